Background: an optimization exercise with open tools, aiming at small area, a short achievable clock period and few clock cycles per item. Do not read the settings as production practice. RTL that was checked went through simulation tests only; none was proved equivalent to the original. The runs stand in the order in which they began. Some may have run side by side, so a run need not build on the results above it, and the first need not be the original design. Not every run is shown, and edits may drop behaviour that the tests do not exercise. Only the layout flow was run in run 3; the RTL was not checked for function there. Power and IR drop assume default switching activity.

<file path="config.mk">
export PLATFORM = sky130hd
export DESIGN_NAME = cpu_core
export DESIGN_NICKNAME = cpu_core
export VERILOG_FILES = /design/flow/design.v
export SDC_FILE = /design/flow/constraint.sdc
export NUM_CORES = 4
export LEC_CHECK = 0
export CAP_MARGIN = 20
export CELL_PAD_IN_SITES_DETAIL_PLACEMENT = 1
export CELL_PAD_IN_SITES_GLOBAL_PLACEMENT = 2
export CORE_MARGIN = 2
export CORE_UTILIZATION = 35
export SLEW_MARGIN = 20
</file>
<file path="constraint.sdc">
create_clock -name core_clock -period 9.0 [get_ports {clk}]
set_input_delay 1.8000 -clock core_clock [delete_from_list [all_inputs] [get_ports {clk}]]
set_output_delay 1.8000 -clock core_clock [all_outputs]
set_load 0.01 [all_outputs]
</file>
<file path="design.v">
`default_nettype none
package cpu_pkg;
    typedef enum logic [3:0] {
        ADD,
        SUB,
        SLL,
        SLT,
        SLTU,
        XOR,
        SRL,
        SRA,
        OR,
        AND
    } alu_op_e;
    typedef struct packed {
        logic                      valid;
        logic [2-1:0]     tag;
        logic [3:0]                op;
        logic [32-1:0]      a;
        logic [32-1:0]      b;     
        logic [5-1:0] dest;
    } issue_t;
    typedef struct packed {
        logic                      valid;
        logic [2-1:0]     tag;
        logic [5-1:0] dest;
        logic [32-1:0]      value;
    } result_t;
endpackage
`default_nettype wire
`default_nettype none
module register_file (
    input  wire                        clk,
    input  wire                        rstn,
    input  wire [5-1:0]   rd_idx_a,
    input  wire [5-1:0]   rd_idx_b,
    input  wire [5-1:0]   rd_idx_host,
    output logic [32-1:0]       rd_data_a,
    output logic [32-1:0]       rd_data_b,
    output logic [32-1:0]       rd_data_host,
    input  wire cpu_pkg::result_t      wr
);
    logic [32-1:0] regs [32];
    always_ff @(posedge clk or negedge rstn) begin
        if (!rstn) begin
            for (int i = 0; i < 32; i++) begin
                regs[i] <= '0;
            end
        end else if (wr.valid && wr.dest != '0) begin
            regs[wr.dest] <= wr.value;
        end
    end
    assign rd_data_a    = regs[rd_idx_a];
    assign rd_data_b    = regs[rd_idx_b];
    assign rd_data_host = regs[rd_idx_host];
endmodule
`default_nettype wire
`default_nettype none
module dispatch_unit (
    input  wire                          clk,
    input  wire                          rstn,
    input  wire                          psel,
    input  wire                          penable,
    input  wire                          pwrite,
    input  wire [12-1:0]    paddr,
    input  wire [32-1:0]          pwdata,
    output logic [32-1:0]         prdata,
    output logic                         pready,
    output logic                         pslverr,
    output logic [5-1:0]    rd_idx_a,
    output logic [5-1:0]    rd_idx_b,
    output logic [5-1:0]    rd_idx_host,
    input  wire [32-1:0]          rd_data_a,
    input  wire [32-1:0]          rd_data_b,
    input  wire [32-1:0]          rd_data_host,
    output cpu_pkg::issue_t              issue0,
    output cpu_pkg::issue_t              issue1,
    input  wire cpu_pkg::result_t        retired
);
    localparam int CNT_W = $clog2(4 + 1);
    localparam logic [CNT_W-1:0] FULL = CNT_W'(4);
    localparam int REG_WIN_END = 12'h080 + 4 * 32;
    logic                        access;
    logic                        instr_wr;
    logic                        status_rd;
    logic                        reg_rd;
    logic [6:0]                  opcode;
    logic [6:0]                  funct7;
    logic [6:0]                  f7_eff;
    logic [2:0]                  funct3;
    logic [5-1:0]   rs1;
    logic [5-1:0]   rs2;
    logic [5-1:0]   rd;
    logic [32-1:0]        imm;
    logic                        is_op;
    logic                        is_imm;
    logic                        known;
    logic                        legal;
    logic                        hazard;
    logic                        accept;
    cpu_pkg::alu_op_e                     op;
    logic [32-1:0]   busy;
    logic [CNT_W-1:0]            in_flight;
    logic [2-1:0]       next_tag;
    logic                        lane_sel;
    logic                        issue0_v;
    logic                        issue1_v;
    cpu_pkg::issue_t                      issue_q;
    assign access    = psel & penable;
    assign instr_wr  = access & pwrite & (paddr == 12'h000);
    assign status_rd = paddr == 12'h004;
    assign reg_rd    = paddr >= 12'h080 && paddr < REG_WIN_END && paddr[1:0] == 2'b00;
    assign opcode = pwdata[6:0];
    assign rd     = pwdata[11:7];
    assign funct3 = pwdata[14:12];
    assign rs1    = pwdata[19:15];
    assign rs2    = pwdata[24:20];
    assign funct7 = pwdata[31:25];
    assign imm    = {{(32 - 12){pwdata[31]}}, pwdata[31:20]};
    assign is_op  = opcode == 7'b0110011;
    assign is_imm = opcode == 7'b0010011;
    assign f7_eff = (is_op || funct3[1:0] == 2'b01) ? funct7 : 7'h00;
    always_comb begin
        op    = cpu_pkg::ADD;
        known = 1'b1;
        case ({f7_eff, funct3})
            {7'h00, 3'b000}: op = cpu_pkg::ADD;
            {7'h20, 3'b000}: op = cpu_pkg::SUB;
            {7'h00, 3'b001}: op = cpu_pkg::SLL;
            {7'h00, 3'b010}: op = cpu_pkg::SLT;
            {7'h00, 3'b011}: op = cpu_pkg::SLTU;
            {7'h00, 3'b100}: op = cpu_pkg::XOR;
            {7'h00, 3'b101}: op = cpu_pkg::SRL;
            {7'h20, 3'b101}: op = cpu_pkg::SRA;
            {7'h00, 3'b110}: op = cpu_pkg::OR;
            {7'h00, 3'b111}: op = cpu_pkg::AND;
            default:         known = 1'b0;
        endcase
    end
    assign legal  = (is_op | is_imm) & known;
    assign hazard = busy[rs1] | (is_op & busy[rs2]) | busy[rd] | (in_flight == FULL);
    assign accept = instr_wr & legal & ~hazard;
    always_comb begin
        pslverr = 1'b0;
        pready  = 1'b0;
        if (access) begin
            if (pwrite) begin
                pslverr = paddr != 12'h000 || !legal;
                pready  = pslverr | ~hazard;
            end else begin
                pslverr = ~(status_rd | reg_rd);
                pready  = 1'b1;
            end
        end
    end
    always_comb begin
        prdata = '0;
        if (status_rd) begin
            prdata[CNT_W-1:0] = in_flight;
        end else if (reg_rd) begin
            prdata = rd_data_host;
        end
    end
    assign rd_idx_a    = rs1;
    assign rd_idx_b    = rs2;
    assign rd_idx_host = paddr[2 +: 5];
    always_ff @(posedge clk or negedge rstn) begin
        if (!rstn) begin
            busy      <= '0;
            in_flight <= '0;
            next_tag  <= '0;
            lane_sel  <= 1'b0;
            issue0_v  <= 1'b0;
            issue1_v  <= 1'b0;
        end else begin
            if (retired.valid) begin
                busy[retired.dest] <= 1'b0;
            end
            if (accept && rd != '0) begin
                busy[rd] <= 1'b1;
            end
            case ({accept, retired.valid})
                2'b10:   in_flight <= in_flight + 1'b1;
                2'b01:   in_flight <= in_flight - 1'b1;
                default: in_flight <= in_flight;
            endcase
            issue0_v <= accept & ~lane_sel;
            issue1_v <= accept & lane_sel;
            if (accept) begin
                next_tag <= next_tag + 1'b1;
                lane_sel <= ~lane_sel;
            end
        end
    end
    always_ff @(posedge clk) begin
        if (accept) begin
            issue_q.valid <= 1'b1;
            issue_q.tag   <= next_tag;
            issue_q.op    <= op;
            issue_q.a     <= rd_data_a;
            issue_q.b     <= is_imm ? imm : rd_data_b;
            issue_q.dest  <= rd;
        end
    end
    always_comb begin
        issue0       = issue_q;
        issue0.valid = issue0_v;
        issue1       = issue_q;
        issue1.valid = issue1_v;
    end
endmodule
`default_nettype wire
`default_nettype none
module alu_lane #(
    parameter int LATENCY = 1
) (
    input  wire                    clk,
    input  wire                    rstn,
    input  wire cpu_pkg::issue_t   issue,
    output cpu_pkg::result_t       result
);
    logic [32-1:0] alu_out;
    logic [4:0]           shamt;
    logic [LATENCY-1:0]   stage_v;
    cpu_pkg::result_t     stage_d;
    logic [32+5+2:0] stage_q [LATENCY];
    assign shamt = issue.b[4:0];
    always_comb begin
        case (issue.op)
            cpu_pkg::ADD:     alu_out = issue.a + issue.b;
            cpu_pkg::SUB:     alu_out = issue.a - issue.b;
            cpu_pkg::SLL:     alu_out = issue.a << shamt;
            cpu_pkg::SLT:     alu_out = {{(32 - 1){1'b0}}, $signed(issue.a) < $signed(issue.b)};
            cpu_pkg::SLTU:    alu_out = {{(32 - 1){1'b0}}, issue.a < issue.b};
            cpu_pkg::XOR:     alu_out = issue.a ^ issue.b;
            cpu_pkg::SRL:     alu_out = issue.a >> shamt;
            cpu_pkg::SRA:     alu_out = $signed(issue.a) >>> shamt;
            cpu_pkg::OR:      alu_out = issue.a | issue.b;
            cpu_pkg::AND:     alu_out = issue.a & issue.b;
            default: alu_out = '0;
        endcase
    end
    always_comb begin
        stage_d.valid = 1'b1;
        stage_d.tag   = issue.tag;
        stage_d.dest  = issue.dest;
        stage_d.value = alu_out;
    end
    always_ff @(posedge clk or negedge rstn) begin
        if (!rstn) begin
            stage_v <= '0;
        end else begin
            stage_v[0] <= issue.valid;
            for (int i = 1; i < LATENCY; i++) begin
                stage_v[i] <= stage_v[i-1];
            end
        end
    end
    always_ff @(posedge clk) begin
        stage_q[0] <= stage_d;
        for (int i = 1; i < LATENCY; i++) begin
            stage_q[i] <= stage_q[i-1];
        end
    end
    always_comb begin
        result       = stage_q[LATENCY-1];
        result.valid = stage_v[LATENCY-1];
    end
endmodule
`default_nettype wire
`default_nettype none
module retire_unit (
    input  wire                     clk,
    input  wire                     rstn,
    input  wire cpu_pkg::result_t   result0,
    input  wire cpu_pkg::result_t   result1,
    output cpu_pkg::result_t        retired
);
    logic [4-1:0] slot_valid;
    logic [5-1:0] slot_dest  [4];
    logic [32-1:0]      slot_value [4];
    logic [2-1:0]     head;
    logic                      head_ready;
    logic                      retired_v;
    cpu_pkg::result_t                   retired_q;
    assign head_ready = slot_valid[head];
    always_ff @(posedge clk or negedge rstn) begin
        if (!rstn) begin
            slot_valid <= '0;
            head       <= '0;
            retired_v  <= 1'b0;
        end else begin
            if (head_ready) begin
                slot_valid[head] <= 1'b0;
                head             <= head + 1'b1;
            end
            if (result0.valid) begin
                slot_valid[result0.tag] <= 1'b1;
            end
            if (result1.valid) begin
                slot_valid[result1.tag] <= 1'b1;
            end
            retired_v <= head_ready;
        end
    end
    always_ff @(posedge clk) begin
        if (result0.valid) begin
            slot_dest[result0.tag]  <= result0.dest;
            slot_value[result0.tag] <= result0.value;
        end
        if (result1.valid) begin
            slot_dest[result1.tag]  <= result1.dest;
            slot_value[result1.tag] <= result1.value;
        end
        if (head_ready) begin
            retired_q.valid <= 1'b1;
            retired_q.tag   <= head;
            retired_q.dest  <= slot_dest[head];
            retired_q.value <= slot_value[head];
        end
    end
    always_comb begin
        retired       = retired_q;
        retired.valid = retired_v;
    end
endmodule
`default_nettype wire
`default_nettype none
module cpu_core (
    input  wire                         clk,
    input  wire                         rstn,
    input  wire                         psel,
    input  wire                         penable,
    input  wire                         pwrite,
    input  wire [12-1:0]   paddr,
    input  wire [32-1:0]         pwdata,
    output logic [32-1:0]        prdata,
    output logic                        pready,
    output logic                        pslverr
);
    logic [5-1:0] rd_idx_a;
    logic [5-1:0] rd_idx_b;
    logic [5-1:0] rd_idx_host;
    logic [32-1:0]      rd_data_a;
    logic [32-1:0]      rd_data_b;
    logic [32-1:0]      rd_data_host;
    cpu_pkg::issue_t                    issue0;
    cpu_pkg::issue_t                    issue1;
    cpu_pkg::result_t                   result0;
    cpu_pkg::result_t                   result1;
    cpu_pkg::result_t                   retired;
    dispatch_unit u_dispatch (.*);
    register_file u_regs (
        .*,
        .wr (retired)
    );
    alu_lane #(.LATENCY(1)) lane0 (
        .clk,
        .rstn,
        .issue  (issue0),
        .result (result0)
    );
    alu_lane #(.LATENCY(3)) lane1 (
        .clk,
        .rstn,
        .issue  (issue1),
        .result (result1)
    );
    retire_unit u_retire (.*);
endmodule
`default_nettype wire
</file>
<file path="run.sh">
#!/bin/bash
# synth_recipe.tcl (not shown) runs the flow's synth.tcl, then flattens the netlist and writes it again
# the make line also repeats each setting of config.mk as NAME=value (left out here)
make -C /OpenROAD-flow-scripts/flow DESIGN_CONFIG=/design/flow/config.mk WORK_HOME=/design/flow/orfs CLKGATE_MAP_FILE= SYNTH_SCRIPT=/design/flow/synth_recipe.tcl finish
</file>
==> results of run 1 <==
path summary, 6_finish.rpt:
| check | startpoint | to | slack, ns | depth (start not counted) |
|---|---|---|---|---|
| worst min-delay path | lane1.stage_q[1][9]$_DFF_P_ | lane1.stage_q[2][9]$_DFF_P_ | 0.31 | 0 |
| worst max-delay path | paddr[2] | prdata[9] | 0.65 | 10 |
| min in group asynchronous | rstn | u_regs.regs[6][18]$_DFFE_PN0P_ | 0.92 | 1 |
| max in group asynchronous | rstn | u_regs.regs[0][0]$_DFFE_PN0P_ | 5.99 | 3 |
| worst min register to register | lane1.stage_q[1][9]$_DFF_P_ | lane1.stage_q[2][9]$_DFF_P_ | 0.31 | 0 |
| worst max register to register | u_dispatch.issue_q[6]$_DFFE_PP_ | lane0.stage_q[0][0]$_DFF_P_ | 3.10 | 12 |
cell usage after synthesis (all sizes together), types with 11 or more instances:
| cell | instances |
|---|---|
| o32ai | 11 |
| o2111ai | 16 |
| o31ai | 11 |
| clkbuf | 542 |
| a22oi | 519 |
| o21ai | 246 |
| a221oi | 479 |
| or2 | 13 |
| o22ai | 13 |
| inv | 108 |
| nor2b | 18 |
| a211oi | 30 |
| nand3 | 151 |
| ha | 113 |
| dfxtp | 117 |
| nand2b | 17 |
| a22o | 468 |
| nand3b | 19 |
| dfrtp | 1075 |
| o32a | 33 |
| nand2 | 164 |
| mux2i | 45 |
| nor3 | 80 |
| a221o | 13 |
| o221ai | 15 |
| a21o | 14 |
| or3 | 15 |
| buf | 147 |
| o211ai | 21 |
| nor4 | 18 |
| mux2 | 1151 |
| mux4 | 113 |
| a21oi | 213 |
| edfxtp | 260 |
| a211o | 11 |
| nor2 | 326 |
| xnor2 | 11 |
| nand4 | 194 |
sequential cells by signal (all words and copies together) (netlist names), 2 cells and up:
signal / count
u_dispatch.in_flight: 3
u_retire.head: 2
u_retire.slot_dest: 20
u_dispatch.busy: 32
u_retire.retired_q: 37
lane0.stage_q: 39
u_retire.slot_value: 128
u_dispatch.next_tag: 2
u_dispatch.issue_q: 75
lane1.stage_q: 78
lane1.stage_v: 3
u_retire.slot_valid: 4
u_regs.regs: 1024
cell families (layout without fill, tap and decap cells):
logic type	Yosys count	after routing	share of synthesized area, %
DFF	1452	1452	46.53
other	0	42	0
xor gates and xnor gates	17	17	0.1870
and+or+nand+nor	1063	1063	6.573
adders and majority gates	116	116	1.851
AOI/OAI and AO/OA	2187	2187	20.98
buffers and inverters	798	812	3.839
muxes	1309	1309	20.04
power by group through the flow:
stage	sequential, mW	combinational [mW]	clock (mW)
after floorplan	6.79	0.115	0
after global placement	6.79	0.498	0
after detailed placement	6.79	0.503	0
after CTS	6.66	0.504	7.38
after global routing	6.66	0.532	7.65
final	6.66	0.546	7.32
metal layers:
metal,up-vias,GRT usage [%]
met5,-,1.429
met1,39570,56.16
met4,53,25.85
met3,2210,19.12
li1,27350,-
met2,7186,56.27
through the flow:
stage / cells / setup slack, ns / cell area [um2] / hold slack, ns / utilization (%)
finish: 10010 / 0.6459 / 91530 / 0.3094 / 40.35
global route: 9975 / 0.8285 / 91450 / 0.3278 / 40.31
CTS: 9953 / 1.011 / 91200 / 0.3011 / 40.20
detailed placement: 9648 / 1.014 / 85350 / 0.3135 / 37.62
global placement: 9637 / 1.116 / 85150 / 0.3104 / 37.54
floorplan: 6942 / 3.269 / 79630 / 0.3096 / -
critical path: stages:
cell and delay, ns:
clkdlybuf4s50_1 0.73, nand2b_1 0.62, nor2_4 0.96, buf_4 0.51, a22o_1 0.19, a221oi_1 0.05
nand4_1 0.19, nor3_1 0.07, nor2_1 0.69, clkdlybuf4s50_1 0.70
cell type report:
| class | count | share of cell area, % |
|---|---|---|
| Antenna cell | 42 | 0.1148 |
| Clock buffer | 231 | 5.236 |
| Clock inverter | 74 | 1.156 |
| Inverter | 109 | 0.4497 |
| Multi-Input combinational cell | 4692 | 44.32 |
| Sequential cell | 1452 | 40.48 |
| Tap cell | 3009 | 4.113 |
| Timing Repair Buffer | 398 | 4.126 |
==> out/qor.txt, run 1 <==
I/O Pins -> 83
Vias per Instance -> 7.631
Crit Path Class -> in2out
Post-cts sizing count -> 0
Hold bufs inserted after CTS -> 0
Drt first pass iters -> 10
Buffers added on ports -> 82
Routed WL per cell -> 50.51 um
Post-synth cell types -> 84
Final hold vios -> 0
Fin crit period -> 8.354 ns
Critical path launch point type -> input pin
Setup-failing EPs final -> 0
Leakage -> 37.63 nW
RSZ-0062 raised after global routing -> false
CP Capture Type -> primary output
Most common cell after layout, fill and taps aside -> mux2_2
Top layer in use -> met5
M1 wire length -> 200.6 mm
Largest area contributor in the netlist -> dfrtp_1
Power consumption -> 14.54 mW
Clock Pin Slew Worst Setup and Hold Paths -> 0.06 ns
Max-cap violation count -> 0
Antenna Nets Post-Route -> 0
FF+latch count, synth -> 1452
CP Data Arrival Time -> 6.55 ns
Chip height -> 481.0 um
Post-DP HPWL -> 316.7 mm
P_int -> 10.90 mW
Total gr overflow -> 0
Starting DRC count in detailed routing -> 14120
Multi-input combinational cell area -> 40570 um2
Post-CTS setup buffers -> 0
Die Footprint -> 231300 um2
Register area share after synthesis -> 46.53%
Synth async-reset ratio -> 74.04%
Fin. max-slew vios -> 0
Met3 WL -> 70.49 mm
Worst slew pin tran -> 1.352 ns
Bufs on Longest Clock Path -> 3
Synth Net Count -> 7107
Most frequent cells in the layout -> 1151 x mux2_2, 1073 x dfrtp_1, 519 x a22oi_1
Detailed-route via count -> 76360
Initial Util -> 35.10%
CTS tree -> done
Critical Path RT -> 7.20 ns
Status -> no timing/DRC/antenna violations
Htree depth -> 4
Vias in the first global route -> 73220
Final worst path period share -> 92.82%
Remaining DRCs -> 0
Post-synth EDFFs -> 260
Slew margin rel. -> 9.835%
First-pass GRT wire length -> 672.8 mm
Sequential share of power -> 45.8%
Net Sw Frac -> 24.98%
Max frequency -> 119.7 MHz
Final #Nets -> 6984
Crit path max fanout -> 13
Row Count -> 175
Routability cong. -> 1.017
Worst-Skew Late Latency -> 0.89 ns
Clock group share of total power -> 50.4%
GRT Overall Usage -> 42.61%
Filler instances -> 23910
Seq. cell area -> 37060 um2
Core ar. -> 226800 um2
Syn Inst Count -> 6942
Top cell type's share of synthesized area -> 33.78%
Number of synthesis warnings -> 8
Largest net degree at the start of global routing -> 169
Root buf cell -> clkbuf_16
Sw Pwr -> 3.632 mW
Synth area leaders -> dfrtp_1 34%, mux2_2 16%, edfxtp_1 9.8%, a221oi_1 5.3%, a22o_1 5.1%
Die W -> 481.0 um
Cts bufs inserted -> 166
Clk sinks -> 1452
Share of layout cells above drive strength 1 -> 29.28%
Worst vdd ir -> 0.0001871 V
Sum Neg Setup Slack -> 0 ns
Final wirelength -> 505.4 mm
Routed length on met2 -> 193.3 mm
Antenna violations before repair -> 62
Ys flop type -> dfrtp_1
Layout area overhead -> 14.94%
Syn avg cell area -> 11.47 um2
Pwr dens -> 158.8 nW/um2
Comb pwr share -> 3.8%
HP Class -> reg2reg
Post-Route Skew -> 0.07578 ns
Cell area after synthesis -> 79630 um2
Testbench counts, summed over its fixed seeds: cycles 8,466, instrs 2,400.
==> inputs of run 2 (changes only) <==
==> design.v (replaced) <==
`default_nettype none
package cpu_pkg;
    localparam logic [2:0] F3_ADD  = 3'b000;
    localparam logic [2:0] F3_SLL  = 3'b001;
    localparam logic [2:0] F3_SLT  = 3'b010;
    localparam logic [2:0] F3_SLTU = 3'b011;
    localparam logic [2:0] F3_XOR  = 3'b100;
    localparam logic [2:0] F3_SR   = 3'b101;
    localparam logic [2:0] F3_OR   = 3'b110;
    localparam logic [2:0] F3_AND  = 3'b111;
endpackage
`default_nettype wire
`default_nettype none
module register_file (
    input  wire                        clk,
    input  wire                        rstn,
    input  wire [5-1:0]   rd_idx_a,
    input  wire [5-1:0]   rd_idx_b,
    input  wire                        rd_zero_a,    
    output logic [32-1:0]       rd_data_a,
    output logic [32-1:0]       rd_data_b,
    input  wire                        wr_en,
    input  wire [5-1:0]   wr_idx,
    input  wire [32-1:0]        wr_data
);
    logic [32-1:0]      regs  [32];
    logic [32-1:0] valid;
    assign valid[0] = 1'b0;
    for (genvar i = 1; i < 32; i++) begin : g_valid
        always_ff @(posedge clk or negedge rstn) begin
            if (!rstn) begin
                valid[i] <= 1'b0;
            end else if (wr_en && wr_idx == i) begin
                valid[i] <= 1'b1;
            end
        end
    end
    assign regs[0] = '0;
    for (genvar i = 1; i < 32; i++) begin : g_reg
        always_ff @(posedge clk) begin
            if (wr_en && wr_idx == i) begin
                regs[i] <= wr_data;
            end
        end
    end
    assign rd_data_a = (valid[rd_idx_a] && !rd_zero_a) ? regs[rd_idx_a] : '0;
    assign rd_data_b = valid[rd_idx_b] ? regs[rd_idx_b] : '0;
endmodule
`default_nettype wire
`default_nettype none
module dispatch_unit (
    input  wire                          clk,
    input  wire                          rstn,
    input  wire                          psel,
    input  wire                          penable,
    input  wire                          pwrite,
    input  wire [12-1:0]    paddr,
    input  wire [32-1:0]          pwdata,
    output logic [32-1:0]         prdata,
    output logic                         pready,
    output logic                         pslverr,
    output logic [5-1:0]    rd_idx_a,
    output logic [5-1:0]    rd_idx_b,
    output logic                         rd_zero_a,
    input  wire [32-1:0]          rd_data_a,
    input  wire [32-1:0]          rd_data_b,
    output logic [2:0]                   ex_f3,
    output logic                         ex_alt,
    output logic [32-1:0]         ex_a,
    output logic [32-1:0]         ex_b,
    output logic                         wr_en,
    output logic [5-1:0]    wr_idx
);
    logic                        setup;
    logic                        instr_addr;
    logic                        status_addr;
    logic                        reg_addr;
    logic [6:0]                  opcode;
    logic [2:0]                  funct3;
    logic [6:0]                  funct7;
    logic                        is_op;
    logic                        is_imm;
    logic                        legal;
    logic                        err;
    logic [32-1:0]        opa_q;
    logic                        err_q;
    assign setup       = psel & ~penable;
    assign instr_addr  = paddr == 12'h000;
    assign status_addr = paddr == 12'h004;
    assign reg_addr    = paddr[11:7] == 5'b00001 && paddr[1:0] == 2'b00;
    assign opcode = pwdata[6:0];
    assign funct3 = pwdata[14:12];
    assign funct7 = pwdata[31:25];
    assign is_op  = opcode == 7'b0110011;
    assign is_imm = opcode == 7'b0010011;
    always_comb begin
        legal = 1'b0;
        if (is_op) begin
            legal = funct7 == 7'h00 || (funct7 == 7'h20 && (funct3 == 3'b000 || funct3 == 3'b101));
        end else if (is_imm) begin
            if (funct3 == 3'b001)      legal = funct7 == 7'h00;
            else if (funct3 == 3'b101) legal = funct7 == 7'h00 || funct7 == 7'h20;
            else                       legal = 1'b1;
        end
    end
    assign err = pwrite ? !(instr_addr && legal) : !(status_addr || reg_addr);
    assign rd_idx_a  = pwrite ? pwdata[19:15] : paddr[2 +: 5];
    assign rd_idx_b  = pwdata[24:20];
    assign rd_zero_a = !pwrite && !paddr[7];
    always_ff @(posedge clk) begin
        opa_q  <= rd_data_a;
        ex_b   <= is_imm ? {{(32 - 12){pwdata[31]}}, pwdata[31:20]} : rd_data_b;
        ex_f3  <= funct3;
        ex_alt <= pwdata[30] && (is_op || funct3 == 3'b101);
        wr_idx <= pwdata[11:7];
        err_q  <= err;
    end
    always_ff @(posedge clk or negedge rstn) begin
        if (!rstn) begin
            wr_en <= 1'b0;
        end else begin
            wr_en <= setup && pwrite && instr_addr && legal && pwdata[11:7] != '0;
        end
    end
    assign ex_a    = opa_q;
    assign prdata  = opa_q;
    assign pready  = 1'b1;
    assign pslverr = err_q;
endmodule
`default_nettype wire
`default_nettype none
module alu_lane (
    input  wire [2:0]              f3,
    input  wire                    alt,     
    input  wire [32-1:0]    a,
    input  wire [32-1:0]    b,
    output logic [32-1:0]   y
);
    logic [4:0]           shamt;
    logic                 sub;
    logic [32:0]   diff;
    logic                 lt;
    logic                 ltu;
    logic [32-1:0] sra;
    assign sra   = $signed(a) >>> shamt;
    assign shamt = b[4:0];
    assign sub   = alt | f3[1];
    assign diff  = {1'b0, a} + {1'b0, sub ? ~b : b} + {{32{1'b0}}, sub};
    assign lt    = (a[31] ^ b[31]) ? a[31] : diff[31];
    assign ltu   = (a[31] ^ b[31]) ? b[31] : diff[31];
    always_comb begin
        case (f3)
            cpu_pkg::F3_ADD:  y = diff[32-1:0];
            cpu_pkg::F3_SLL:  y = a << shamt;
            cpu_pkg::F3_SLT:  y = {{(32 - 1){1'b0}}, lt};
            cpu_pkg::F3_SLTU: y = {{(32 - 1){1'b0}}, ltu};
            cpu_pkg::F3_XOR:  y = a ^ b;
            cpu_pkg::F3_SR:   y = alt ? sra : a >> shamt;
            cpu_pkg::F3_OR:   y = a | b;
            default:          y = a & b;
        endcase
    end
endmodule
`default_nettype wire
`default_nettype none
module cpu_core (
    input  wire                         clk,
    input  wire                         rstn,
    input  wire                         psel,
    input  wire                         penable,
    input  wire                         pwrite,
    input  wire [12-1:0]   paddr,
    input  wire [32-1:0]         pwdata,
    output logic [32-1:0]        prdata,
    output logic                        pready,
    output logic                        pslverr
);
    logic [5-1:0] rd_idx_a;
    logic [5-1:0] rd_idx_b;
    logic                      rd_zero_a;
    logic [32-1:0]      rd_data_a;
    logic [32-1:0]      rd_data_b;
    logic [2:0]                ex_f3;
    logic                      ex_alt;
    logic [32-1:0]      ex_a;
    logic [32-1:0]      ex_b;
    logic                      wr_en;
    logic [5-1:0] wr_idx;
    logic [32-1:0]      wr_data;
    dispatch_unit u_dispatch (.*);
    alu_lane u_alu (
        .f3  (ex_f3),
        .alt (ex_alt),
        .a   (ex_a),
        .b   (ex_b),
        .y   (wr_data)
    );
    register_file u_regs (.*);
endmodule
`default_nettype wire
==> out/qor.txt, run 2 <==
Status -> no timing/DRC/antenna violations
Drt first pass iters -> 10
Fin. max-slew vios -> 0
Detailed-route via count -> 44740
CP Capture Type -> register
HP Class -> reg2reg
Sum Neg Setup Slack -> 0 ns
Clk sinks -> 1098
Worst slew pin tran -> 1.292 ns
Routability cong. -> 0.9189
Clock Pin Slew Worst Setup and Hold Paths -> 0.06 ns
Crit path max fanout -> 20
Post-synth cell types -> 77
CP Data Arrival Time -> 6.16 ns
Synth area leaders -> edfxtp_1 57%, a22o_1 5.3%, a221oi_1 5.1%, a22oi_1 4.8%, dfxtp_1 2.9%
Post-DP HPWL -> 174.0 mm
Placed Cells -> 5920
Largest Register -> u_regs.regs
Htree depth -> 3
Multi-input combinational cell area -> 19150 um2
Cell chain of the critical path -> clkdlybuf4s50_1, o32ai_1, nand2_1, nor2_4, buf_4, a22o_1, a221oi_1, nand4_1, nor3_1, nor2_1
Setup-failing EPs final -> 0
I/O Pins -> 83
Register area share after synthesis -> 61.87%
Remaining DRCs -> 0
Critical Path RT -> 9.65 ns
Share of layout cells above drive strength 1 -> 14.77%
GRT Overall Usage -> 37.62%
Final worst setup slack -> 3.487 ns
Hold bufs inserted after CTS -> 0
Power consumption -> 11.75 mW
Synth async-reset ratio -> 2.914%
Ys flop type -> edfxtp_1
First-pass GRT wire length -> 387.7 mm
Fin crit period -> 5.513 ns
Setup WS pre-CTS -> 2.877 ns
Syn Inst Count -> 3999
Total gr overflow -> 0
Die W -> 388.9 um
Final worst path period share -> 61.26%
Bufs on Longest Clock Path -> 3
Max frequency -> 181.4 MHz
Most frequent cell after synthesis -> edfxtp_1
Largest net degree at the start of global routing -> 64
Filler instances -> 15080
Regs by FF count -> u_regs.regs: 992 flops, u_dispatch.ex_b: 32 flops, u_dispatch.opa_q: 32 flops
Worst-Skew Late Latency -> 0.75 ns
Cell area after synthesis -> 51840 um2
Die Footprint -> 151200 um2
Vias in the first global route -> 43160
Pwr dens -> 194.6 nW/um2
Most frequent cells in the layout -> 992 x edfxtp_1, 331 x a22oi_1, 311 x a22o_1
Crit Path Class -> in2reg
Routed WL per cell -> 47.48 um
Slowest CP cell -> o32ai_1
Number of synthesis warnings -> 4
Synth Net Count -> 4146
Max reg flops -> 992
Antenna Nets Post-Route -> 0
Max-cap violation count -> 0
Final hold vios -> 0
Critical path launch point type -> input pin
Chip height -> 388.9 um
FF+latch count, synth -> 1098
Most common cell after layout, fill and taps aside -> edfxtp_1
Post-cts sizing count -> 0
Syn avg cell area -> 12.96 um2
Slew margin rel. -> 13.89%
Row Count -> 141
Core ar. -> 147300 um2
Worst vdd ir -> 0.0001876 V
Layout area overhead -> 16.49%
Final wirelength -> 291.8 mm
Post-CTS setup buffers -> 0
Final #Nets -> 4256
RSZ-0062 raised after global routing -> false
Largest area contributor in the netlist -> edfxtp_1
Leakage -> 20.09 nW
Top cells by count, synth -> 992 x edfxtp_1, 331 x a22oi_1, 311 x a22o_1
Final Non-Filler Cells -> 6146
CTS tree -> done
Crit path largest cell delay -> 0.92 ns
Buffers added on ports -> 81
Top cell type's share of synthesized area -> 57.46%
Cts bufs inserted -> 115
Antenna violations before repair -> 11
Post-synth EDFFs -> 992
Vias per Instance -> 7.280
Root buf cell -> clkbuf_16
Starting DRC count in detailed routing -> 8495
Post-Route Skew -> 0.04656 ns
Initial Util -> 35.19%
Seq. cell area -> 32080 um2
==> run 2: critical path: cells and delay by family <==
kind | cells | cell delay (ns)
AOI/OAI and AO/OA | 3 | 1.22
buffers and inverters | 2 | 1.46
and+or+nand+nor | 5 | 1.65
==> run 2: worst paths after layout <==
kind | start | endpoint | slack [ns] | depth (start not counted)
worst max-delay path | pwrite | u_dispatch.opa_q[13]$_SDFF_PN0_ | 3.49 | 10
worst min-delay path | u_regs.valid[29]$_DFFE_PN0P_ | u_regs.valid[29]$_DFFE_PN0P_ | 0.49 | 1
worst max register to register | u_dispatch.ex_alt$_DFF_P_ | u_regs.regs[11][28]$_DFFE_PP_ | 3.90 | 15
worst min register to register | u_regs.valid[29]$_DFFE_PN0P_ | u_regs.valid[29]$_DFFE_PN0P_ | 0.49 | 1
max in group asynchronous | rstn | u_regs.valid[2]$_DFFE_PN0P_ | 7.23 | 2
min in group asynchronous | rstn | u_regs.valid[21]$_DFFE_PN0P_ | 1.47 | 2
==> run 2: cell families (layout without fill, tap and decap cells) <==
logic type / count (synthesis) / after routing / synth area share (%)
buffers and inverters: 377 / 588 / 2.947
DFF: 1098 / 1098 / 61.87
adders and majority gates: 98 / 98 / 2.380
and+or+nand+nor: 843 / 843 / 7.658
muxes: 104 / 104 / 2.817
AOI/OAI and AO/OA: 1422 / 1422 / 21.38
other: 1 / 7 / 0.007234
xor gates and xnor gates: 56 / 56 / 0.9461
==> run 2: per-stage QoR <==
stage / utilization, % / hold slack, ns / instance area [um2]
floorplan: - / 0.4522 / 51840
detailed placement: 38.29 / 0.4823 / 56410
global route: 40.98 / 0.5137 / 60370
CTS: 40.96 / 0.4960 / 60330
global placement: 38.21 / 0.4717 / 56290
finish: 40.99 / 0.4920 / 60390
==> run 2: area by class of cell <==
class	count	share of cell area, %
antenna	6	0.02486
clock buffer	140	5.180
clock inverter	78	1.316
inverter	76	0.4724
multi-input combinational	2524	31.71
sequential	1098	53.13
tap	1930	3.999
timing repair buffer	294	4.171
==> run 2: report_power, final <==
part	total, mW	switching, mW	leakage, nW	internal [mW]
clock	5.03	2.14	1.91	2.90
combinational	1.03	0.727	8.06	0.305
sequential	5.69	0.0434	10.1	5.64
==> run 2: metal layers <==
| layer | routed length [um] | global-route usage, % | vias to the layer above |
|---|---|---|---|
| li1 | - | - | 16790 |
| met1 | 107400 | 48.14 | 22980 |
| met2 | 127900 | 57.81 | 3904 |
| met3 | 35930 | 9.843 | 1063 |
| met4 | 20530 | 21.46 | 2 |
| met5 | 33 | 0 | - |
Testbench counts for the RTL of run 2, summed over its fixed seeds: cycles 4,816, instrs 2,400.
==> inputs of run 3 (changes only) <==
--- a/design.v
+++ b/design.v
@@ -15,9 +15,7 @@
     input  wire                        clk,
     input  wire                        rstn,
-    input  wire [5-1:0]   rd_idx_a,
-    input  wire [5-1:0]   rd_idx_b,
-    input  wire                        rd_zero_a,    
-    output logic [32-1:0]       rd_data_a,
-    output logic [32-1:0]       rd_data_b,
+    input  wire [5-1:0]   rd_idx,
+    input  wire                        rd_zero,      
+    output logic [32-1:0]       rd_data,
     input  wire                        wr_en,
     input  wire [5-1:0]   wr_idx,
@@ -44,6 +42,10 @@
         end
     end
-    assign rd_data_a = (valid[rd_idx_a] && !rd_zero_a) ? regs[rd_idx_a] : '0;
-    assign rd_data_b = valid[rd_idx_b] ? regs[rd_idx_b] : '0;
+    always_comb begin
+        rd_data = '0;
+        for (int i = 1; i < 32; i++) begin
+            rd_data = rd_data | (regs[i] & {32{valid[i] && !rd_zero && rd_idx == i}});
+        end
+    end
 endmodule
 `default_nettype wire
@@ -60,17 +62,15 @@
     output logic                         pready,
     output logic                         pslverr,
-    output logic [5-1:0]    rd_idx_a,
-    output logic [5-1:0]    rd_idx_b,
-    output logic                         rd_zero_a,
-    input  wire [32-1:0]          rd_data_a,
-    input  wire [32-1:0]          rd_data_b,
+    output logic [5-1:0]    rd_idx,
+    output logic                         rd_zero,
+    input  wire [32-1:0]          rd_data,
     output logic [2:0]                   ex_f3,
     output logic                         ex_alt,
     output logic [32-1:0]         ex_a,
     output logic [32-1:0]         ex_b,
+    input  wire [32-1:0]          ex_y,
     output logic                         wr_en,
     output logic [5-1:0]    wr_idx
 );
-    logic                        setup;
     logic                        instr_addr;
     logic                        status_addr;
@@ -83,7 +83,8 @@
     logic                        legal;
     logic                        err;
+    logic                        fwd;
+    logic [32-1:0]        opnd;
     logic [32-1:0]        opa_q;
     logic                        err_q;
-    assign setup       = psel & ~penable;
     assign instr_addr  = paddr == 12'h000;
     assign status_addr = paddr == 12'h004;
@@ -105,10 +106,15 @@
     end
     assign err = pwrite ? !(instr_addr && legal) : !(status_addr || reg_addr);
-    assign rd_idx_a  = pwrite ? pwdata[19:15] : paddr[2 +: 5];
-    assign rd_idx_b  = pwdata[24:20];
-    assign rd_zero_a = !pwrite && !paddr[7];
+    assign rd_idx  = penable ? pwdata[24:20] : pwrite ? pwdata[19:15] : paddr[2 +: 5];
+    assign rd_zero = !penable && !pwrite && !paddr[7];
+    assign fwd  = wr_en && wr_idx == rd_idx && !rd_zero;
+    assign opnd = fwd ? ex_y : rd_data;
     always_ff @(posedge clk) begin
-        opa_q  <= rd_data_a;
-        ex_b   <= is_imm ? {{(32 - 12){pwdata[31]}}, pwdata[31:20]} : rd_data_b;
+        if (!penable) begin
+            opa_q <= opnd;
+        end
+    end
+    always_ff @(posedge clk) begin
+        ex_b   <= is_imm ? {{(32 - 12){pwdata[31]}}, pwdata[31:20]} : opnd;
         ex_f3  <= funct3;
         ex_alt <= pwdata[30] && (is_op || funct3 == 3'b101);
@@ -120,5 +126,5 @@
             wr_en <= 1'b0;
         end else begin
-            wr_en <= setup && pwrite && instr_addr && legal && pwdata[11:7] != '0;
+            wr_en <= psel && penable && pwrite && instr_addr && legal && pwdata[11:7] != '0;
         end
     end
@@ -139,22 +145,34 @@
     logic [4:0]           shamt;
     logic                 sub;
-    logic [32:0]   diff;
+    logic [32-1:0] sum;
     logic                 lt;
     logic                 ltu;
-    logic [32-1:0] sra;
-    assign sra   = $signed(a) >>> shamt;
+    logic                 left;
+    logic                 fill;
+    logic [32-1:0] a_rev;
+    logic [32-1:0] sh_in;
+    logic [32-1:0] sh_out;
+    logic [32-1:0] sh_rev;
     assign shamt = b[4:0];
     assign sub   = alt | f3[1];
-    assign diff  = {1'b0, a} + {1'b0, sub ? ~b : b} + {{32{1'b0}}, sub};
-    assign lt    = (a[31] ^ b[31]) ? a[31] : diff[31];
-    assign ltu   = (a[31] ^ b[31]) ? b[31] : diff[31];
+    assign sum   = a + (b ^ {32{sub}}) + {{(32 - 1){1'b0}}, sub};
+    assign lt    = (a[31] ^ b[31]) ? a[31] : sum[31];
+    assign ltu   = (a[31] ^ b[31]) ? b[31] : sum[31];
+    for (genvar i = 0; i < 32; i++) begin : g_rev
+        assign a_rev[i]  = a[32-1-i];
+        assign sh_rev[i] = sh_out[32-1-i];
+    end
+    assign left   = ~f3[2];
+    assign fill   = alt & a[31] & ~left;
+    assign sh_in  = left ? a_rev : a;
+    assign sh_out = $signed({fill, sh_in}) >>> shamt;
     always_comb begin
         case (f3)
-            cpu_pkg::F3_ADD:  y = diff[32-1:0];
-            cpu_pkg::F3_SLL:  y = a << shamt;
+            cpu_pkg::F3_ADD:  y = sum;
+            cpu_pkg::F3_SLL:  y = sh_rev;
             cpu_pkg::F3_SLT:  y = {{(32 - 1){1'b0}}, lt};
             cpu_pkg::F3_SLTU: y = {{(32 - 1){1'b0}}, ltu};
             cpu_pkg::F3_XOR:  y = a ^ b;
-            cpu_pkg::F3_SR:   y = alt ? sra : a >> shamt;
+            cpu_pkg::F3_SR:   y = sh_out;
             cpu_pkg::F3_OR:   y = a | b;
             default:          y = a & b;
@@ -176,16 +194,14 @@
     output logic                        pslverr
 );
-    logic [5-1:0] rd_idx_a;
-    logic [5-1:0] rd_idx_b;
-    logic                      rd_zero_a;
-    logic [32-1:0]      rd_data_a;
-    logic [32-1:0]      rd_data_b;
+    logic [5-1:0] rd_idx;
+    logic                      rd_zero;
+    logic [32-1:0]      rd_data;
     logic [2:0]                ex_f3;
     logic                      ex_alt;
     logic [32-1:0]      ex_a;
     logic [32-1:0]      ex_b;
+    logic [32-1:0]      ex_y;
     logic                      wr_en;
     logic [5-1:0] wr_idx;
-    logic [32-1:0]      wr_data;
     dispatch_unit u_dispatch (.*);
     alu_lane u_alu (
@@ -194,7 +210,10 @@
         .a   (ex_a),
         .b   (ex_b),
-        .y   (wr_data)
+        .y   (ex_y)
     );
-    register_file u_regs (.*);
-endmodule
-`default_nettype wire
+    register_file u_regs (
+        .*,
+        .wr_data (ex_y)
+    );
+endmodule
+`default_nettype wire
--- a/config.mk
+++ b/config.mk
@@ -6,4 +6,5 @@
 export NUM_CORES = 4
 export LEC_CHECK = 0
+export ABC_CLOCK_PERIOD_IN_PS = 3500
 export CAP_MARGIN = 20
 export CELL_PAD_IN_SITES_DETAIL_PLACEMENT = 1
@@ -11,3 +12,4 @@
 export CORE_MARGIN = 2
 export CORE_UTILIZATION = 35
+export SETUP_SLACK_MARGIN = 5
 export SLEW_MARGIN = 20
==> out/qor.txt, run 3 <==
Synth area leaders -> edfxtp_1 64%, a22oi_1 5.1%, mux4_2 2.6%, ha_1 2.4%, dfxtp_1 1.7%
Status -> no timing/DRC/antenna violations
Routability cong. -> 0.8746
Syn avg cell area -> 14.28 um2
CTS tree -> done
Most frequent cells in the layout -> 1024 x edfxtp_1, 291 x a22oi_1, 261 x buf_4
Vias in the first global route -> 34680
Detailed-route via count -> 35620
Clk sinks -> 1098
Top cell type's share of synthesized area -> 63.96%
Final worst path period share -> 46.99%
Crit Path Class -> in2reg
Critical path launch point type -> input pin
Final Util -> 44.58%
Number of synthesis warnings -> 4
Largest area contributor in the netlist -> edfxtp_1
Initial Util -> 35.36%
Max frequency -> 236.5 MHz
Top cells by count, synth -> 1024 x edfxtp_1, 327 x a22oi_1, 170 x nand2_1
Filler instances -> 13410
FF+latch count, synth -> 1098
CP Data Arrival Time -> 4.68 ns
Layout area overhead -> 26.09%
Clock Pin Slew Worst Setup and Hold Paths -> 0.06 ns
Final hold vios -> 0
Antenna violations before repair -> 15
Synth Net Count -> 3510
Htree depth -> 3
I/O Pins -> 83
Fin crit period -> 4.229 ns
Fin. max-slew vios -> 0
Synth async-reset ratio -> 2.914%
Post-Route Skew -> 0.04995 ns
Drt first pass iters -> 6
Die W -> 374.6 um
Most frequent cell after synthesis -> edfxtp_1
Share of layout cells above drive strength 1 -> 27.73%
Routed WL per cell -> 38.74 um
Regs by FF count -> u_regs.regs: 992 flops, u_dispatch.ex_b: 32 flops, u_dispatch.opa_q: 32 flops
Chip height -> 374.6 um
Fin Hold WS -> 0.4630 ns
Cell area after synthesis -> 48070 um2
CP Capture Type -> register
Antenna Nets Post-Route -> 0
Bufs on Longest Clock Path -> 3
Worst-Skew Late Latency -> 0.76 ns
Sum Neg Setup Slack -> 0 ns
Largest Register -> u_regs.regs
Hold bufs inserted after CTS -> 0
Ys flop type -> edfxtp_1
Core ar. -> 136000 um2
Syn Inst Count -> 3366
Setup-failing EPs final -> 0
Buffers added on ports -> 81
Leakage -> 20.98 nW
Post-synth EDFFs -> 1024
Slew margin rel. -> 30.88%
Cts bufs inserted -> 111
Worst vdd ir -> 0.0002524 V
Die Footprint -> 140300 um2
Final wirelength -> 218.6 mm
Root buf cell -> clkbuf_16
Most common cell after layout, fill and taps aside -> edfxtp_1
Total gr overflow -> 0
Vias per Instance -> 6.314
GRT Overall Usage -> 30.09%
Pwr dens -> 184.0 nW/um2
Worst slew pin tran -> 1.030 ns
Largest net degree at the start of global routing -> 56
Max reg flops -> 992
Register area share after synthesis -> 67.38%
Max-cap violation count -> 0
First-pass GRT wire length -> 294.4 mm
Post-DP HPWL -> 120.8 mm
Crit path max fanout -> 7
Post-synth cell types -> 86
Final #Nets -> 3912
RSZ-0062 raised after global routing -> true
Starting DRC count in detailed routing -> 4559
Critical Path RT -> 9.45 ns
HP Class -> reg2reg
Row Count -> 135
Remaining DRCs -> 0
[run 3: changes by cell type in the layout (fill, tap and decap cells not counted), moves of 58 or more]
cell / before / now
a221oi_1: 304 / 32
a22o_1: 311 / 66
a222oi_1: 65 / 2
nor2_4: 95 / 34
o21ai_0: 120 / 61
buf_4: 203 / 261
[run 3: through the flow]
| stage | instances | area (um2) | setup WS [ns] | power, mW |
|---|---|---|---|---|
| after global routing | 5639 | 60610 | 4.806 | 11.44 |
| final | 5642 | 60620 | 4.771 | 11.16 |
| after floorplan | 3366 | 48450 | 4.511 | 6.158 |
| after CTS | 5567 | 59240 | 4.836 | 11.14 |
| after detailed placement | 5148 | 51750 | 2.366 | 6.513 |
| after global placement | 5147 | 51720 | 2.446 | 6.487 |
[run 3: critical path, cell delays in order]
cell and delay, ns:
buf_12 0.12, mux2_4 0.32, o21ai_4 0.22, buf_6 0.14, nor3_4 0.04, buf_6 0.17
and3_4 0.20, buf_4 0.14, a22o_1 0.21, a221oi_2 0.26, nand4_1 0.57, nor3_2 0.27
buf_4 0.16, a21oi_2 0.04
[run 3: final timing paths]
check | from | endpoint | slack (ns) | cells past startpoint
worst min-delay path | u_regs.valid[31]$_DFFE_PN0P_ | u_regs.valid[31]$_DFFE_PN0P_ | 0.46 | 1
max in group asynchronous | rstn | u_regs.valid[16]$_DFFE_PN0P_ | 7.12 | 2
worst min register to register | u_regs.valid[31]$_DFFE_PN0P_ | u_regs.valid[31]$_DFFE_PN0P_ | 0.46 | 1
min in group asynchronous | rstn | u_regs.valid[5]$_DFFE_PN0P_ | 1.50 | 2
worst max register to register | u_dispatch.ex_b[1]$_DFF_P_ | u_dispatch.opa_q[17]$_DFFE_PN_ | 4.97 | 12
worst max-delay path | pwrite | u_dispatch.opa_q[4]$_DFFE_PN_ | 4.77 | 14
[run 3: repair_timing]
| item | in CTS | in global routing |
|---|---|---|
| cloned | 36 | 12 |
| gates resized for setup | 448 | 136 |
| setup endpoints to repair | 1072 | 607 |
| pin swaps | 110 | 102 |
| setup buffers | 180 | 60 |
[run 3: cells by family (layout without fill, tap and decap cells)]
family / after synthesis / in the layout / synth area share (%)
and+or+nand+nor: 785 / 797 / 8.422
muxes: 139 / 139 / 4.471
buffers and inverters: 297 / 771 / 2.545
adders and majority gates: 95 / 95 / 2.488
xor gates and xnor gates: 50 / 50 / 0.9109
AOI/OAI and AO/OA: 901 / 907 / 13.78
other: 1 / 4 / 0.007800
DFF: 1098 / 1098 / 67.38
[run 3: metal layers]
| layer | global-route usage (%) | vias up | routed length, um |
|---|---|---|---|
| met1 | 43.16 | 19140 | 94290 |
| met4 | 7.608 | 6 | 5974 |
| met5 | 0 | - | 30 |
| li1 | - | 14410 | - |
| met2 | 47.34 | 1772 | 100500 |
| met3 | 5.136 | 293 | 17730 |
[run 3: power by group]
part | internal (mW) | leakage, nW | switching [mW]
logic | 0.311 | 9.15 | 0.646
registers | 5.68 | 10.2 | 0.0118
clock network | 2.48 | 1.68 | 2.03
[run 3: cell type report]
| cell class | count | area [um2] | share of cell area, % |
|---|---|---|---|
| inverter | 90 | 357.8 | 0.5903 |
| timing repair buffer | 474 | 5214 | 8.601 |
| timing repair inverter | 4 | 27.53 | 0.04541 |
| multi-input combinational | 1989 | 16910 | 27.89 |
| clock inverter | 51 | 474.2 | 0.7823 |
| sequential | 1098 | 32410 | 53.46 |
| tap | 1781 | 2228 | 3.676 |
| clock buffer | 152 | 2992 | 4.935 |
| antenna | 3 | 7.507 | 0.01238 |
==> inputs of run 4 (changes only) <==
--- a/design.v
+++ b/design.v
@@ -42,10 +42,5 @@
         end
     end
-    always_comb begin
-        rd_data = '0;
-        for (int i = 1; i < 32; i++) begin
-            rd_data = rd_data | (regs[i] & {32{valid[i] && !rd_zero && rd_idx == i}});
-        end
-    end
+    assign rd_data = (valid[rd_idx] && !rd_zero) ? regs[rd_idx] : '0;
 endmodule
 `default_nettype wire
@@ -65,12 +60,16 @@
     output logic                         rd_zero,
     input  wire [32-1:0]          rd_data,
-    output logic [2:0]                   ex_f3,
-    output logic                         ex_alt,
+    output logic                         ex_cin,
+    output logic                         ex_left,
+    output logic                         ex_sra,
+    output logic [7:0]                   ex_sel,
     output logic [32-1:0]         ex_a,
     output logic [32-1:0]         ex_b,
     input  wire [32-1:0]          ex_y,
     output logic                         wr_en,
-    output logic [5-1:0]    wr_idx
-);
+    output logic [5-1:0]    wr_idx,
+    output logic [32-1:0]         wr_data
+);
+    logic                        setup;
     logic                        instr_addr;
     logic                        status_addr;
@@ -83,8 +82,19 @@
     logic                        legal;
     logic                        err;
+    logic                        alt;
+    logic                        sub;
     logic                        fwd;
     logic [32-1:0]        opnd;
+    logic [32-1:0]        opb;
     logic [32-1:0]        opa_q;
     logic                        err_q;
+    logic                        first_q;    
+    logic                        write_q;    
+    logic                        wait_q;     
+    logic [5-1:0]   hidx_q;     
+    logic                        late_q;     
+    logic                        x_v;
+    logic [5-1:0]   x_rd;
+    assign setup       = psel & ~penable;
     assign instr_addr  = paddr == 12'h000;
     assign status_addr = paddr == 12'h004;
@@ -106,30 +116,51 @@
     end
     assign err = pwrite ? !(instr_addr && legal) : !(status_addr || reg_addr);
-    assign rd_idx  = penable ? pwdata[24:20] : pwrite ? pwdata[19:15] : paddr[2 +: 5];
-    assign rd_zero = !penable && !pwrite && !paddr[7];
+    assign alt = pwdata[30] && (is_op || funct3 == 3'b101);
+    assign sub = (funct3 == 3'b000 && alt) || funct3 == 3'b010 || funct3 == 3'b011;
+    assign rd_idx  = !first_q ? pwdata[19:15] : write_q ? pwdata[24:20] : hidx_q;
+    assign rd_zero = !first_q && !pwrite;
     assign fwd  = wr_en && wr_idx == rd_idx && !rd_zero;
-    assign opnd = fwd ? ex_y : rd_data;
+    assign opnd = fwd ? wr_data : rd_data;
+    assign opb  = is_imm ? {{(32 - 12){pwdata[31]}}, pwdata[31:20]} : opnd;
     always_ff @(posedge clk) begin
-        if (!penable) begin
+        if (first_q && !write_q) begin
             opa_q <= opnd;
+        end else if (late_q) begin
+            opa_q <= wr_data;
+        end else if (!penable) begin
+            opa_q <= opnd;
         end
     end
     always_ff @(posedge clk) begin
-        ex_b   <= is_imm ? {{(32 - 12){pwdata[31]}}, pwdata[31:20]} : opnd;
-        ex_f3  <= funct3;
-        ex_alt <= pwdata[30] && (is_op || funct3 == 3'b101);
-        wr_idx <= pwdata[11:7];
-        err_q  <= err;
+        ex_b    <= opb ^ {32{sub}};
+        ex_cin  <= sub;
+        ex_left <= funct3 == 3'b001;
+        ex_sra  <= funct3 == 3'b101 && alt;
+        ex_sel  <= 8'b1 << funct3;
+        x_rd    <= pwdata[11:7];
+        err_q   <= err;
+        write_q <= pwrite;
+        hidx_q  <= paddr[2 +: 5];
+        wr_data <= ex_y;
+        wr_idx  <= x_rd;
     end
     always_ff @(posedge clk or negedge rstn) begin
         if (!rstn) begin
-            wr_en <= 1'b0;
+            first_q <= 1'b0;
+            wait_q  <= 1'b0;
+            late_q  <= 1'b0;
+            x_v     <= 1'b0;
+            wr_en   <= 1'b0;
         end else begin
-            wr_en <= psel && penable && pwrite && instr_addr && legal && pwdata[11:7] != '0;
+            first_q <= setup;
+            wait_q  <= setup && !pwrite && reg_addr;
+            late_q  <= setup && pwrite && x_v && x_rd == pwdata[19:15];
+            x_v     <= psel && penable && pwrite && instr_addr && legal && pwdata[11:7] != '0;
+            wr_en   <= x_v;
         end
     end
     assign ex_a    = opa_q;
     assign prdata  = opa_q;
-    assign pready  = 1'b1;
+    assign pready  = !wait_q;
     assign pslverr = err_q;
 endmodule
@@ -137,16 +168,15 @@
 `default_nettype none
 module alu_lane (
-    input  wire [2:0]              f3,
-    input  wire                    alt,     
     input  wire [32-1:0]    a,
-    input  wire [32-1:0]    b,
+    input  wire [32-1:0]    b,         
+    input  wire                    cin,       
+    input  wire                    left,      
+    input  wire                    sra,       
+    input  wire [7:0]              sel,       
     output logic [32-1:0]   y
 );
-    logic [4:0]           shamt;
-    logic                 sub;
     logic [32-1:0] sum;
     logic                 lt;
     logic                 ltu;
-    logic                 left;
     logic                 fill;
     logic [32-1:0] a_rev;
@@ -154,29 +184,21 @@
     logic [32-1:0] sh_out;
     logic [32-1:0] sh_rev;
-    assign shamt = b[4:0];
-    assign sub   = alt | f3[1];
-    assign sum   = a + (b ^ {32{sub}}) + {{(32 - 1){1'b0}}, sub};
-    assign lt    = (a[31] ^ b[31]) ? a[31] : sum[31];
-    assign ltu   = (a[31] ^ b[31]) ? b[31] : sum[31];
+    assign sum = a + b + {{(32 - 1){1'b0}}, cin};
+    assign lt  = (a[31] ^ b[31]) ? sum[31] : a[31];
+    assign ltu = (a[31] ^ b[31]) ? sum[31] : ~b[31];
     for (genvar i = 0; i < 32; i++) begin : g_rev
         assign a_rev[i]  = a[32-1-i];
         assign sh_rev[i] = sh_out[32-1-i];
     end
-    assign left   = ~f3[2];
-    assign fill   = alt & a[31] & ~left;
+    assign fill   = sra & a[31];
     assign sh_in  = left ? a_rev : a;
-    assign sh_out = $signed({fill, sh_in}) >>> shamt;
-    always_comb begin
-        case (f3)
-            cpu_pkg::F3_ADD:  y = sum;
-            cpu_pkg::F3_SLL:  y = sh_rev;
-            cpu_pkg::F3_SLT:  y = {{(32 - 1){1'b0}}, lt};
-            cpu_pkg::F3_SLTU: y = {{(32 - 1){1'b0}}, ltu};
-            cpu_pkg::F3_XOR:  y = a ^ b;
-            cpu_pkg::F3_SR:   y = sh_out;
-            cpu_pkg::F3_OR:   y = a | b;
-            default:          y = a & b;
-        endcase
-    end
+    assign sh_out = $signed({fill, sh_in}) >>> b[4:0];
+    assign y = ({32{sel[cpu_pkg::F3_ADD]}} & sum)
+             | ({32{sel[cpu_pkg::F3_SLL]}} & sh_rev)
+             | ({32{sel[cpu_pkg::F3_SR]}}  & sh_out)
+             | ({32{sel[cpu_pkg::F3_XOR]}} & (a ^ b))
+             | ({32{sel[cpu_pkg::F3_OR]}}  & (a | b))
+             | ({32{sel[cpu_pkg::F3_AND]}} & (a & b))
+             | {{(32 - 1){1'b0}}, (sel[cpu_pkg::F3_SLT] & lt) | (sel[cpu_pkg::F3_SLTU] & ltu)};
 endmodule
 `default_nettype wire
@@ -197,6 +219,8 @@
     logic                      rd_zero;
     logic [32-1:0]      rd_data;
-    logic [2:0]                ex_f3;
-    logic                      ex_alt;
+    logic                      ex_cin;
+    logic                      ex_left;
+    logic                      ex_sra;
+    logic [7:0]                ex_sel;
     logic [32-1:0]      ex_a;
     logic [32-1:0]      ex_b;
@@ -204,16 +228,16 @@
     logic                      wr_en;
     logic [5-1:0] wr_idx;
+    logic [32-1:0]      wr_data;
     dispatch_unit u_dispatch (.*);
     alu_lane u_alu (
-        .f3  (ex_f3),
-        .alt (ex_alt),
+        .cin  (ex_cin),
+        .left (ex_left),
+        .sra  (ex_sra),
+        .sel  (ex_sel),
         .a   (ex_a),
         .b   (ex_b),
         .y   (ex_y)
     );
-    register_file u_regs (
-        .*,
-        .wr_data (ex_y)
-    );
-endmodule
-`default_nettype wire
+    register_file u_regs (.*);
+endmodule
+`default_nettype wire
==> flow/run.sh (new file) <==
#!/bin/bash
set -euo pipefail
bash standard.sh SETUP_SLACK_MARGIN=6.5 finish > standard_flow.log 2>&1
==> standard.sh (new file) <==
#!/bin/bash
# synth_recipe.tcl (not shown) runs the flow's synth.tcl, then flattens the netlist and writes it again
# the make line also repeats each setting of config.mk as NAME=value (left out here)
make -C /OpenROAD-flow-scripts/flow DESIGN_CONFIG=/design/flow/config.mk WORK_HOME=/design/flow/orfs CLKGATE_MAP_FILE= SYNTH_SCRIPT=/design/flow/synth_recipe.tcl "${@:-finish}"
--- a/config.mk
+++ b/config.mk
@@ -6,10 +6,8 @@
 export NUM_CORES = 4
 export LEC_CHECK = 0
-export ABC_CLOCK_PERIOD_IN_PS = 3500
 export CAP_MARGIN = 20
 export CELL_PAD_IN_SITES_DETAIL_PLACEMENT = 1
 export CELL_PAD_IN_SITES_GLOBAL_PLACEMENT = 2
 export CORE_MARGIN = 2
-export CORE_UTILIZATION = 35
-export SETUP_SLACK_MARGIN = 5
+export CORE_UTILIZATION = 55
 export SLEW_MARGIN = 20
removed: run.sh
==> out/qor.txt, run 4 <==
Cell area after synthesis -> 48430 um2
Last step reached -> global routing
Register area share after synthesis -> 69.16%
Run-stopping error -> [ERROR GRT-0232] Routing congestion too high. Check the congestion heatmap in the GUI.
Post-DP HPWL -> 112.6 mm
Total gr overflow -> 451
Most frequent cell after synthesis -> edfxtp_1
Worst-path end type -> register input
Synth Net Count -> 3570
Ys flop type -> edfxtp_1
Synth async-reset ratio -> 3.125%
Root buf cell -> clkbuf_16
Routability cong. -> 0.9282
Htree depth -> 3
Antenna violations before repair -> 42
Number of synthesis warnings -> 3
Synth area leaders -> edfxtp_1 63%, dfxtp_1 3.8%, a22oi_1 3.5%, and3_1 3.0%, dfrtp_1 1.9%
I/O Pins -> 83
Initial Util -> 55.65%
Clk sinks -> 1152
Largest net degree at the start of global routing -> 37
Row Count -> 108
Top cells by count, synth -> 1024 x edfxtp_1, 236 x and3_1, 224 x a22oi_1
Syn Inst Count -> 3455
Setup WS pre-CTS -> 2.300 ns
Cts bufs inserted -> 111
Buffers added on ports -> 82
Chip height -> 300.7 um
GRT Overall Usage -> 84.76%
Worst setup endpoint GRT -> u_dispatch.ex_b[5]$_DFF_P_/D
Largest area contributor in the netlist -> edfxtp_1
Status -> aborted with a tool error
Bufs on Longest Clock Path -> 3
Top cell type's share of synthesized area -> 63.50%
Placed Cells -> 4593
FF+latch count, synth -> 1152
Post-synth EDFFs -> 1024
Post-synth cell types -> 85
Die W -> 300.7 um
Syn avg cell area -> 14.02 um2
[run 4: cell types whose count changed after synthesis, sizes merged, moves of 28 or more]
cell     previous run  this run
and3               78       236
a22oi             327       224
a22o               68         7
o21ai              83       142
nand3              89       146
a2111oi            16        67
dfxtp              42        92
clkbuf            103       146
buf               104        70
ha                 94        64
mux2               40        12
xor2               12        40
[run 4: cells by family after synthesis]
family / Yosys count / share of synthesized area, %
multiplexers: 91 / 2.796
AO/OA/AOI/OAI: 832 / 12.33
AND/OR/NAND/NOR: 953 / 10.27
buffers and inverters: 301 / 2.628
flip-flops: 1152 / 69.16
adder cells (fa/ha/maj): 66 / 1.736
XOR/XNOR: 60 / 1.085
[run 4: layer usage]
layer,global-route usage [%],GRT overflow
met5,49.31,7
met3,75.50,34
met4,83.07,219
met1,86.01,16
met2,94.88,175
[run 4: worst max-delay path by stage]
stage	start	cells after the start	slack, ns	endpoint
after floorplan	pwdata[15]	12	5.05	u_dispatch.ex_b[18]$_DFF_P_
after global placement	pwdata[16]	13	2.13	u_dispatch.ex_b[0]$_DFF_P_
after detailed placement	pwdata[16]	13	2.30	u_dispatch.ex_b[0]$_DFF_P_
after CTS	pwdata[20]	14	5.12	u_dispatch.opa_q[23]$_DFFE_PP_
[run 4: metrics by stage]
step | power [mW] | cell area, um2 | utilization (%) | hold slack (ns)
detailed placement | 8.079 | 51800 | 59.53 | 0.3629
CTS | 13.35 | 62810 | 72.18 | 0.3714
floorplan | 7.318 | 49480 | - | 0.3487
global placement | 8.015 | 51800 | 59.52 | 0.3549
[run 4: power by group through the flow]
stage | Clock (mW) | Combinational (mW) | Sequential [mW]
2_1_floorplan | 0 | 0.849 | 6.47
3_3_place_gp | 0 | 1.43 | 6.58
3_5_place_dp | 0 | 1.47 | 6.61
4_1_cts | 4.70 | 2.19 | 6.47
[run 4: repair_timing]
action	in CTS
hold buffers	0
setup buffers	319
cloned	42
setup endpoints to repair	187
pin swaps	238
resized for setup	894
Testbench counts for the RTL of run 4, summed over its fixed seeds: cycles 4,816, instrs 2,400.
==> inputs of run 5 (changes only) <==
--- a/design.v
+++ b/design.v
@@ -15,6 +15,6 @@
     input  wire                        clk,
     input  wire                        rstn,
-    input  wire [5-1:0]   rd_idx,
-    input  wire                        rd_zero,      
+    input  wire [32-1:0]   rd_sel,       
+    output logic [32-1:0]  rd_valid,
     output logic [32-1:0]       rd_data,
     input  wire                        wr_en,
@@ -42,5 +42,11 @@
         end
     end
-    assign rd_data = (valid[rd_idx] && !rd_zero) ? regs[rd_idx] : '0;
+    assign rd_valid = valid;
+    always_comb begin
+        rd_data = '0;
+        for (int i = 1; i < 32; i++) begin
+            rd_data = rd_data | (regs[i] & {32{rd_sel[i]}});
+        end
+    end
 endmodule
 `default_nettype wire
@@ -57,6 +63,6 @@
     output logic                         pready,
     output logic                         pslverr,
-    output logic [5-1:0]    rd_idx,
-    output logic                         rd_zero,
+    output logic [32-1:0]    rd_sel,
+    input  wire [32-1:0]     rd_valid,
     input  wire [32-1:0]          rd_data,
     output logic                         ex_cin,
@@ -82,16 +88,25 @@
     logic                        legal;
     logic                        err;
-    logic                        alt;
-    logic                        sub;
-    logic                        fwd;
+    logic [32-1:0]        ir;         
+    logic [2:0]                  ir_f3;
+    logic                        ir_alt;
+    logic                        ir_sub;
+    logic                        accept;
+    logic [5-1:0]   idx_next;
+    logic                        fwd_q;
+    logic                        busy_q;     
     logic [32-1:0]        opnd;
     logic [32-1:0]        opb;
     logic [32-1:0]        opa_q;
+    logic [32-1:0]        rdata_q;
     logic                        err_q;
+    logic                        imm_q;      
+    logic                        alt_q;      
     logic                        first_q;    
-    logic                        write_q;    
-    logic                        wait_q;     
+    logic                        wait1_q;    
+    logic                        wait2_q;    
     logic [5-1:0]   hidx_q;     
     logic                        late_q;     
+    logic                        r_v;
     logic                        x_v;
     logic [5-1:0]   x_rd;
@@ -115,31 +130,38 @@
         end
     end
+    assign accept = psel && penable && pwrite && instr_addr && legal && pwdata[11:7] != '0;
     assign err = pwrite ? !(instr_addr && legal) : !(status_addr || reg_addr);
-    assign alt = pwdata[30] && (is_op || funct3 == 3'b101);
-    assign sub = (funct3 == 3'b000 && alt) || funct3 == 3'b010 || funct3 == 3'b011;
-    assign rd_idx  = !first_q ? pwdata[19:15] : write_q ? pwdata[24:20] : hidx_q;
-    assign rd_zero = !first_q && !pwrite;
-    assign fwd  = wr_en && wr_idx == rd_idx && !rd_zero;
-    assign opnd = fwd ? wr_data : rd_data;
-    assign opb  = is_imm ? {{(32 - 12){pwdata[31]}}, pwdata[31:20]} : opnd;
+    assign ir_f3  = ir[14:12];
+    assign ir_alt = alt_q;
+    assign ir_sub = (ir_f3 == 3'b000 && ir_alt) || ir_f3 == 3'b010 || ir_f3 == 3'b011;
+    assign idx_next = first_q ? pwdata[24:20] : wait1_q ? hidx_q : pwdata[19:15];
     always_ff @(posedge clk) begin
-        if (first_q && !write_q) begin
+        for (int i = 0; i < 32; i++) begin
+            rd_sel[i] <= idx_next == i && (rd_valid[i] || (wr_en && wr_idx == i));
+        end
+        fwd_q <= x_v && x_rd == idx_next;
+    end
+    assign opnd = fwd_q ? wr_data : rd_data;
+    assign opb  = imm_q ? {{(32 - 12){ir[31]}}, ir[31:20]} : opnd;
+    always_ff @(posedge clk) begin
+        if (late_q) begin
+            opa_q <= wr_data;
+        end else if (first_q) begin
             opa_q <= opnd;
-        end else if (late_q) begin
-            opa_q <= wr_data;
-        end else if (!penable) begin
-            opa_q <= opnd;
         end
     end
     always_ff @(posedge clk) begin
-        ex_b    <= opb ^ {32{sub}};
-        ex_cin  <= sub;
-        ex_left <= funct3 == 3'b001;
-        ex_sra  <= funct3 == 3'b101 && alt;
-        ex_sel  <= 8'b1 << funct3;
-        x_rd    <= pwdata[11:7];
+        ir      <= pwdata;
+        imm_q   <= is_imm;
+        alt_q   <= pwdata[30] && (is_op || funct3 == 3'b101);
+        hidx_q  <= paddr[2 +: 5];
         err_q   <= err;
-        write_q <= pwrite;
-        hidx_q  <= paddr[2 +: 5];
+        rdata_q <= wait2_q ? opnd : '0;
+        ex_b    <= opb ^ {32{ir_sub}};
+        ex_cin  <= ir_sub;
+        ex_left <= ir_f3 == 3'b001;
+        ex_sra  <= ir_f3 == 3'b101 && ir_alt;
+        ex_sel  <= 8'b1 << ir_f3;
+        x_rd    <= ir[11:7];
         wr_data <= ex_y;
         wr_idx  <= x_rd;
@@ -148,19 +170,25 @@
         if (!rstn) begin
             first_q <= 1'b0;
-            wait_q  <= 1'b0;
+            wait1_q <= 1'b0;
+            wait2_q <= 1'b0;
+            busy_q  <= 1'b0;
             late_q  <= 1'b0;
+            r_v     <= 1'b0;
             x_v     <= 1'b0;
             wr_en   <= 1'b0;
         end else begin
-            first_q <= setup;
-            wait_q  <= setup && !pwrite && reg_addr;
-            late_q  <= setup && pwrite && x_v && x_rd == pwdata[19:15];
-            x_v     <= psel && penable && pwrite && instr_addr && legal && pwdata[11:7] != '0;
+            first_q <= setup && pwrite;
+            wait1_q <= setup && !pwrite && reg_addr;
+            wait2_q <= wait1_q;
+            late_q  <= first_q && x_v && x_rd == ir[19:15];
+            busy_q  <= (setup && !pwrite && reg_addr) || wait1_q;
+            r_v     <= accept;
+            x_v     <= r_v;
             wr_en   <= x_v;
         end
     end
     assign ex_a    = opa_q;
-    assign prdata  = opa_q;
-    assign pready  = !wait_q;
+    assign prdata  = rdata_q;
+    assign pready  = !busy_q;
     assign pslverr = err_q;
 endmodule
@@ -216,6 +244,6 @@
     output logic                        pslverr
 );
-    logic [5-1:0] rd_idx;
-    logic                      rd_zero;
+    logic [32-1:0] rd_sel;
+    logic [32-1:0] rd_valid;
     logic [32-1:0]      rd_data;
     logic                      ex_cin;
--- a/config.mk
+++ b/config.mk
@@ -10,4 +10,4 @@
 export CELL_PAD_IN_SITES_GLOBAL_PLACEMENT = 2
 export CORE_MARGIN = 2
-export CORE_UTILIZATION = 55
+export CORE_UTILIZATION = 40
 export SLEW_MARGIN = 20
==> out/qor.txt, run 5 <==
Status -> no timing/DRC/antenna violations
Fin crit period -> 3.061 ns
HP Class -> reg2reg
End of the worst register-to-register path -> u_dispatch.wr_data[31]$_DFF_P_
Min-Delay Path Depth -> 0
Clock Pin Slew Worst Setup and Hold Paths -> 0.06 ns
Number of synthesis warnings -> 3
Vias in the first global route -> 33130
Bufs on Longest Clock Path -> 3
Critical Path RT -> 7.20 ns
Post-synth EDFFs -> 1024
Most frequent cell after synthesis -> edfxtp_1
Buffers added on ports -> 82
Sum Neg Setup Slack -> 0 ns
Clock group share of total power -> 42.7%
Pwr dens -> 210.6 nW/um2
Antenna violations before repair -> 9
Comb pwr share -> 5.9%
CP Capture Type -> primary output
Final #Nets -> 3618
Share of layout cells above drive strength 1 -> 25.56%
Largest net degree at the start of global routing -> 42
Worst-Skew Late Latency -> 0.76 ns
Max frequency -> 326.7 MHz
Sequential share of power -> 51.4%
Crit path largest cell delay -> 0.37 ns
Ys flop type -> edfxtp_1
Slew margin rel. -> 23.77%
I/O Pins -> 83
Top cell type's share of synthesized area -> 62.83%
Net Sw Frac -> 23.37%
Power consumption -> 12.61 mW
Worst Hold Path EP -> u_dispatch.x_rd[1]$_DFF_P_
Worst vdd ir -> 0.0001961 V
Final worst path period share -> 34.01%
P_int -> 9.662 mW
Syn Inst Count -> 3221
Layout area overhead -> 22.34%
Routability cong. -> 0.8750
Die Footprint -> 125200 um2
Setup-failing EPs final -> 0
Post-DP HPWL -> 105.0 mm
Max reg flops -> 992
Root buf cell -> clkbuf_16
Worst Hold Launch -> u_dispatch.ir[8]$_DFF_P_
Synth Net Count -> 3336
Most frequent cells in the layout -> 1024 x edfxtp_1, 165 x a22oi_1, 161 x a22o_1
Crit path max fanout -> 1
Worst slew pin tran -> 1.142 ns
Most common cell after layout, fill and taps aside -> edfxtp_1
CTS tree -> done
Largest Register -> u_regs.regs
RR Startpoint -> u_dispatch.ex_b[0]$_DFF_P_
Sw Pwr -> 2.946 mW
Starting DRC count in detailed routing -> 4276
Fin. max-slew vios -> 0
Antenna Nets Post-Route -> 0
First-pass GRT wire length -> 274.2 mm
Initial Util -> 40.26%
Max-cap violation count -> 0
Register area share after synthesis -> 72.27%
Row Count -> 128
Top cells by count, synth -> 1024 x edfxtp_1, 182 x dfxtp_1, 172 x a221oi_1
Total gr overflow -> 0
Leakage -> 20.58 nW
Cell chain of the critical path -> inv_2, buf_6
Core ar. -> 121600 um2
Htree depth -> 4
Synth area leaders -> edfxtp_1 63%, dfxtp_1 7.4%, a221oi_1 3.1%, a22o_1 2.9%, a22oi_1 2.6%
Crit Path Class -> reg2out
Critical path launch point type -> register
Synth async-reset ratio -> 3.133%
Final hold vios -> 0
Reg2Reg Setup Slack -> 6.05 ns
Cts bufs inserted -> 137
Routed WL per cell -> 38.46 um
CP Data Arrival Time -> 1.26 ns
Post-synth cell types -> 73
Cell area after synthesis -> 48940 um2
Fin Hold WS -> 0.3240 ns
GRT Overall Usage -> 31.48%
Clk sinks -> 1245
Detailed-route via count -> 33210
Post-Route Skew -> 0.03186 ns
Vias per Instance -> 6.339
Largest area contributor in the netlist -> edfxtp_1
Final wirelength -> 201.5 mm
RSZ-0062 raised after global routing -> true
Slowest CP cell -> dfrtp_1
FF+latch count, synth -> 1245
Die W -> 353.8 um
Chip height -> 353.8 um
Drt first pass iters -> 5
Filler instances -> 11530
Syn avg cell area -> 15.19 um2
Remaining DRCs -> 0
Worst Reg-to-Reg Cells -> 11
==> run 5: cell types whose count changed after synthesis, moves of 48 or more <==
| cell | delta |
|---|---|
| a2111oi_0 | -61 |
| a221oi_1 | +107 |
| a22o_1 | +154 |
| a22oi_1 | -54 |
| and3_1 | -230 |
| dfxtp_1 | +90 |
| nand2_1 | -48 |
| nand3_1 | -90 |
| nor2_1 | -79 |
==> run 5: stage by stage <==
step	instances	util (%)	setup WS, ns	area, um2
floorplan	3221	-	6.119	49440
global route	5236	49.25	5.882	59860
finish	5239	49.25	5.939	59870
CTS	5189	48.38	5.876	58810
global placement	4834	43.11	5.523	52410
detailed placement	4834	43.12	5.414	52410
==> run 5: worst max path at each step <==
| stage | startpoint | to | slack [ns] | cells past startpoint |
|---|---|---|---|---|
| after floorplan | paddr[5] | u_dispatch.r_v$_DFF_PN0_ | 6.12 | 4 |
| after detailed placement | u_dispatch.ex_b[0]$_DFF_P_ | u_dispatch.wr_data[28]$_DFF_P_ | 5.41 | 12 |
| after CTS | u_dispatch.busy_q$_DFF_PN0_ | pready | 5.88 | 2 |
| after global routing | u_dispatch.busy_q$_DFF_PN0_ | pready | 5.88 | 2 |
| after global placement | u_dispatch.ex_b[0]$_DFF_P_ | u_dispatch.wr_data[28]$_DFF_P_ | 5.52 | 12 |
| final | u_dispatch.busy_q$_DFF_PN0_ | pready | 5.94 | 2 |
==> run 5: logic make-up (layout without fill, tap and decap cells) <==
kind of cell	Yosys count	count (layout)	share of synthesized area (%)
DFF	1245	1245	72.27
AOI/OAI and AO/OA	873	873	13.13
and+or+nand+nor	552	552	5.783
buffers and inverters	302	692	2.398
muxes	121	121	3.587
adders and majority gates	66	66	1.718
xor gates and xnor gates	62	62	1.110
other	0	3	0
==> run 5: cell type report <==
| cell class | instances | area [um2] | area share, % |
|---|---|---|---|
| Tap cell | 1625 | 2033 | 3.396 |
| Inverter | 114 | 470.5 | 0.7858 |
| Timing Repair Buffer | 331 | 3545 | 5.920 |
| Sequential cell | 1245 | 35500 | 59.30 |
| Antenna cell | 3 | 7.507 | 0.01254 |
| Clock buffer | 184 | 3750 | 6.263 |
| Clock inverter | 63 | 469.2 | 0.7837 |
| Multi-Input combinational cell | 1674 | 14090 | 23.54 |
==> run 5: per-layer routing <==
metal / share of wire [%] / vias to the layer above / global-route usage, % / wire length, um
met5: 0.0065 / - / 0 / 13
met3: 7.3 / 302 / 4.541 / 14730
met1: 41 / 17950 / 43.35 / 83400
li1: - / 13390 / - / -
met2: 49 / 1567 / 52.29 / 97750
met4: 2.8 / 2 / 8.443 / 5577
==> run 5: power by group through the flow <==
stage,sequential (mW),combinational (mW),clock (mW)
2_1_floorplan,6.63,0.293,0
3_3_place_gp,6.60,0.576,0
3_5_place_dp,6.61,0.595,0
4_1_cts,6.48,0.702,5.43
5_1_grt,6.49,0.795,5.66
6_report,6.48,0.747,5.38
==> run 5: critical path, delay by kind of cell, from the launching register on <==
kind / cells / cell delay (ns)
DFF: 1 / 0.37
buffers and inverters: 2 / 0.15
==> run 5: timing repair <==
action                                  CTS  global route
endpoints found under the setup margin  348           151
resized for setup                       425           153
pin swaps                                69            69
cloned                                    6             2
setup buffers                           102            45
hold buffers                              0             0
Testbench counts for the RTL of run 5, summed over its fixed seeds: cycles 4,816, instrs 2,400.
==> inputs of run 6 (changes only) <==
==> flow/run.sh (replaced) <==
#!/bin/bash
set -euo pipefail
bash standard.sh SETUP_SLACK_MARGIN=6 finish > standard_flow.log 2>&1
--- a/config.mk
+++ b/config.mk
@@ -11,3 +11,5 @@
 export CORE_MARGIN = 2
 export CORE_UTILIZATION = 40
+export CTS_CLUSTER_DIAMETER = 60
+export CTS_CLUSTER_SIZE = 30
 export SLEW_MARGIN = 20
==> out/qor.txt, run 6 <==
Share of layout cells above drive strength 1 -> 18.23%
Crit path max fanout -> 4
Pwr dens -> 213.8 nW/um2
CP Data Arrival Time -> 3.69 ns
Final hold vios -> 0
Largest Register -> u_regs.regs
Row Count -> 128
Post-synth cell types -> 73
Htree depth -> 3
Buffers added on ports -> 82
Synth area leaders -> edfxtp_1 63%, dfxtp_1 7.4%, a221oi_1 3.1%, a22o_1 2.9%, a22oi_1 2.6%
Vias in the first global route -> 31880
Max frequency -> 321.2 MHz
Largest family of logic cells by synthesized area -> compound AO/OA/AOI/OAI gates
Final #Nets -> 3468
Number of synthesis warnings -> 3
I/O Pins -> 83
FF+latch count, synth -> 1245
Hold bufs inserted after CTS -> 0
Top cell type's share of synthesized area -> 62.83%
Clk sinks -> 1245
Largest area contributor in the netlist -> edfxtp_1
Routability cong. -> 0.8851
Sum Neg Setup Slack -> 0 ns
Top cells by count, synth -> 1024 x edfxtp_1, 182 x dfxtp_1, 172 x a221oi_1
Die Footprint -> 125200 um2
Drt first pass iters -> 5
Sequential share of power -> 53.5%
Vias per Instance -> 6.314
Post-synth EDFFs -> 1024
Slew margin rel. -> 30.56%
Chip height -> 353.8 um
Max reg flops -> 992
Worst-Skew Late Latency -> 0.74 ns
Starting DRC count in detailed routing -> 3918
Crit Path Class -> reg2reg
Final Util -> 46.57%
Initial Util -> 40.26%
Compound-Gate Fraction of Synth Area -> 13.13%
P_int -> 9.088 mW
Critical path launch point type -> register
Final wirelength -> 191.3 mm
Bufs on Longest Clock Path -> 3
Cell family with most CP delay -> multiplexers
Most common cell on crit path -> mux4_2
Simple-gate area share of the yosys netlist -> 5.783%
Ys flop type -> edfxtp_1
Setup-failing EPs final -> 0
Adder-cell share of the synthesized area -> 1.718%
First-pass GRT wire length -> 262.5 mm
Cts bufs inserted -> 105
Status -> no timing/DRC/antenna violations
Antenna violations before repair -> 11
Synth async-reset ratio -> 3.133%
Fin. max-slew vios -> 0
Routed WL per cell -> 37.73 um
Worst path bufs/invs -> 2
Post-Route Skew -> 0.05278 ns
Detailed-route via count -> 32020
Sw Pwr -> 3.015 mW
RSZ-0062 raised after global routing -> true
Net Sw Frac -> 24.91%
Clock Pin Slew Worst Setup and Hold Paths -> 0.09 ns
Fin crit period -> 3.113 ns
Register area share after synthesis -> 72.27%
Leakage -> 19.21 nW
Most frequent cells in the layout -> 1024 x edfxtp_1, 169 x a22oi_1, 168 x a221oi_1
Slowest CP cell -> mux4_2
Die W -> 353.8 um
Total gr overflow -> 0
Post-synthesis xor/xnor area fraction -> 1.110%
Filler instances -> 11680
Clock group share of total power -> 41.3%
Synth Net Count -> 3336
Antenna Nets Post-Route -> 0
Comb pwr share -> 5.2%
Cell area after synthesis -> 48940 um2
Core ar. -> 121600 um2
Most frequent cell after synthesis -> edfxtp_1
Mux cell area share after synthesis -> 3.587%
Max-cap violation count -> 0
Cell chain of the critical path -> buf_4, mux4_2, mux2_2, mux4_2, clkinv_1, a21oi_1, a221oi_1, o21ai_1
Root buf cell -> clkbuf_16
Seq. cell area -> 35500 um2
Syn Inst Count -> 3221
Crit path largest cell delay -> 0.55 ns
Critical Path RT -> 9.58 ns
GRT Overall Usage -> 30.03%
Largest net degree at the start of global routing -> 41
Worst vdd ir -> 0.0001670 V
CTS tree -> done
Post-DP HPWL -> 104.7 mm
HP Class -> reg2reg
Layout area overhead -> 15.66%
Final worst path period share -> 34.59%
Multi-input combinational cell area -> 12880 um2
Most common cell after layout, fill and taps aside -> edfxtp_1
Worst slew pin tran -> 1.042 ns
Syn avg cell area -> 15.19 um2
CP Capture Type -> register
Remaining DRCs -> 0
[run 6: cell types whose count changed in the layout (fill, tap and decap cells not counted), moves of 19 or more]
| cell | delta |
|---|---|
| nor3b_2 | -24 |
| buf_6 | -49 |
| nor3b_1 | +24 |
| clkinv_1 | -26 |
| clkdlybuf4s50_1 | +19 |
| buf_4 | -34 |
| clkbuf_16 | -36 |
| clkbuf_1 | -33 |
| buf_12 | -25 |
| a21oi_1 | +27 |
[run 6: logic make-up (layout without fill, tap and decap cells)]
family,count (synthesis),in the layout
xor+xnor,62,62
mux,121,121
compound gates,873,873
fa+ha+maj,66,66
simple gates,552,552
buf+inv,302,525
other cells,0,2
flops,1245,1245
[run 6: through the flow]
stage | hold slack, ns | setup slack (ns) | power (mW) | instances | area [um2]
final | 0.3305 | 5.887 | 12.10 | 5071 | 56600
after global routing | 0.3352 | 5.848 | 12.43 | 5069 | 56600
after CTS | 0.3305 | 5.871 | 12.15 | 5052 | 56260
after detailed placement | 0.3135 | 5.171 | 7.191 | 4836 | 52120
after global placement | 0.3125 | 5.153 | 7.169 | 4836 | 52120
after floorplan | 0.3096 | 6.001 | 6.902 | 3221 | 48970
[run 6: routing by layer]
metal | GRT usage, % | up-vias | wire, um
li1 | - | 13060 | -
met1 | 41.15 | 17370 | 79420
met2 | 50.97 | 1348 | 94490
met3 | 4.093 | 242 | 13340
met4 | 6.562 | 0 | 4072
met5 | 0 | - | 0
[run 6: layout make-up]
type	count	share of cell area, %
Clock buffer	111	4.737
Multi-Input combinational cell	1674	22.76
Tap cell	1625	3.592
Timing Repair Buffer	213	3.409
Sequential cell	1245	62.72
Clock inverter	87	1.976
Inverter	114	0.7914
Antenna cell	2	0.008842
[run 6: path summary, 6_finish.rpt]
kind                                               start  cells past startpoint  slack [ns]                              to
min reg2reg                    u_dispatch.ir[10]$_DFF_P_                      0        0.33      u_dispatch.x_rd[3]$_DFF_P_
max in group asynchronous                           rstn                      2        7.57     u_regs.valid[7]$_DFFE_PN0P_
min in group asynchronous                           rstn                      1        0.93        u_dispatch.r_v$_DFF_PN0_
max reg2reg                u_dispatch.opa_q[0]$_DFFE_PP_                      8        5.89  u_dispatch.wr_data[31]$_DFF_P_
min                            u_dispatch.ir[10]$_DFF_P_                      0        0.33      u_dispatch.x_rd[3]$_DFF_P_
max                        u_dispatch.opa_q[0]$_DFFE_PP_                      8        5.89  u_dispatch.wr_data[31]$_DFF_P_
[run 6: power by group through the flow]
| stage | Combinational (mW) | Clock (mW) | Sequential, mW |
|---|---|---|---|
| floorplan | 0.273 | 0 | 6.63 |
| global placement | 0.565 | 0 | 6.60 |
| detailed placement | 0.582 | 0 | 6.61 |
| CTS | 0.607 | 5.07 | 6.48 |
| global route | 0.674 | 5.27 | 6.48 |
| finish | 0.630 | 5.00 | 6.48 |
[run 6: timing repair]
| item | in CTS | in global routing |
|---|---|---|
| pin swaps | 6 | 7 |
| setup endpoints to repair | 92 | 62 |
| gates cloned | 3 | 1 |
| gates resized for setup | 216 | 45 |
| setup buffers | 15 | 15 |
==> inputs of run 7 (changes only) <==
--- a/design.v
+++ b/design.v
@@ -67,5 +67,4 @@
     input  wire [32-1:0]          rd_data,
     output logic                         ex_cin,
-    output logic                         ex_left,
     output logic                         ex_sra,
     output logic [7:0]                   ex_sel,
@@ -95,8 +94,10 @@
     logic [5-1:0]   idx_next;
     logic                        fwd_q;
-    logic                        busy_q;     
+    logic                        ready_q;    
     logic [32-1:0]        opnd;
     logic [32-1:0]        opb;
     logic [32-1:0]        opa_q;
+    logic [32-1:0]        opa_src;
+    logic [32-1:0]        opa_rev;
     logic [32-1:0]        rdata_q;
     logic                        err_q;
@@ -144,9 +145,11 @@
     assign opnd = fwd_q ? wr_data : rd_data;
     assign opb  = imm_q ? {{(32 - 12){ir[31]}}, ir[31:20]} : opnd;
+    assign opa_src = late_q ? wr_data : opnd;
+    for (genvar i = 0; i < 32; i++) begin : g_rev
+        assign opa_rev[i] = opa_src[32-1-i];
+    end
     always_ff @(posedge clk) begin
-        if (late_q) begin
-            opa_q <= wr_data;
-        end else if (first_q) begin
-            opa_q <= opnd;
+        if (late_q || first_q) begin
+            opa_q <= ir_f3 == 3'b001 ? opa_rev : opa_src;
         end
     end
@@ -160,5 +163,4 @@
         ex_b    <= opb ^ {32{ir_sub}};
         ex_cin  <= ir_sub;
-        ex_left <= ir_f3 == 3'b001;
         ex_sra  <= ir_f3 == 3'b101 && ir_alt;
         ex_sel  <= 8'b1 << ir_f3;
@@ -172,5 +174,5 @@
             wait1_q <= 1'b0;
             wait2_q <= 1'b0;
-            busy_q  <= 1'b0;
+            ready_q <= 1'b1;
             late_q  <= 1'b0;
             r_v     <= 1'b0;
@@ -182,5 +184,5 @@
             wait2_q <= wait1_q;
             late_q  <= first_q && x_v && x_rd == ir[19:15];
-            busy_q  <= (setup && !pwrite && reg_addr) || wait1_q;
+            ready_q <= !((setup && !pwrite && reg_addr) || wait1_q);
             r_v     <= accept;
             x_v     <= r_v;
@@ -190,5 +192,5 @@
     assign ex_a    = opa_q;
     assign prdata  = rdata_q;
-    assign pready  = !busy_q;
+    assign pready  = ready_q;
     assign pslverr = err_q;
 endmodule
@@ -196,8 +198,7 @@
 `default_nettype none
 module alu_lane (
-    input  wire [32-1:0]    a,
+    input  wire [32-1:0]    a,         
     input  wire [32-1:0]    b,         
     input  wire                    cin,       
-    input  wire                    left,      
     input  wire                    sra,       
     input  wire [7:0]              sel,       
@@ -208,6 +209,4 @@
     logic                 ltu;
     logic                 fill;
-    logic [32-1:0] a_rev;
-    logic [32-1:0] sh_in;
     logic [32-1:0] sh_out;
     logic [32-1:0] sh_rev;
@@ -216,10 +215,8 @@
     assign ltu = (a[31] ^ b[31]) ? sum[31] : ~b[31];
     for (genvar i = 0; i < 32; i++) begin : g_rev
-        assign a_rev[i]  = a[32-1-i];
         assign sh_rev[i] = sh_out[32-1-i];
     end
     assign fill   = sra & a[31];
-    assign sh_in  = left ? a_rev : a;
-    assign sh_out = $signed({fill, sh_in}) >>> b[4:0];
+    assign sh_out = $signed({fill, a}) >>> b[4:0];
     assign y = ({32{sel[cpu_pkg::F3_ADD]}} & sum)
              | ({32{sel[cpu_pkg::F3_SLL]}} & sh_rev)
@@ -248,5 +245,4 @@
     logic [32-1:0]      rd_data;
     logic                      ex_cin;
-    logic                      ex_left;
     logic                      ex_sra;
     logic [7:0]                ex_sel;
@@ -260,5 +256,4 @@
     alu_lane u_alu (
         .cin  (ex_cin),
-        .left (ex_left),
         .sra  (ex_sra),
         .sel  (ex_sel),
==> out/qor.txt, run 7 <==
Placed cell areas -> 52000 um2
Starting DRC count in detailed routing -> 3955
Critical Path RT -> 7.20 ns
First-pass GRT wire length -> 264.1 mm
Post-synthesis xor/xnor area fraction -> 1.077%
Buffers added on ports -> 82
Syn avg cell area -> 15.11 um2
Reg2Reg Setup Slack -> 5.95 ns
Htree depth -> 3
Crit Path Class -> reg2out
Fin area -> 56820 um2
Total gr overflow -> 0
Worst path bufs/invs -> 1
Synth async-reset ratio -> 3.135%
Fin crit period -> 3.161 ns
Cell area after synthesis -> 48810 um2
Largest family of logic cells by synthesized area -> compound AO/OA/AOI/OAI gates
RSZ-0062 raised after global routing -> true
Max frequency -> 316.3 MHz
Post-Route Skew -> 0.06028 ns
Worst slew pin tran -> 1.093 ns
Number of synthesis warnings -> 3
Synth area leaders -> edfxtp_1 63%, dfxtp_1 7.4%, a221oi_1 3.1%, a22o_1 2.9%, a22oi_1 2.7%
Min-Delay Path Depth -> 0
Worst-Skew Late Latency -> 0.75 ns
Adder-cell share of the synthesized area -> 1.723%
Worst Hold Launch -> u_dispatch.ir[7]$_DFF_P_
RR Startpoint -> u_dispatch.opa_q[0]$_DFFE_PP_
Worst Hold Path EP -> u_dispatch.x_rd[0]$_DFF_P_
FF+latch count, synth -> 1244
Cell chain of the critical path -> buf_6
I/O Pins -> 83
Largest area contributor in the netlist -> edfxtp_1
Routed WL per cell -> 37.86 um
Slew margin rel. -> 27.01%
Clock Pin Slew Worst Setup and Hold Paths -> 0.08 ns
Slowest CP cell -> dfstp_2
Crit path max fanout -> 1
Final worst path period share -> 35.12%
Row Count -> 128
Post-synth EDFFs -> 1024
Compound-Gate Fraction of Synth Area -> 13.13%
Final Util -> 46.81%
Worst Reg-to-Reg Cells -> 12
Largest Register -> u_regs.regs
Routability cong. -> 0.8572
End of the worst register-to-register path -> u_dispatch.wr_data[16]$_DFF_P_
Share of layout cells above drive strength 1 -> 16.85%
Clk sinks -> 1244
Simple-gate area share of the yosys netlist -> 5.919%
Bufs on Longest Clock Path -> 3
Vias per Instance -> 6.272
Remaining DRCs -> 0
Fin. max-slew vios -> 0
Die Footprint -> 124800 um2
Critical path launch point type -> register
Final wirelength -> 193.2 mm
Chip height -> 353.3 um
Syn Inst Count -> 3231
Worst vdd ir -> 0.0002002 V
Core ar. -> 121400 um2
Cts bufs inserted -> 110
Cell family with most CP delay -> flip-flops
Die W -> 353.3 um
Synth Net Count -> 3346
Ys flop type -> edfxtp_1
Initial Util -> 40.20%
Largest net degree at the start of global routing -> 42
GRT Overall Usage -> 30.30%
Most common cell after layout, fill and taps aside -> edfxtp_1
Most frequent cell after synthesis -> edfxtp_1
Top cells by count, synth -> 1024 x edfxtp_1, 181 x dfxtp_1, 173 x a22oi_1
Post-DP HPWL -> 106.9 mm
Post-synth cell types -> 73
Most frequent cells in the layout -> 1024 x edfxtp_1, 173 x a22oi_1, 170 x a221oi_1
Crit path largest cell delay -> 0.54 ns
Setup-failing EPs final -> 0
Final #Nets -> 3490
Antenna Nets Post-Route -> 0
Drt first pass iters -> 6
Register area share after synthesis -> 72.43%
Sum Neg Setup Slack -> 0 ns
HP Class -> reg2reg
CP Data Arrival Time -> 1.36 ns
Placed Cells -> 4848
Pwr dens -> 215.6 nW/um2
Hold bufs inserted after CTS -> 0
Max-cap violation count -> 0
Root buf cell -> clkbuf_16
CTS tree -> done
Final Non-Filler Cells -> 5102
Final hold vios -> 0
Vias in the first global route -> 32270
Layout area overhead -> 16.42%
Leakage -> 19.15 nW
Top cell type's share of synthesized area -> 63.00%
CP Capture Type -> primary output
Mux cell area share after synthesis -> 3.315%
Max reg flops -> 992
Status -> no timing/DRC/antenna violations
Detailed-route via count -> 32000
Antenna violations before repair -> 2
[run 7: cell types whose count changed in the layout (fill, tap and decap cells not counted), moves of 8 or more]
| cell | before | now |
|---|---|---|
| o21ai_1 | 24 | 14 |
| mux2i_1 | 34 | 99 |
| o21ai_0 | 61 | 73 |
| mux4_2 | 39 | 19 |
| mux2_2 | 44 | 4 |
| dfxtp_2 | 47 | 35 |
| clkinvlp_4 | 6 | 17 |
| a21oi_1 | 147 | 139 |
[run 7: timing repair]
action,4_1_cts,5_1_grt
endpoints found under the hold margin,0,0
endpoints found under the setup margin,107,67
pin swaps,9,14
setup buffers,13,23
resized for setup,237,51
gates cloned,2,2
[run 7: worst max-delay path by stage]
stage | slack, ns | cells past startpoint | endpoint | startpoint
finish | 5.84 | 1 | pready | u_dispatch.ready_q$_DFF_PN1_
global route | 5.78 | 1 | pready | u_dispatch.ready_q$_DFF_PN1_
CTS | 5.78 | 1 | pready | u_dispatch.ready_q$_DFF_PN1_
detailed placement | 5.01 | 11 | u_dispatch.wr_data[31]$_DFF_P_ | u_dispatch.ex_b[3]$_DFF_P_
global placement | 5.00 | 11 | u_dispatch.wr_data[31]$_DFF_P_ | u_dispatch.ex_b[3]$_DFF_P_
floorplan | 5.95 | 5 | u_dispatch.r_v$_DFF_PN0_ | paddr[5]
[run 7: cell families (layout without fill, tap and decap cells)]
group,Yosys count,in the layout
compound gates,865,865
flops,1244,1244
simple gates,567,567
other cells,0,5
xor+xnor,60,60
buf+inv,300,541
fa+ha+maj,66,66
mux,129,129
[run 7: per-layer routing]
metal	up-vias	share of wire [%]	GRT usage (%)
met4	0	2.8	7.889
li1	13120	-	-
met2	1355	48	50.02
met1	17260	42	42.10
met5	-	0	0
met3	270	6.6	4.326
[run 7: worst register-to-register path, delay by kind of cell (launching register included)]
kind	cells	cell delay (ns)
xor gates and xnor gates	1	0.14
AOI/OAI and AO/OA	4	1.06
DFF	1	0.38
buffers and inverters	3	0.40
and+or+nand+nor	2	0.34
adders and majority gates	2	0.62
[run 7: per-stage QoR]
step	setup WS, ns	hold WS [ns]	power, mW
floorplan	5.950	0.3096	6.872
global route	5.782	0.3381	12.56
detailed placement	5.006	0.3135	7.151
global placement	4.996	0.3108	7.129
finish	5.839	0.3317	12.25
CTS	5.783	0.3350	12.29
[run 7: final cells by class]
cell class / count / area, um2
Sequential cell: 1244 / 35490
Timing Repair Buffer: 223 / 2031
Clock inverter: 93 / 1197
Antenna cell: 5 / 12.51
Clock buffer: 116 / 2796
Fill cell: 11830 / 64580
Tap cell: 1625 / 2033
Multi-Input combinational cell: 1687 / 12840
Inverter: 109 / 425.4
[run 7: power by group]
part | internal, mW | switching [mW] | leakage (nW)
Sequential | 6.38 | 0.0805 | 11.4
Combinational | 0.187 | 0.425 | 5.87
Clock | 2.71 | 2.47 | 1.88
Testbench counts for the RTL of run 7, summed over its fixed seeds: cycles 4,816, instrs 2,400.
==> inputs of run 8 (changes only) <==
--- a/design.v
+++ b/design.v
@@ -174,5 +174,5 @@
             wait1_q <= 1'b0;
             wait2_q <= 1'b0;
-            ready_q <= 1'b1;
+            ready_q <= 1'b0;    
             late_q  <= 1'b0;
             r_v     <= 1'b0;
--- a/config.mk
+++ b/config.mk
@@ -10,6 +10,6 @@
 export CELL_PAD_IN_SITES_GLOBAL_PLACEMENT = 2
 export CORE_MARGIN = 2
-export CORE_UTILIZATION = 40
-export CTS_CLUSTER_DIAMETER = 60
-export CTS_CLUSTER_SIZE = 30
+export CORE_UTILIZATION = 55
+export CTS_CLUSTER_DIAMETER = 50
+export CTS_CLUSTER_SIZE = 25
 export SLEW_MARGIN = 20
==> out/qor.txt, run 8 <==
Most common cell after layout, fill and taps aside -> edfxtp_1
Bufs on Longest Clock Path -> 3
Post-synthesis xor/xnor area fraction -> 1.077%
Cts bufs inserted -> 115
Worst Reg-to-Reg Cells -> 11
Worst Hold Launch -> u_dispatch.ir[7]$_DFF_P_
Max reg flops -> 992
Post-synth cell types -> 72
Slowest CP cell -> dfrtp_1
Placed Cells -> 4388
Final worst path period share -> 33.32%
Reg2Reg Setup Slack -> 6.01 ns
Compound-Gate Fraction of Synth Area -> 13.13%
Top cells by count, synth -> 1024 x edfxtp_1, 181 x dfxtp_1, 173 x a22oi_1
GRT Overall Usage -> 40.05%
Detailed-route via count -> 33230
Setup crit start -> u_dispatch.ready_q$_DFF_PN0_
Worst path bufs/invs -> 1
Synth area leaders -> edfxtp_1 63%, dfxtp_1 7.4%, a221oi_1 3.1%, a22o_1 2.9%, a22oi_1 2.7%
Leakage -> 19.15 nW
Status -> no timing/DRC/antenna violations
Starting DRC count in detailed routing -> 4939
Row Count -> 109
Routed WL per cell -> 39.43 um
Clock group share of total power -> 42.8%
I/O Pins -> 83
Filler instances -> 7931
Synth async-reset ratio -> 3.135%
Post-Route Skew -> 0.03858 ns
Post-DP HPWL -> 100.2 mm
Total gr overflow -> 0
HP Class -> reg2reg
CP Capture Type -> primary output
Fin crit period -> 2.999 ns
CP Data Arrival Time -> 1.20 ns
FF+latch count, synth -> 1244
RSZ-0062 raised after global routing -> true
Remaining DRCs -> 0
Buffers added on ports -> 82
CP endpoint -> pready
Net Sw Frac -> 24.13%
Max-cap violation count -> 0
Die Footprint -> 91140 um2
Cell chain of the critical path -> buf_6
Share of layout cells above drive strength 1 -> 16.14%
Setup-failing EPs final -> 0
Most frequent cell after synthesis -> edfxtp_1
Largest family of logic cells by synthesized area -> compound AO/OA/AOI/OAI gates
Drt first pass iters -> 6
Vias in the first global route -> 33390
Antenna Nets Post-Route -> 0
Final #Nets -> 3487
Crit path max fanout -> 1
Largest area contributor in the netlist -> edfxtp_1
Layout area overhead -> 14.75%
CTS tree -> done
Initial Util -> 55.40%
Cell family with most CP delay -> flip-flops
Htree depth -> 3
Sequential share of power -> 52.6%
Hold bufs inserted after CTS -> 0
Worst vdd ir -> 0.0002443 V
Sw Pwr -> 2.972 mW
Cell count along the critical path -> 1
Final Non-Filler Cells -> 4637
Syn avg cell area -> 15.11 um2
Register area share after synthesis -> 72.43%
Worst slew pin tran -> 1.171 ns
Syn Inst Count -> 3231
Min-Delay Path Depth -> 0
Comb pwr share -> 4.6%
End of the worst register-to-register path -> u_dispatch.wr_data[16]$_DFF_P_
Crit path largest cell delay -> 0.38 ns
Final wirelength -> 182.8 mm
Final hold vios -> 0
Largest net degree at the start of global routing -> 44
Core ar. -> 88100 um2
Mux cell area share after synthesis -> 3.315%
Ys flop type -> edfxtp_1
First-pass GRT wire length -> 253.5 mm
Number of synthesis warnings -> 3
RR Startpoint -> u_dispatch.opa_q[0]$_DFFE_PP_
P_int -> 9.347 mW
Clk sinks -> 1244
Synth Net Count -> 3346
Chip height -> 301.9 um
Fin. max-slew vios -> 0
Simple-gate area share of the yosys netlist -> 5.919%
Max frequency -> 333.5 MHz
Clock Pin Slew Worst Setup and Hold Paths -> 0.07 ns
Most frequent cells in the layout -> 1024 x edfxtp_1, 173 x a22oi_1, 171 x a221oi_1
Pwr dens -> 220.0 nW/um2
Adder-cell share of the synthesized area -> 1.723%
Post-synth EDFFs -> 1024
Worst-Skew Late Latency -> 0.72 ns
Critical path launch point type -> register
Cell area after synthesis -> 48810 um2
Largest Register -> u_regs.regs
Vias per Instance -> 7.167
Routability cong. -> 0.9217
Root buf cell -> clkbuf_16
Die W -> 301.9 um
Slew margin rel. -> 21.83%
Crit Path Class -> reg2out
Antenna violations before repair -> 3
Top cell type's share of synthesized area -> 63.00%
Critical Path RT -> 7.20 ns
Sum Neg Setup Slack -> 0 ns
[run 8: cell count changes in the layout (fill, tap and decap cells not counted), moves of 6 or more]
cell        before  now
dfxtp_4         25    5
buf_2           15   27
dfxtp_2         35   47
buf_6           27   17
inv_8            9   19
clkinv_8         9   18
clkinvlp_4      17    9
dfxtp_1        121  129
buf_4          123  116
clkbuf_16      113  119
inv_6           16   10
[run 8: per-stage QoR]
step                utilization, %  setup WS (ns)  hold slack (ns)  cell area, um2  total power, mW
floorplan                        -          5.950           0.3096           48810            6.872
global placement             58.30          5.386           0.3172           51360            7.102
detailed placement           58.32          5.197           0.3135           51380            7.133
CTS                          63.19          5.958           0.3308           55670            12.31
global route                 63.56          5.926           0.3348           56000            12.57
finish                       63.57          6.001           0.3308           56010            12.32
[run 8: worst min-delay path by stage]
| stage | to | slack [ns] |
|---|---|---|
| final | u_dispatch.x_rd[0]$_DFF_P_ | 0.33 |
| after global routing | u_dispatch.x_rd[1]$_DFF_P_ | 0.33 |
| after CTS | u_dispatch.x_rd[1]$_DFF_P_ | 0.33 |
| after detailed placement | u_dispatch.x_rd[1]$_DFF_P_ | 0.31 |
| after global placement | u_dispatch.x_rd[0]$_DFF_P_ | 0.32 |
| after floorplan | u_dispatch.x_rd[0]$_DFF_P_ | 0.31 |
[run 8: kinds of logic (layout without fill, tap and decap cells)]
logic type,Yosys count,after routing
AOI/OAI and AO/OA,865,865
xor gates and xnor gates,60,60
adders and majority gates,66,66
buffers and inverters,300,539
DFF,1244,1244
muxes,129,129
other,0,2
and+or+nand+nor,567,567
[run 8: what timing repair did]
| item | CTS | global route |
|---|---|---|
| resized for setup | 191 | 36 |
| setup endpoints to repair | 101 | 50 |
| pin swaps | 0 | 7 |
| cloned | 1 | 0 |
| setup buffers | 9 | 22 |
[run 8: routing by layer]
metal	track usage (%)	wire length (um)	share of wire, %	vias to the layer above
li1	-	-	-	13090
met1	53.19	67090	37	17120
met2	63.27	84740	46	2426
met3	8.231	20190	11	591
met4	20.17	10800	5.9	2
met5	0	14	0.0077	-
[run 8: final cells by class]
cell class,count,area [um2],share of cell area [%]
clock inverter,92,1159,2.069
multi-input combinational,1687,12710,22.69
sequential,1244,35430,63.26
tap,1165,1458,2.603
clock buffer,123,2993,5.344
timing repair buffer,215,1826,3.260
inverter,109,427.9,0.7641
antenna,2,5.005,0.008936
[run 8: power groups by stage]
stage / Sequential (mW) / Clock (mW) / Combinational (mW)
2_1_floorplan: 6.62 / 0 / 0.250
3_3_place_gp: 6.61 / 0 / 0.496
3_5_place_dp: 6.62 / 0 / 0.517
4_1_cts: 6.48 / 5.29 / 0.539
5_1_grt: 6.49 / 5.48 / 0.600
6_report: 6.48 / 5.27 / 0.564
Testbench counts for the RTL of run 8, summed over its fixed seeds: cycles 4,816, instrs 2,400.
==> inputs of run 9 (changes only) <==
==> flow/run.sh (replaced) <==
#!/bin/bash
set -euo pipefail
bash standard.sh SETUP_SLACK_MARGIN=6.5 finish > standard_flow.log 2>&1
==> out/qor.txt, run 9 <==
Status -> no timing/DRC/antenna violations
Critical path launch point type -> register
Root buf cell -> clkbuf_16
Critical Path RT -> 7.20 ns
Htree depth -> 3
Ys flop type -> edfxtp_1
Largest Register -> u_regs.regs
Cell area after synthesis -> 48810 um2
Cell chain of the critical path -> buf_2
Buffers added on ports -> 82
Post-synth EDFFs -> 1024
Initial Util -> 55.40%
Row Count -> 109
Final worst path period share -> 33.57%
Synth area leaders -> edfxtp_1 63%, dfxtp_1 7.4%, a221oi_1 3.1%, a22o_1 2.9%, a22oi_1 2.7%
Most frequent cells in the layout -> 1024 x edfxtp_1, 171 x a22oi_1, 162 x a22o_1
Max-cap violation count -> 0
Top cell type's share of synthesized area -> 63.00%
Remaining DRCs -> 0
HP Class -> reg2reg
FF+latch count, synth -> 1244
Syn Inst Count -> 3231
Post-Route Skew -> 0.02989 ns
Syn avg cell area -> 15.11 um2
Final hold vios -> 0
CTS tree -> done
Routed WL per cell -> 39.56 um
Top cells by count, synth -> 1024 x edfxtp_1, 181 x dfxtp_1, 173 x a22oi_1
Clk sinks -> 1244
Total gr overflow -> 0
Post-DP HPWL -> 96.28 mm
Antenna Nets Post-Route -> 0
RSZ-0062 raised after global routing -> true
Worst slew pin tran -> 1.138 ns
CP Data Arrival Time -> 1.22 ns
Worst-Skew Late Latency -> 0.74 ns
Synth Net Count -> 3346
Final #Nets -> 3543
Filler instances -> 7805
Antenna violations before repair -> 3
I/O Pins -> 83
Drt first pass iters -> 6
Synth async-reset ratio -> 3.135%
Routability cong. -> 0.9125
Starting DRC count in detailed routing -> 4894
Fin. max-slew vios -> 0
Max frequency -> 331.0 MHz
GRT Overall Usage -> 40.58%
First-pass GRT wire length -> 257.5 mm
Largest net degree at the start of global routing -> 40
Die W -> 301.9 um
Slowest CP cell -> dfrtp_1
Max reg flops -> 992
Crit Path Class -> reg2out
Post-synth cell types -> 72
Final wirelength -> 185.9 mm
Detailed-route via count -> 33790
Sum Neg Setup Slack -> 0 ns
Most frequent cell after synthesis -> edfxtp_1
Pwr dens -> 213.0 nW/um2
Crit path largest cell delay -> 0.36 ns
Layout area overhead -> 18.66%
Placed Cells -> 4384
Largest area contributor in the netlist -> edfxtp_1
Setup-failing EPs final -> 0
Vias per Instance -> 7.190
Leakage -> 19.85 nW
Bufs on Longest Clock Path -> 3
Crit path max fanout -> 1
Number of synthesis warnings -> 3
Worst vdd ir -> 0.0002176 V
Most common cell after layout, fill and taps aside -> edfxtp_1
CP Capture Type -> primary output
Slew margin rel. -> 24.02%
Cell family with most CP delay -> flip-flops
Core ar. -> 88100 um2
Final Non-Filler Cells -> 4699
Worst path bufs/invs -> 1
Chip height -> 301.9 um
Clock Pin Slew Worst Setup and Hold Paths -> 0.06 ns
Share of layout cells above drive strength 1 -> 22.45%
Die Footprint -> 91140 um2
Vias in the first global route -> 34330
Register area share after synthesis -> 72.43%
Cts bufs inserted -> 118
Fin crit period -> 3.021 ns
run 9: changes by cell type in the layout (fill, tap and decap cells not counted), moves of 17 or more:
cell,before,now
a21oi_1,141,124
buf_6,17,45
o21ai_0,78,53
clkdlybuf4s50_1,47,25
nor3b_1,31,7
nor3b_2,0,22
run 9: path summary, 6_finish.rpt:
kind                                                from                        endpoint  slack, ns  depth (start not counted)
min reg2reg                    u_dispatch.ir[11]$_DFF_P_      u_dispatch.x_rd[4]$_DFF_P_       0.33                          0
max reg2reg                u_dispatch.opa_q[0]$_DFFE_PP_  u_dispatch.wr_data[16]$_DFF_P_       6.05                         11
max                         u_dispatch.ready_q$_DFF_PN0_                          pready       5.98                          1
min in group asynchronous                           rstn    u_dispatch.ready_q$_DFF_PN0_       1.22                          1
max in group asynchronous                           rstn     u_dispatch.late_q$_DFF_PN0_       7.11                          1
min                            u_dispatch.ir[11]$_DFF_P_      u_dispatch.x_rd[4]$_DFF_P_       0.33                          0
run 9: timing repair:
action,in CTS,in global routing
setup endpoints to repair,220,129
setup buffers,65,19
gates cloned,5,0
gates resized for setup,391,148
hold buffers,0,0
pin swaps,52,46
run 9: logic make-up (layout without fill, tap and decap cells):
logic type               Yosys count  after routing  share of synthesized area [%]
flip-flops                      1244           1244                          72.43
AO/OA/AOI/OAI                    865            865                          13.13
AND/OR/NAND/NOR                  567            567                          5.919
buffers and inverters            300            601                          2.407
multiplexers                     129            129                          3.315
adder cells (fa/ha/maj)           66             66                          1.723
XOR/XNOR                          60             60                          1.077
other                              0              2                              0
run 9: metrics by stage:
stage / utilization, % / hold slack (ns) / setup WS [ns] / area (um2) / total power, mW
global placement: 58.53 / 0.3164 / 5.350 / 51560 / 7.107
CTS: 64.87 / 0.3265 / 5.945 / 57150 / 12.29
finish: 65.73 / 0.3264 / 5.979 / 57910 / 12.33
floorplan: - / 0.3096 / 5.953 / 49120 / 6.884
global route: 65.73 / 0.3279 / 5.957 / 57910 / 12.57
detailed placement: 58.53 / 0.3154 / 5.301 / 51570 / 7.138
run 9: power by group:
| group | total, mW | internal, mW | switching [mW] | leakage [nW] |
|---|---|---|---|---|
| clock network | 5.21 | 2.77 | 2.44 | 1.96 |
| registers | 6.49 | 6.38 | 0.109 | 11.4 |
| logic | 0.629 | 0.214 | 0.415 | 6.50 |
| total | 12.3 | 9.37 | 2.97 | 19.9 |
run 9: layer usage:
layer  GRT usage (%)  wire length [um]
met4           20.40             10360
met2           64.75             87190
met5               0                10
met3           8.145             21630
met1           53.49             66700
run 9: cell type report:
cell class,count,area [um2],area share [%]
antenna,2,5.005,0.008642
clock buffer,130,3072,5.304
clock inverter,94,1025,1.770
inverter,109,432.9,0.7476
multi-input combinational,1687,13700,23.65
sequential,1244,35460,61.23
tap,1165,1458,2.517
timing repair buffer,268,2764,4.773
==> inputs of run 10 (changes only) <==
==> flow/run.sh (replaced) <==
#!/bin/bash
set -euo pipefail
bash standard.sh SETUP_SLACK_MARGIN=6 finish > standard_flow.log 2>&1
--- a/config.mk
+++ b/config.mk
@@ -10,5 +10,5 @@
 export CELL_PAD_IN_SITES_GLOBAL_PLACEMENT = 2
 export CORE_MARGIN = 2
-export CORE_UTILIZATION = 55
+export CORE_UTILIZATION = 65
 export CTS_CLUSTER_DIAMETER = 50
 export CTS_CLUSTER_SIZE = 25
==> out/qor.txt, run 10 <==
Total gr overflow -> 53
Top cell type's share of synthesized area -> 63.00%
Post-synth EDFFs -> 1024
Clk sinks -> 1244
Ys flop type -> edfxtp_1
Bufs on Longest Clock Path -> 3
Root buf cell -> clkbuf_16
Hold bufs inserted after CTS -> 0
Largest net degree at the start of global routing -> 42
Synth Net Count -> 3346
Buffers added on ports -> 82
Last step reached -> global routing
Htree depth -> 3
Initial Util -> 65.56%
Largest area contributor in the netlist -> edfxtp_1
Cts bufs inserted -> 106
Post-DP HPWL -> 105.7 mm
Syn Inst Count -> 3231
GRT Overall Usage -> 72.72%
Synth async-reset ratio -> 3.135%
Top cells by count, synth -> 1024 x edfxtp_1, 181 x dfxtp_1, 173 x a22oi_1
Register area share after synthesis -> 72.43%
I/O Pins -> 83
Cell area after synthesis -> 48810 um2
Run-stopping error -> [ERROR GRT-0232] Routing congestion too high. Check the congestion heatmap in the GUI.
Syn avg cell area -> 15.11 um2
Number of synthesis warnings -> 3
Die W -> 278.0 um
Chip height -> 278.0 um
FF+latch count, synth -> 1244
Post-synth cell types -> 72
Synth area leaders -> edfxtp_1 63%, dfxtp_1 7.4%, a221oi_1 3.1%, a22o_1 2.9%, a22oi_1 2.7%
Status -> aborted with a tool error
Most frequent cell after synthesis -> edfxtp_1
Routability cong. -> 0.9701
Setup WS pre-CTS -> 4.964 ns
Row Count -> 100
[run 10: cell counts after synthesis]
No cell type changed its count.
[run 10: power by group through the flow]
stage	combinational [mW]	clock [mW]	sequential, mW
3_3_place_gp	0.460	0	6.63
3_5_place_dp	0.487	0	6.64
2_1_floorplan	0.250	0	6.62
4_1_cts	0.550	5.02	6.52
[run 10: cell families after synthesis]
kind of cell             synth area share, %
flip-flops                             72.43
AO/OA/AOI/OAI                          13.13
AND/OR/NAND/NOR                        5.919
buffers and inverters                  2.407
multiplexers                           3.315
adder cells (fa/ha/maj)                1.723
XOR/XNOR                               1.077
[run 10: repair_timing]
action | in CTS
pin swaps | 11
setup buffers | 24
gates resized for setup | 256
setup endpoints to repair | 150
[run 10: worst max-delay path by stage]
stage | slack (ns) | to | cells after the start | start
2_1_floorplan | 5.95 | u_dispatch.r_v$_DFF_PN0_ | 5 | paddr[5]
3_3_place_gp | 5.37 | u_dispatch.wr_data[31]$_DFF_P_ | 11 | u_dispatch.ex_b[3]$_DFF_P_
3_5_place_dp | 4.96 | u_dispatch.rd_sel[2]$_DFF_P_ | 5 | pwdata[16]
4_1_cts | 5.86 | u_dispatch.wr_data[27]$_DFF_P_ | 10 | u_dispatch.opa_q[18]$_DFFE_PP_
[run 10: stage by stage]
step	area (um2)	hold WS (ns)	util, %	instances
CTS	55270	0.3384	74.24	4409
detailed placement	51080	0.3143	68.61	4186
floorplan	48810	0.3096	-	3231
global placement	51080	0.3172	68.61	4186
[run 10: per-layer routing]
metal / global-route usage [%] / GRT overflow
met3: 55.31 / 0
met4: 70.02 / 31
met2: 89.92 / 22
met5: 17.07 / 0
met1: 75.57 / 0
==> inputs of run 11 (changes only) <==
==> flow/run.sh (replaced) <==
#!/bin/bash
set -euo pipefail
bash standard.sh SETUP_SLACK_MARGIN=5.8 finish > standard_flow.log 2>&1
--- a/config.mk
+++ b/config.mk
@@ -10,5 +10,5 @@
 export CELL_PAD_IN_SITES_GLOBAL_PLACEMENT = 2
 export CORE_MARGIN = 2
-export CORE_UTILIZATION = 65
+export CORE_UTILIZATION = 55
 export CTS_CLUSTER_DIAMETER = 50
 export CTS_CLUSTER_SIZE = 25
==> out/qor.txt, run 11 <==
Final hold vios -> 0
Final #Nets -> 3461
Final worst path period share -> 35.93%
Crit path max fanout -> 37
Fin. max-slew vios -> 0
Routability cong. -> 0.9226
Min-Delay Path Depth -> 0
Chip height -> 301.9 um
Largest area contributor in the netlist -> edfxtp_1
Cell chain of the critical path -> buf_4, a21oi_1, nand4_1, nor3_1, a21oi_1, mux2i_1, xnor2_1
Leakage -> 19.07 nW
P_int -> 9.477 mW
Register area share after synthesis -> 72.43%
CP Capture Type -> register
Most frequent cells in the layout -> 1024 x edfxtp_1, 173 x a22oi_1, 171 x a221oi_1
Clock Pin Slew Worst Setup and Hold Paths -> 0.08 ns
Post-synth EDFFs -> 1024
Initial Util -> 55.40%
Buffers added on ports -> 82
Critical Path RT -> 9.58 ns
GR peak layer -> met2
GRT Overall Usage -> 39.41%
HP Class -> reg2reg
Status -> no timing/DRC/antenna violations
Pwr dens -> 222.5 nW/um2
Filler instances -> 7929
Number of synthesis warnings -> 3
Remaining DRCs -> 0
Vias in the first global route -> 33440
Layout area overhead -> 14.26%
Most common cell on crit path -> a21oi_1
Routed WL per cell -> 39.00 um
Worst vdd ir -> 0.0002131 V
CP Data Arrival Time -> 3.82 ns
Setup-failing EPs final -> 0
Sequential share of power -> 52.3%
Top cell type's share of synthesized area -> 63.00%
Cell area after synthesis -> 48810 um2
Starting DRC count in detailed routing -> 5163
Max frequency -> 309.3 MHz
Sum Neg Setup Slack -> 0 ns
Sw Pwr -> 2.930 mW
Most common cell after layout, fill and taps aside -> edfxtp_1
Synth Net Count -> 3346
Fin crit period -> 3.233 ns
Syn avg cell area -> 15.11 um2
Antenna Nets Post-Route -> 0
First-pass GRT wire length -> 250.5 mm
Die Footprint -> 91140 um2
Max-cap violation count -> 0
Slew margin rel. -> 22.12%
Hold bufs inserted after CTS -> 0
Top cells by count, synth -> 1024 x edfxtp_1, 181 x dfxtp_1, 173 x a22oi_1
Largest net degree at the start of global routing -> 42
Share of layout cells above drive strength 1 -> 13.42%
Worst Hold Launch -> u_dispatch.ir[10]$_DFF_P_
Slowest CP cell -> a21oi_1
Fin area -> 55760 um2
Final wirelength -> 180.0 mm
I/O Pins -> 83
End of the worst register-to-register path -> u_dispatch.ex_b[2]$_DFF_P_
Post-Route Skew -> 0.03792 ns
Worst Reg-to-Reg Cells -> 7
Net Sw Frac -> 23.62%
M2 GR Usage -> 62.45%
Drt first pass iters -> 5
Detailed-route via count -> 33160
Worst-Skew Late Latency -> 0.73 ns
Post-synth cell types -> 72
Die W -> 301.9 um
Bufs on Longest Clock Path -> 3
Worst Hold Path EP -> u_dispatch.x_rd[3]$_DFF_P_
Critical path launch point type -> register
Htree depth -> 3
Total gr overflow -> 0
Most frequent cell after synthesis -> edfxtp_1
Placed cell areas -> 51350 um2
Comb pwr share -> 4.4%
Synth async-reset ratio -> 3.135%
CTS tree -> done
GRT met3 Usage -> 6.637%
Core ar. -> 88100 um2
Worst slew pin tran -> 1.167 ns
Vias per Instance -> 7.186
Crit Path Class -> reg2reg
Antenna violations before repair -> 4
FF+latch count, synth -> 1244
Cts bufs inserted -> 119
Clk sinks -> 1244
Crit path largest cell delay -> 0.75 ns
Row Count -> 109
RR Startpoint -> u_dispatch.fwd_q$_DFF_P_
Root buf cell -> clkbuf_16
Met1 Use GR -> 53.64%
Syn Inst Count -> 3231
Ys flop type -> edfxtp_1
Largest Register -> u_regs.regs
RSZ-0062 raised after global routing -> false
Max reg flops -> 992
Post-DP HPWL -> 97.54 mm
Reg2Reg Setup Slack -> 5.77 ns
Fin Hold WS -> 0.3266 ns
Clock group share of total power -> 43.3%
Synth area leaders -> edfxtp_1 63%, dfxtp_1 7.4%, a221oi_1 3.1%, a22o_1 2.9%, a22oi_1 2.7%
-- run 11: final cells by class --
class / instances / area (um2) / area share (%)
inverter: 109 / 422.9 / 0.7584
timing repair buffer: 185 / 1642 / 2.944
clock inverter: 97 / 1156 / 2.073
multi-input combinational: 1687 / 12600 / 22.59
antenna: 1 / 2.502 / 0.004488
tap: 1165 / 1458 / 2.614
clock buffer: 127 / 3072 / 5.508
sequential: 1244 / 35420 / 63.51
-- run 11: metal layers --
layer	vias to the layer above	share of wire (%)	routed length [um]
met4	2	5.4	9727
met5	-	0.0072	13
met1	17120	37	67230
li1	13040	-	-
met3	518	11	19350
met2	2486	46	83640
-- run 11: how the worst max path moves through the flow --
| stage | from | endpoint | slack (ns) | cells after the start |
|---|---|---|---|---|
| global placement | u_dispatch.ex_b[3]$_DFF_P_ | u_dispatch.wr_data[31]$_DFF_P_ | 5.29 | 11 |
| CTS | u_dispatch.rdata_q[27]$_SDFF_PN0_ | prdata[27] | 5.80 | 1 |
| detailed placement | u_dispatch.ex_b[1]$_DFF_P_ | u_dispatch.wr_data[27]$_DFF_P_ | 5.08 | 10 |
| finish | u_dispatch.fwd_q$_DFF_P_ | u_dispatch.ex_b[2]$_DFF_P_ | 5.77 | 7 |
| global route | u_dispatch.ex_b[2]$_DFF_P_ | u_dispatch.wr_data[28]$_DFF_P_ | 5.78 | 11 |
| floorplan | paddr[5] | u_dispatch.r_v$_DFF_PN0_ | 5.93 | 5 |
-- run 11: kinds of logic (layout without fill, tap and decap cells) --
group	after synthesis	count (layout)	share of synthesized area (%)
flip-flops	1244	1244	72.43
other	0	1	0
multiplexers	129	129	3.315
XOR/XNOR	60	60	1.077
AND/OR/NAND/NOR	567	567	5.919
AO/OA/AOI/OAI	865	865	13.13
buffers and inverters	300	518	2.407
adder cells (fa/ha/maj)	66	66	1.723
-- run 11: timing repair --
| item | in CTS | in global routing |
|---|---|---|
| gates resized for setup | 47 | 23 |
| pin swaps | 0 | 0 |
| endpoints found under the setup margin | 61 | 30 |
| hold endpoints to repair | 0 | 0 |
| gates cloned | 0 | 0 |
| setup buffers | 4 | 2 |
-- run 11: worst max-delay path, delay by kind of cell, from the launching register on --
family	cells	cell delay [ns]
buf+inv	1	0.68
flops	1	0.68
compound gates	2	0.85
mux	1	0.22
simple gates	2	0.23
xor+xnor	1	0.43
-- run 11: stage by stage --
step                      power (mW)  cells  util, %  worst slack, ns
after floorplan                6.872   3231        -            5.927
after global placement         7.102   4383    58.26            5.287
after detailed placement       7.130   4384    58.29            5.081
after CTS                      12.40   4612    63.16            5.803
after global routing           12.66   4614    63.29            5.781
final                          12.41   4615    63.29            5.767
-- run 11: power groups by stage --
stage          sequential, mW  clock [mW]  combinational (mW)
2_1_floorplan            6.62           0               0.250
3_3_place_gp             6.61           0               0.492
3_5_place_dp             6.62           0               0.513
4_1_cts                  6.49        5.38               0.527
5_1_grt                  6.50        5.58               0.580
6_report                 6.49        5.37               0.542
==> inputs of run 12 (changes only) <==
==> flow/run.sh (replaced) <==
#!/bin/bash
set -euo pipefail
bash standard.sh SETUP_SLACK_MARGIN=6.2 finish > standard_flow.log 2>&1
--- a/config.mk
+++ b/config.mk
@@ -10,5 +10,5 @@
 export CELL_PAD_IN_SITES_GLOBAL_PLACEMENT = 2
 export CORE_MARGIN = 2
-export CORE_UTILIZATION = 55
+export CORE_UTILIZATION = 50
 export CTS_CLUSTER_DIAMETER = 50
 export CTS_CLUSTER_SIZE = 25
==> out/qor.txt, run 12 <==
First-pass GRT wire length -> 255.2 mm
Post-synthesis xor/xnor area fraction -> 1.077%
Most common cell after layout, fill and taps aside -> edfxtp_1
Critical Path RT -> 7.20 ns
Top cells by count, synth -> 1024 x edfxtp_1, 181 x dfxtp_1, 173 x a22oi_1
Status -> no timing/DRC/antenna violations
Starting DRC count in detailed routing -> 4568
Setup-failing EPs final -> 0
Bufs on Longest Clock Path -> 3
Initial Util -> 50.47%
Drt first pass iters -> 7
Final worst path period share -> 33.54%
HP Class -> reg2reg
Final #Nets -> 3518
CP Data Arrival Time -> 1.22 ns
Crit Path Class -> reg2out
Sum Neg Setup Slack -> 0 ns
FF+latch count, synth -> 1244
CP Capture Type -> primary output
Crit path largest cell delay -> 0.36 ns
Max frequency -> 331.3 MHz
Simple-gate area share of the yosys netlist -> 5.919%
Detailed-route via count -> 32970
Min-Delay Path Depth -> 0
Ys flop type -> edfxtp_1
Hold bufs inserted after CTS -> 0
Reg2Reg Setup Slack -> 6.10 ns
Adder-cell share of the synthesized area -> 1.723%
Die Footprint -> 100100 um2
Total gr overflow -> 0
Vias per Instance -> 6.890
Synth async-reset ratio -> 3.135%
Antenna violations before repair -> 5
Worst path bufs/invs -> 1
Routed WL per cell -> 38.98 um
Routability cong. -> 0.8889
Synth Net Count -> 3346
Root buf cell -> clkbuf_16
Slowest CP cell -> dfrtp_1
Post-DP HPWL -> 97.82 mm
RR Startpoint -> u_dispatch.opa_q[22]$_DFFE_PP_
Worst vdd ir -> 0.0001946 V
Post-synth EDFFs -> 1024
Critical path launch point type -> register
Top cell type's share of synthesized area -> 63.00%
Share of layout cells above drive strength 1 -> 18.84%
Crit path max fanout -> 1
Mux cell area share after synthesis -> 3.315%
Buffers added on ports -> 82
Post-Route Skew -> 0.08193 ns
Worst Hold Launch -> u_dispatch.ir[10]$_DFF_P_
Power consumption -> 12.54 mW
Largest Register -> u_regs.regs
Largest net degree at the start of global routing -> 40
Cts bufs inserted -> 118
Final wirelength -> 186.5 mm
Worst Reg-to-Reg Cells -> 9
Worst-Skew Late Latency -> 0.77 ns
Compound-Gate Fraction of Synth Area -> 13.13%
Worst Hold Path EP -> u_dispatch.x_rd[3]$_DFF_P_
Clock Pin Slew Worst Setup and Hold Paths -> 0.07 ns
Register area share after synthesis -> 72.43%
Most frequent cell after synthesis -> edfxtp_1
Leakage -> 19.47 nW
Core ar. -> 96710 um2
Slew margin rel. -> 26.30%
Die W -> 316.4 um
Cell chain of the critical path -> buf_2
Filler instances -> 8772
Most frequent cells in the layout -> 1024 x edfxtp_1, 173 x a22oi_1, 169 x a221oi_1
Htree depth -> 3
Syn Inst Count -> 3231
Chip height -> 316.4 um
GRT Overall Usage -> 36.75%
Clk sinks -> 1244
Number of synthesis warnings -> 3
Fin crit period -> 3.018 ns
RSZ-0062 raised after global routing -> true
Pwr dens -> 219.7 nW/um2
End of the worst register-to-register path -> u_dispatch.wr_data[28]$_DFF_P_
Worst slew pin tran -> 1.104 ns
Max-cap violation count -> 0
Cell area after synthesis -> 48810 um2
Max reg flops -> 992
CTS tree -> done
I/O Pins -> 83
Antenna Nets Post-Route -> 0
Syn avg cell area -> 15.11 um2
Layout area overhead -> 16.96%
Largest family of logic cells by synthesized area -> compound AO/OA/AOI/OAI gates
Remaining DRCs -> 0
Row Count -> 114
Cell family with most CP delay -> flip-flops
Final hold vios -> 0
Fin. max-slew vios -> 0
Largest area contributor in the netlist -> edfxtp_1
Post-synth cell types -> 72
Synth area leaders -> edfxtp_1 63%, dfxtp_1 7.4%, a221oi_1 3.1%, a22o_1 2.9%, a22oi_1 2.7%
Vias in the first global route -> 32990
## run 12: cell counts after synthesis
Identical to the previous run, type by type.
## run 12: cell families (layout without fill, tap and decap cells)
group           count (synthesis)  in the layout
mux                           129            129
xor+xnor                       60             60
flops                        1244           1244
other cells                     0              1
simple gates                  567            567
compound gates                865            865
fa+ha+maj                      66             66
buf+inv                       300            577
## run 12: routing by layer
layer / up-vias / track usage [%] / routed length, um
met2: 2150 / 58.14 / 85950
met3: 426 / 6.893 / 19430
met4: 2 / 14.75 / 8603
met5: - / 0 / 13
met1: 17220 / 50.56 / 72510
li1: 13170 / - / -
## run 12: timing repair
item | 4_1_cts | 5_1_grt
cloned | 3 | 0
endpoints found under the setup margin | 150 | 118
setup buffers | 39 | 25
resized for setup | 241 | 98
pin swaps | 11 | 12
## run 12: how the worst max path moves through the flow
stage                                           endpoint  slack, ns                         start  cells after the start
final                                             pready       5.98  u_dispatch.ready_q$_DFF_PN0_                      1
after global routing                              pready       5.94  u_dispatch.ready_q$_DFF_PN0_                      1
after CTS                                         pready       5.94  u_dispatch.ready_q$_DFF_PN0_                      1
after detailed placement  u_dispatch.wr_data[29]$_DFF_P_       5.14    u_dispatch.ex_b[1]$_DFF_P_                      9
after global placement    u_dispatch.wr_data[31]$_DFF_P_       5.31    u_dispatch.ex_b[1]$_DFF_P_                      9
after floorplan                 u_dispatch.r_v$_DFF_PN0_       5.95                      paddr[5]                      5
## run 12: worst reg2reg max path, stage by stage, from the launching register on
cell and delay [ns]:
edfxtp_1 0.39, inv_1 0.06, ha_1 0.40, a21o_1 0.25
a21o_1 0.18, a21o_1 0.29, o21bai_1 0.31, o41ai_4 0.38
mux2i_1 0.14, a221o_1 0.36
## run 12: cell type report
class | count | area (um2) | area share, %
clock inverters | 96 | 1265 | 2.216
inverters | 109 | 437.9 | 0.7672
diodes | 1 | 2.502 | 0.004384
multi-input cells | 1687 | 12940 | 22.68
well taps | 1276 | 1597 | 2.797
repair buffers | 243 | 2282 | 3.998
clock buffers | 129 | 3099 | 5.429
flip-flops and latches | 1244 | 35460 | 62.11
## run 12: where the power goes
part	switching [mW]	total [mW]	internal, mW	leakage (nW)
Combinational	0.399	0.588	0.189	5.98
Sequential	0.0999	6.48	6.38	11.4
Clock	2.48	5.47	2.99	2.10
Total	2.98	12.5	9.56	19.5
## run 12: metrics by stage
| stage | area (um2) | cells | utilization [%] | hold slack (ns) | setup slack, ns |
|---|---|---|---|---|---|
| after floorplan | 48820 | 3231 | - | 0.3096 | 5.950 |
| after CTS | 56500 | 4759 | 58.42 | 0.3280 | 5.941 |
| final | 57080 | 4785 | 59.03 | 0.3290 | 5.982 |
| after global routing | 57080 | 4784 | 59.02 | 0.3327 | 5.939 |
| after global placement | 51470 | 4492 | 53.23 | 0.3169 | 5.310 |
| after detailed placement | 51470 | 4492 | 53.23 | 0.3179 | 5.144 |
==> inputs of run 13 (changes only) <==
==> flow/run.sh (replaced) <==
#!/bin/bash
set -euo pipefail
bash standard.sh SETUP_SLACK_MARGIN=6 finish > standard_flow.log 2>&1
--- a/config.mk
+++ b/config.mk
@@ -10,6 +10,6 @@
 export CELL_PAD_IN_SITES_GLOBAL_PLACEMENT = 2
 export CORE_MARGIN = 2
-export CORE_UTILIZATION = 50
-export CTS_CLUSTER_DIAMETER = 50
-export CTS_CLUSTER_SIZE = 25
+export CORE_UTILIZATION = 55
+export CTS_CLUSTER_DIAMETER = 60
+export CTS_CLUSTER_SIZE = 30
 export SLEW_MARGIN = 20
==> out/qor.txt, run 13 <==
Share of layout cells above drive strength 1 -> 14.71%
Initial Util -> 55.40%
Slowest CP cell -> dfxtp_2
Final wirelength -> 180.0 mm
Routability cong. -> 0.9217
Post-synthesis xor/xnor area fraction -> 1.077%
Most frequent cells in the layout -> 1024 x edfxtp_1, 173 x a22oi_1, 171 x a221oi_1
Core ar. -> 88100 um2
Fin crit period -> 3.053 ns
Row Count -> 109
Final worst setup slack -> 5.947 ns
Slew margin rel. -> 22.33%
Post-Route Skew -> 0.03353 ns
Crit Path Class -> reg2reg
Antenna cell count -> 0
Hold bufs inserted after CTS -> 0
CP Capture Type -> register
Pwr dens -> 207.3 nW/um2
Max-cap violation count -> 0
Max frequency -> 327.6 MHz
CTS tree -> done
Bufs on Longest Clock Path -> 3
Layout area overhead -> 12.50%
First-pass GRT wire length -> 249.7 mm
Status -> no timing/DRC/antenna violations
Worst vdd ir -> 0.0002289 V
Buffers added on ports -> 82
GRT Overall Usage -> 39.45%
Remaining DRCs -> 0
Cell area after synthesis -> 48810 um2
Total gr overflow -> 0
Setup WS pre-CTS -> 5.197 ns
Final worst path period share -> 33.92%
Routed WL per cell -> 39.33 um
Clock Pin Slew Worst Setup and Hold Paths -> 0.08 ns
Compound-Gate Fraction of Synth Area -> 13.13%
FF+latch count, synth -> 1244
Worst slew pin tran -> 1.165 ns
Adder-cell share of the synthesized area -> 1.723%
Synth async-reset ratio -> 3.135%
Detailed-route via count -> 32990
Final Util -> 62.32%
Syn avg cell area -> 15.11 um2
Critical path launch point type -> register
Starting DRC count in detailed routing -> 4582
Largest family of logic cells by synthesized area -> compound AO/OA/AOI/OAI gates
Post-synth cell types -> 72
Ys flop type -> edfxtp_1
Most common cell on crit path -> mux2i_1
CP Data Arrival Time -> 3.59 ns
RSZ-0062 raised after global routing -> true
Mux cell area share after synthesis -> 3.315%
Largest net degree at the start of global routing -> 44
Synth area leaders -> edfxtp_1 63%, dfxtp_1 7.4%, a221oi_1 3.1%, a22o_1 2.9%, a22oi_1 2.7%
Filler instances -> 8007
Antenna Nets Post-Route -> 0
Largest area contributor in the netlist -> edfxtp_1
Worst-Skew Late Latency -> 0.69 ns
Crit path largest cell delay -> 0.71 ns
Fin area -> 54900 um2
Post-synth EDFFs -> 1024
Drt first pass iters -> 6
Chip height -> 301.9 um
Setup-failing EPs final -> 0
Fin. max-slew vios -> 0
Max reg flops -> 992
Most common cell after layout, fill and taps aside -> edfxtp_1
Crit path max fanout -> 22
HP Class -> reg2reg
Die W -> 301.9 um
Vias per Instance -> 7.208
Sum Neg Setup Slack -> 0 ns
Final #Nets -> 3454
Most frequent cell after synthesis -> edfxtp_1
Synth Net Count -> 3346
Leakage -> 18.62 nW
Cell chain of the critical path -> buf_4, a22o_1, a221oi_1, nand3_1, nor3_1, a21oi_1, mux2i_1, mux2i_1
Placed cell areas -> 51380 um2
Syn Inst Count -> 3231
Largest Register -> u_regs.regs
Top cells by count, synth -> 1024 x edfxtp_1, 181 x dfxtp_1, 173 x a22oi_1
Clk sinks -> 1244
Vias in the first global route -> 32850
Number of synthesis warnings -> 3
Antenna violations before repair -> 1
Register area share after synthesis -> 72.43%
Htree depth -> 3
Simple-gate area share of the yosys netlist -> 5.919%
I/O Pins -> 83
Post-DP HPWL -> 100.2 mm
Top cell type's share of synthesized area -> 63.00%
Die Footprint -> 91140 um2
Root buf cell -> clkbuf_16
Final hold vios -> 0
Cts bufs inserted -> 86
Critical Path RT -> 9.54 ns
run 13: final timing paths:
| kind | start | end | slack (ns) | depth (start not counted) |
|---|---|---|---|---|
| setup / recovery | u_dispatch.rd_sel[7]$_DFF_P_ | u_dispatch.opa_q[25]$_DFFE_PP_ | 5.95 | 8 |
| hold / removal | u_dispatch.ir[8]$_DFF_P_ | u_dispatch.x_rd[1]$_DFF_P_ | 0.33 | 0 |
| setup reg to reg | u_dispatch.rd_sel[7]$_DFF_P_ | u_dispatch.opa_q[25]$_DFFE_PP_ | 5.95 | 8 |
| hold reg to reg | u_dispatch.ir[8]$_DFF_P_ | u_dispatch.x_rd[1]$_DFF_P_ | 0.33 | 0 |
| max in group asynchronous | rstn | u_dispatch.late_q$_DFF_PN0_ | 7.13 | 1 |
| min in group asynchronous | rstn | u_dispatch.ready_q$_DFF_PN0_ | 1.24 | 1 |
run 13: layout make-up:
cell class	count	area, um2	area share [%]
clock buffer	91	2235	4.070
inverter	109	427.9	0.7794
clock inverter	70	903.4	1.645
sequential	1244	35430	64.53
multi-input combinational	1687	12700	23.14
tap	1165	1458	2.655
timing repair buffer	211	1750	3.188
run 13: logic make-up after synthesis:
group / after synthesis
compound gates: 865
fa+ha+maj: 66
simple gates: 567
flops: 1244
xor+xnor: 60
mux: 129
buf+inv: 300
run 13: metal layers:
layer  track usage, %  vias to the layer above  wire length (um)
met5                0                        -                13
met3            7.269                      566             19690
met1            53.18                    16960             66590
met2            62.79                     2456             83830
li1                 -                    13010                 -
met4            18.46                        2              9876
run 13: where the power goes:
| part | total (mW) | internal [mW] | switching [mW] |
|---|---|---|---|
| Clock | 4.34 | 2.04 | 2.30 |
| Combinational | 0.561 | 0.174 | 0.387 |
| Sequential | 6.48 | 6.38 | 0.0995 |
run 13: what timing repair did:
item	4_1_cts	5_1_grt
cloned	1	0
setup endpoints to repair	91	30
pin swaps	0	12
resized for setup	183	37
setup buffers	9	18
run 13: stage by stage:
step                instances  power, mW  hold WS, ns
floorplan                3231      6.872       0.3096
global placement         4387      7.102       0.3172
detailed placement       4388      7.133       0.3135
CTS                      4559      11.37       0.3322
global route             4577      11.61       0.3360
finish                   4577      11.38       0.3298
run 13: worst max-delay path, delay by kind of cell, from the launching register on:
family	cells	cell delay [ns]
compound gates	3	0.90
mux	2	0.44
flops	1	0.71
simple gates	2	0.20
buf+inv	1	0.58

-- what the ideal ports hide --
The flow's constraints put no driver on any port. The routed layouts listed below were extracted and timed again, unchanged, in two steps. Step 1 sets driving cells, clkbuf_16 on the clock port and buf_2 on the other inputs (assumed; they add their load-dependent delay and slew). Step 2 times the ports against the registers' clock, not the clock port: input delays grow and output delays shrink by t, the midpoint of the rising clock arrivals with the driver on. Slacks: ideal ports / drivers / drivers and shift; pairs: ideal ports / drivers.
| run | t (ns) | slack for setup (ns) | clock arrival spread, ns | slew at the worst register clock pin (ns) |
|---|---|---|---|---|
| run 1 | 0.956 | 0.646 / 0.620 / 0.620 | 0.084 / 0.084 | 0.07 / 0.07 |
| run 2 | 0.806 | 3.487 / 3.547 / 2.741 | 0.050 / 0.049 | 0.07 / 0.07 |
| run 3 | 0.808 | 4.771 / 4.715 / 3.907 | 0.050 / 0.050 | 0.09 / 0.09 |
| run 5 | 0.829 | 5.939 / 5.858 / 5.780 | 0.033 / 0.033 | 0.07 / 0.07 |
| run 6 | 0.784 | 5.887 / 5.866 / 5.404 | 0.057 / 0.057 | 0.10 / 0.10 |
| run 7 | 0.797 | 5.839 / 5.762 / 5.355 | 0.065 / 0.065 | 0.08 / 0.08 |
| run 8 | 0.777 | 6.001 / 5.928 / 5.390 | 0.042 / 0.042 | 0.09 / 0.09 |
| run 9 | 0.798 | 5.979 / 5.908 / 5.652 | 0.033 / 0.033 | 0.09 / 0.09 |
| run 11 | 0.778 | 5.767 / 5.767 / 5.246 | 0.040 / 0.041 | 0.08 / 0.08 |
| run 12 | 0.808 | 5.982 / 5.908 / 5.463 | 0.086 / 0.087 | 0.09 / 0.09 |
| run 13 | 0.750 | 5.947 / 5.934 / 5.421 | 0.037 / 0.037 | 0.10 / 0.10 |
After both steps setup and hold are still met in every run listed. For run 3, which loses most, drivers alone change the setup slack by -0.056 ns; drivers and shift together by -0.864 ns.
